Source: an optimization exercise on an open RTL-to-GDS flow (aim: a short achievable clock period and few clock cycles per item). Production flows keep margins and buffers that such runs may drop.
Function was checked by simulation only, so behaviour that the tests miss may differ from the original.
The runs stand in the order in which they began. Some may have run side by side, so a run need not build on the results above it, and the first need not be the original design.
The series may have gaps, and a smaller design here may also do less where the tests do not look.
Power is estimated from default activity; no workload was simulated.

==> design/flow/run.sh <==
#!/bin/bash
# synth_recipe.tcl (not shown) runs the flow's synth.tcl, then flattens the netlist and writes it again
# the make line also repeats each setting of config.mk as NAME=value (left out here)
make -C /OpenROAD-flow-scripts/flow DESIGN_CONFIG=/design/flow/config.mk WORK_HOME=/design/flow/orfs CLKGATE_MAP_FILE= SYNTH_SCRIPT=/design/flow/synth_recipe.tcl finish
==> design/flow/config.mk <==
export PLATFORM = sky130hd
export DESIGN_NAME = cache_top
export DESIGN_NICKNAME = cache_top
export VERILOG_FILES = /design/flow/design.v
export SDC_FILE = /design/flow/constraint.sdc
export NUM_CORES = 4
export LEC_CHECK = 0
export ABC_CLOCK_PERIOD_IN_PS = 2500
export CAP_MARGIN = 20
export CORE_MARGIN = 2
export CORE_UTILIZATION = 40
export SETUP_SLACK_MARGIN = 5
export SLEW_MARGIN = 20
==> design/flow/constraint.sdc <==
create_clock -name core_clock -period 9.0 [get_ports {clk}]
set_input_delay 1.8000 -clock core_clock [delete_from_list [all_inputs] [get_ports {clk}]]
set_output_delay 1.8000 -clock core_clock [all_outputs]
set_load 0.01 [all_outputs]
==> design/flow/design.v <==
`default_nettype none
package cache_pkg;
        typedef logic [32-1:0] addr_t;
        typedef logic [32-1:0] word_t;
        typedef logic [4*32-1:0] line_t;   
        typedef logic [27-1:0] tag_t;
        typedef logic [$clog2(2)-1:0] set_t;
        typedef logic [$clog2(2)-1:0] way_t;
        typedef struct packed {
                logic valid;
                logic dirty;
                tag_t tag;
        } tag_entry_t;
        typedef enum logic [2:0] {
                IDLE       = 3'd0,
                LOOKUP     = 3'd1,
                EVICT      = 3'd2,       
                EVICT_WAIT = 3'd3,
                FILL       = 3'd4,       
                FILL_WAIT  = 3'd5
        } ctrl_state_t;
endpackage
`default_nettype wire
`default_nettype none
module cache_top
        (
        input  logic                    clk,
        input  logic                    reset,
        input  logic                    cpu_read,
        input  logic                    cpu_write,
        input  logic                    cpu_byte,
        input  cache_pkg::addr_t        cpu_addr,
        input  cache_pkg::word_t        cpu_wdata,
        output cache_pkg::word_t        cpu_rdata,
        output logic                    cpu_rvalid,
        output logic                    stall_pc,
        output logic                    mem_req,
        output logic                    mem_we,
        output cache_pkg::addr_t        mem_addr,
        output cache_pkg::line_t        mem_wdata,
        input  logic                    mem_ack,
        input  cache_pkg::line_t        mem_rdata
        );
        localparam int QD = 4;           
        localparam int AD = 8;           
        localparam int TW = 27;
        function automatic logic [31:0] ext(input logic [31:0] w, input logic [1:0] bs, input logic bm);
                logic [7:0] b;
                case (bs)
                2'd0: b = w[7:0];
                2'd1: b = w[15:8];
                2'd2: b = w[23:16];
                default: b = w[31:24];
                endcase
                ext = bm ? {24'b0, b} : w;
        endfunction
        logic [TW-1:0] tg [4];
        logic [3:0] vld;
        logic [3:0] dty;
        logic [1:0] lru;                 
        logic take;
        logic s0_set;
        logic [TW-1:0] s0_tag;
        logic [3:0] eq;
        logic s0_hit;
        logic s0_hway;
        logic s0_lw;
        logic s0_way;
        logic s0_wb;
        logic [TW-1:0] s0_vtag;
        assign take = (cpu_read || cpu_write) && !stall_pc;
        assign s0_set = cpu_addr[4];
        assign s0_tag = cpu_addr[31:5];
        always_comb
        begin
                for (int i = 0; i < 4; i++)
                        eq[i] = vld[i] && (tg[i] == s0_tag);
        end
        assign s0_hit = s0_set ? (eq[2] || eq[3]) : (eq[0] || eq[1]);
        assign s0_hway = s0_set ? eq[3] : eq[1];
        assign s0_lw = lru[s0_set];
        assign s0_way = s0_hit ? s0_hway : s0_lw;
        assign s0_wb = !s0_hit && vld[{s0_set, s0_lw}] && dty[{s0_set, s0_lw}];
        assign s0_vtag = tg[{s0_set, s0_lw}];
        always_ff @(posedge clk or posedge reset)
        begin
                if (reset)
                begin
                        vld <= '0;
                        dty <= '0;
                        lru <= '0;
                end
                else if (take)
                begin
                        lru[s0_set] <= !s0_way;
                        if (!s0_hit)
                        begin
                                vld[{s0_set, s0_lw}] <= 1'b1;
                                dty[{s0_set, s0_lw}] <= cpu_write;
                        end
                        else if (cpu_write)
                        begin
                                dty[{s0_set, s0_hway}] <= 1'b1;
                        end
                end
        end
        always_ff @(posedge clk)
        begin
                if (take && !s0_hit)
                        tg[{s0_set, s0_lw}] <= s0_tag;
        end
        logic           q_rd [QD];
        logic           q_bm [QD];
        logic           q_set [QD];
        logic [1:0]     q_wd [QD];
        logic [1:0]     q_bs [QD];
        logic [TW-1:0]  q_tag [QD];
        logic [31:0]    q_wdata [QD];
        logic           q_way [QD];
        logic           q_miss [QD];
        logic           q_wb [QD];
        logic [TW-1:0]  q_vtag [QD];
        logic [2:0]     qcnt;
        logic [2:0]     qcnt_pop;
        logic [2:0]     qcnt_next;
        logic           pop;
        assign qcnt_pop = qcnt - {2'b0, pop};
        assign qcnt_next = qcnt_pop + {2'b0, take};
        always_ff @(posedge clk)
        begin
                for (int i = 0; i < QD; i++)
                begin
                        if (take && qcnt_pop == 3'(i))
                        begin
                                q_rd[i] <= cpu_read;
                                q_bm[i] <= cpu_byte;
                                q_set[i] <= s0_set;
                                q_wd[i] <= cpu_addr[3:2];
                                q_bs[i] <= cpu_addr[1:0];
                                q_tag[i] <= s0_tag;
                                q_wdata[i] <= cpu_wdata;
                                q_way[i] <= s0_way;
                                q_miss[i] <= !s0_hit;
                                q_wb[i] <= s0_wb;
                                q_vtag[i] <= s0_vtag;
                        end
                        else if (pop && i < QD-1)
                        begin
                                q_rd[i] <= q_rd[i+1];
                                q_bm[i] <= q_bm[i+1];
                                q_set[i] <= q_set[i+1];
                                q_wd[i] <= q_wd[i+1];
                                q_bs[i] <= q_bs[i+1];
                                q_tag[i] <= q_tag[i+1];
                                q_wdata[i] <= q_wdata[i+1];
                                q_way[i] <= q_way[i+1];
                                q_miss[i] <= q_miss[i+1];
                                q_wb[i] <= q_wb[i+1];
                                q_vtag[i] <= q_vtag[i+1];
                        end
                end
        end
        always_ff @(posedge clk or posedge reset)
        begin
                if (reset)
                begin
                        qcnt <= '0;
                        stall_pc <= 1'b0;
                end
                else
                begin
                        qcnt <= qcnt_next;
                        stall_pc <= (qcnt_next == 3'(QD));
                end
        end
        logic [31:0] arr [16];           
        logic [1:0] mst;                 
        logic pend;                      
        logic pset;
        logic pway;
        logic [3:0] pmask;               
        logic [TW:0] raddr;              
        logic fill;
        logic qv;
        logic e_rd;
        logic e_set;
        logic e_way;
        logic [1:0] e_wd;
        logic e_slot_pend;
        logic a_room;
        logic [31:0] e_word;
        logic s1_wr;
        logic s1_rd;
        logic s1_wait;
        logic handoff;
        logic [AD-1:0] a_rdy;
        logic [31:0] a_dat [AD];
        logic [1:0] a_wd [AD];
        logic [1:0] a_bs [AD];
        logic a_bm [AD];
        logic [3:0] acnt;
        logic apop;
        assign pend = (mst != 2'd0);
        assign fill = (mst == 2'd2) && mem_ack;
        assign qv = (qcnt != 3'd0);
        assign e_rd = q_rd[0];
        assign e_set = q_set[0];
        assign e_way = q_way[0];
        assign e_wd = q_wd[0];
        assign e_slot_pend = pend && (e_set == pset) && (e_way == pway);
        assign apop = (acnt != 4'd0) && a_rdy[0];
        assign a_room = (acnt != 4'(AD)) || apop;
        assign pop = qv && !(q_miss[0] && pend) && !(e_rd && !a_room);
        assign handoff = pop && q_miss[0];
        assign s1_wr = pop && !e_rd;
        assign s1_rd = pop && e_rd;
        assign s1_wait = q_miss[0] || (e_slot_pend && !pmask[e_wd]);
        assign e_word = arr[{e_set, e_way, e_wd}];
        always_ff @(posedge clk)
        begin
                for (int i = 0; i < 16; i++)
                begin
                        if (s1_wr && 4'(i) == {e_set, e_way, e_wd})
                                arr[i] <= q_wdata[0];
                        else if (fill && 3'(i >> 2) == {1'b0, pset, pway} && !pmask[i % 4])
                                arr[i] <= mem_rdata[(i % 4)*32 +: 32];
                end
        end
        always_ff @(posedge clk or posedge reset)
        begin
                if (reset)
                begin
                        mst <= 2'd0;
                        mem_req <= 1'b0;
                end
                else
                begin
                        mem_req <= 1'b0;
                        if (handoff)
                        begin
                                mem_req <= 1'b1;
                                mst <= q_wb[0] ? 2'd1 : 2'd2;
                        end
                        else if (mst == 2'd1 && mem_ack)
                        begin
                                mem_req <= 1'b1;
                                mst <= 2'd2;
                        end
                        else if (fill)
                        begin
                                mst <= 2'd0;
                        end
                end
        end
        always_ff @(posedge clk)
        begin
                if (handoff)
                begin
                        mem_we <= q_wb[0];
                        mem_addr <= q_wb[0] ? {q_vtag[0], e_set, 4'b0} : {q_tag[0], e_set, 4'b0};
                        mem_wdata <= {arr[{e_set, e_way, 2'd3}], arr[{e_set, e_way, 2'd2}],
                                      arr[{e_set, e_way, 2'd1}], arr[{e_set, e_way, 2'd0}]};
                        raddr <= {q_tag[0], e_set};
                        pset <= e_set;
                        pway <= e_way;
                        pmask <= e_rd ? 4'b0 : (4'b1 << e_wd);
                end
                else
                begin
                        if (mst == 2'd1 && mem_ack)
                        begin
                                mem_we <= 1'b0;
                                mem_addr <= {raddr, 4'b0};
                        end
                        if (s1_wr && e_slot_pend)
                                pmask[e_wd] <= 1'b1;
                end
        end
        logic [AD-1:0] r_rdy;
        logic [31:0] r_dat [AD];
        logic p_rdy;
        logic [31:0] p_dat;
        logic [3:0] acnt_pop;
        assign acnt_pop = acnt - {3'b0, apop};
        always_comb
        begin
                for (int i = 0; i < AD; i++)
                begin
                        r_rdy[i] = a_rdy[i] || fill;
                        r_dat[i] = a_rdy[i] ? a_dat[i] : ext(mem_rdata[a_wd[i]*32 +: 32], a_bs[i], a_bm[i]);
                end
                p_rdy = !s1_wait || fill;
                p_dat = !s1_wait ? ext(e_word, q_bs[0], q_bm[0]) : ext(mem_rdata[e_wd*32 +: 32], q_bs[0], q_bm[0]);
        end
        always_ff @(posedge clk)
        begin
                for (int i = 0; i < AD; i++)
                begin
                        if (s1_rd && acnt_pop == 4'(i))
                        begin
                                a_rdy[i] <= p_rdy;
                                a_dat[i] <= p_dat;
                                a_wd[i] <= e_wd;
                                a_bs[i] <= q_bs[0];
                                a_bm[i] <= q_bm[0];
                        end
                        else if (apop && i < AD-1)
                        begin
                                a_rdy[i] <= r_rdy[i+1];
                                a_dat[i] <= r_dat[i+1];
                                a_wd[i] <= a_wd[i+1];
                                a_bs[i] <= a_bs[i+1];
                                a_bm[i] <= a_bm[i+1];
                        end
                        else
                        begin
                                a_rdy[i] <= r_rdy[i];
                                a_dat[i] <= r_dat[i];
                        end
                end
        end
        always_ff @(posedge clk or posedge reset)
        begin
                if (reset)
                begin
                        acnt <= '0;
                        cpu_rvalid <= 1'b0;
                end
                else
                begin
                        acnt <= acnt_pop + {3'b0, s1_rd};
                        cpu_rvalid <= apop;
                end
        end
        always_ff @(posedge clk)
        begin
                if (apop)
                        cpu_rdata <= a_dat[0];
        end
endmodule
`default_nettype wire
==> results of run 1 <==
cells in the mapped netlist, types with 17 or more instances:
cell type     n  area [um2]
nor3b_1      24         180
a22oi_1     222        1670
xor2_1       52         455
and2_1       25         156
o31ai_1      26         195
o221ai_1     36         315
o21ai_0     177         886
buf_4        28         210
and3_1       22         138
xnor2_1      66         578
nor3_1       60         300
inv_1        43         161
mux4_2      342        7700
mux2_2      894       10100
a221oi_1     20         175
edfxtp_1   1298       39000
mux2i_1     249        2490
a211oi_1    111         833
dfxtp_1     232        4640
nand2_1     590        2210
nor4_1       33         206
a22o_1       17         149
nand3_1      85         425
dfrtp_1      22         551
nand2b_1     40         250
or2_2        19         119
clkbuf_1    460        1730
nand4_1      25         156
a21oi_1     362        1810
o22ai_1      64         400
nor2b_1     108         676
buf_1        46         173
o211ai_1     22         165
nor2_1      274        1030
o41ai_1      20         175
buf_2       169         846
repair_timing:
item / 4_1_cts / 5_1_grt
endpoints found under the setup margin: 1066 / 600
cloned: 6 / 2
resized for setup: 84 / 67
pin swaps: 12 / 5
setup buffers: 19 / 10
worst register-to-register path, cell delays in order (launching register included):
cell	delay (ns)
edfxtp_1	0.32
buf_4	0.35
buf_16	0.45
nand2b_1	0.73
o22ai_1	0.22
a211o_1	0.28
o311ai_0	0.87
a21oi_2	0.40
nand2_1	0.16
nand2_1	0.13
path summary, 6_finish.rpt:
path,to,startpoint
setup / recovery,a_dat[0][23],q_wd[0][0]
hold / removal,cpu_rdata[15],a_dat[0][15]
setup reg to reg,a_dat[0][23],q_wd[0][0]
hold reg to reg,cpu_rdata[15],a_dat[0][15]
max in group asynchronous,asynchronous set/reset pin,reset
min in group asynchronous,cpu_rvalid,reset
sequential cells by signal, summed over array words and instances, names as in the netlist, 8 cells and up, named ones only:
register and flops:
a_bm 8, a_bs 16, a_dat 256, a_rdy 8, a_wd 16, arr 512
cpu_rdata 32, mem_addr 28, mem_wdata 128, q_bs 8, q_tag 108, q_vtag 108
q_wd 8, q_wdata 128, raddr 28, tg 108
through the flow:
step,hold slack [ns],cells
finish,0.418,9617
global route,0.427,9608
floorplan,0.400,6544
detailed placement,0.405,9246
global placement,0.404,9246
CTS,0.419,9590
metal layers:
layer	GRT usage [%]	vias to the layer above	wire, um
li1	-	25524	-
met1	39.0	31623	123000
met2	46.8	4630	147000
met3	8.87	1277	40700
met4	20.0	58	27100
met5	0	-	389
placed cells by master (no fill, tap or decap), types with 62 or more instances in the layout:
cell and count:
nand3_1 65, clkbuf_16 178, o21ai_0 153, a211oi_1 108, buf_4 229, xnor2_1 62
a21oi_1 361, o22ai_1 62, a22oi_1 222, edfxtp_1 1298, nor2_1 262, clkdlybuf4s50_1 353
dfxtp_1 229, mux2_2 894, mux2i_1 249, mux4_2 342, nor2b_1 100, nand2_1 584
cells by family after synthesis:
| logic type | Yosys count | share of synthesized area (%) |
|---|---|---|
| buffers and inverters | 750 | 3.78 |
| muxes | 1485 | 24.3 |
| and+or+nand+nor | 1367 | 7.62 |
| other | 1 | 0.00449 |
| AOI/OAI and AO/OA | 1260 | 10.0 |
| xor gates and xnor gates | 118 | 1.24 |
| adders and majority gates | 8 | 0.120 |
| DFF | 1552 | 52.9 |
where the power goes:
group	total (mW)	internal [mW]	switching (mW)
Combinational	20.1	7.35	12.8
Sequential	13.3	11.6	1.71
Clock	7.04	3.97	3.07
Total	40.5	22.9	17.5
area by class of cell:
type | count | share of cell area [%]
sequential | 1552 | 45.7
antenna | 14 | 0.0363
tap | 2788 | 3.61
timing repair buffer | 653 | 6.49
clock inverter | 95 | 0.905
multi-input combinational | 4247 | 38.2
clock buffer | 224 | 4.77
inverter | 44 | 0.229
==> flow_metrics.tcl, run 1 <==
set metrics [dict create \
    status "finished clean" \
    synth.avg_cell_area_um2 12.8 \
    path_depth 9 \
    fp-row-count 167 \
    ys_warn_count 19 \
    holdBufCountCts 0 \
    wl_per_cell_um 35.2 \
    routed_via_density 6.56 \
    place_ws_ns 3.17 \
    clk_path_buf_depth 3 \
    layout_min_cycle_time_ns 4.14 \
    power_density_mw_per_mm2 419 \
    clk_latency_ns 0.85 \
    min_path_type "reg -> reg" \
    critPathLaunchType "register" \
    gr-total-overflow 0 \
    start_util_pct 40.3 \
    cts_tree "built" \
    setup_viol 0 \
    r2r_slack_ns 4.86 \
    crit_top_cell "nand2_1" \
    max_freq_mhz 242 \
    area_growth_pct 15.8 \
    crit_path_max_incr_delay_ns 0.87 \
    remaining_drc_errors 0 \
    tns_ns 0 \
    synthArstFlopShare_pct 1.42 \
    grt_pass1_vias 60804 \
    layout-drive-gt1-share_pct 28.3 \
    drt_iter0_markers 9622 \
    track_usage_pct 31.0 \
    cap_violations 0 \
    netlist_instances 6541 \
    gp_congestion 0.966 \
    critPathKind "reg -> reg" \
    clkTransAtPathRegs_ns 0.06 \
    die-height_um 461 \
    nets 6878 \
    synth-main-ff-cell "edfxtp_1" \
    grt_pass1_wl_um 466000 \
    path_max_fanout 79 \
    skew_ns 0.0514 \
    synth_cell_type_count 93 \
    tightest_slew_ns 1.25 \
    seq_area_frac_synth_pct 52.9 \
    vdd_ir_drop_max_uv 349 \
    grt_max_degree 152 \
    postLayoutCoreUtil_pct 46.6 \
    power.leakage_nw 33.9 \
    clock-root-buffer "clkbuf_16" \
    antenna_found_initial 46 \
    synth-seq-cells 1552 \
    end_kind "register" \
    ant_nets 0 \
    stdcell_area_mm2 0.0966 \
    regArea_mm2 0.0442 \
    hold_violations 0 \
    syn_area_mm2 0.0834 \
    period_share_pct 46.0 \
    slew-limit-headroom_pct 16.5 \
    core_mm2 0.207 \
    dp_hpwl_um 224000 \
    cts_sinks 1552 \
    worstPathCellList "buf_4 > buf_16 > nand2b_1 > o22ai_1 > a211o_1 > o311ai_0 > a21oi_2 > nand2_1 > nand2_1" \
    synth_edf_count 1298 \
    finalMaxSlewViolations 0 \
    firstDrtPassIters 9 \
    critPathBufInv 2 \
    total_power_mw 40.5 \
    crit_path_top_delay_cell "o311ai_0" \
    dieWidth_um 461 \
    fin_ws_ns 4.86 \
    totalWireLength_um 338000 \
    die_area_mm2 0.212 \
    numCtsBuffers 174 \
    worst-endpoint-required_ns 9.57 \
    htreeDepth 4 \
    rsz0062_at_grt "true" \
    placed_area_mm2 0.0902 \
    ff2ff_path_depth 9 \
    holdPathStages 0 \
    fillers 18591 \
    worst-endpoint-arrival_ns 4.71 \
    vias 63112 \
    multi_input_area_mm2 0.0370 \
    io-pin-count 394 \
    path_delay_family "compound AO/OA/AOI/OAI gates" \
    port_buffers 389 \
]
Testbench counts, summed over its fixed seeds: cycles 18,515, requests 9,600.
==> run 2, diff against run 1 <==
==> design/flow/design.v (replaced) <==
`default_nettype none
package cache_pkg;
        typedef logic [32-1:0] addr_t;
        typedef logic [32-1:0] word_t;
        typedef logic [4*32-1:0] line_t;   
        typedef logic [27-1:0] tag_t;
        typedef logic [$clog2(2)-1:0] set_t;
        typedef logic [$clog2(2)-1:0] way_t;
        typedef struct packed {
                logic valid;
                logic dirty;
                tag_t tag;
        } tag_entry_t;
        typedef enum logic [2:0] {
                IDLE       = 3'd0,
                LOOKUP     = 3'd1,
                EVICT      = 3'd2,       
                EVICT_WAIT = 3'd3,
                FILL       = 3'd4,       
                FILL_WAIT  = 3'd5
        } ctrl_state_t;
endpackage
`default_nettype wire
`default_nettype none
module cache_top
        (
        input  logic                    clk,
        input  logic                    reset,
        input  logic                    cpu_read,
        input  logic                    cpu_write,
        input  logic                    cpu_byte,
        input  cache_pkg::addr_t        cpu_addr,
        input  cache_pkg::word_t        cpu_wdata,
        output cache_pkg::word_t        cpu_rdata,
        output logic                    cpu_rvalid,
        output logic                    stall_pc,
        output logic                    mem_req,
        output logic                    mem_we,
        output cache_pkg::addr_t        mem_addr,
        output cache_pkg::line_t        mem_wdata,
        input  logic                    mem_ack,
        input  cache_pkg::line_t        mem_rdata
        );
        localparam int TW = 27;
        localparam int QD = 4;                   
        localparam int AD = 24;                  
        localparam int MD = 4;                   
        localparam int QW = $clog2(QD+1);
        localparam int AW = $clog2(AD+1);
        localparam int MW = $clog2(MD+1);
        function automatic logic [31:0] ext(input logic [31:0] w, input logic [1:0] bs, input logic bm);
                logic [7:0] b;
                case (bs)
                2'd0: b = w[7:0];
                2'd1: b = w[15:8];
                2'd2: b = w[23:16];
                default: b = w[31:24];
                endcase
                ext = bm ? {24'b0, b} : w;
        endfunction
        logic [TW-1:0] tg [4];
        logic [3:0] vld;
        logic [3:0] dty;
        logic [1:0] lru;                 
        logic take;
        logic s0_set;
        logic [TW-1:0] s0_tag;
        logic [3:0] eq;
        logic s0_hit;
        logic s0_hway;
        logic s0_lw;
        logic s0_way;
        logic s0_wb;
        logic [TW-1:0] s0_vtag;
        assign take = (cpu_read || cpu_write) && !stall_pc;
        assign s0_set = cpu_addr[4];
        assign s0_tag = cpu_addr[31:5];
        always_comb
        begin
                for (int i = 0; i < 4; i++)
                        eq[i] = vld[i] && (tg[i] == s0_tag);
        end
        assign s0_hit = s0_set ? (eq[2] || eq[3]) : (eq[0] || eq[1]);
        assign s0_hway = s0_set ? eq[3] : eq[1];
        assign s0_lw = lru[s0_set];
        assign s0_way = s0_hit ? s0_hway : s0_lw;
        assign s0_wb = !s0_hit && vld[{s0_set, s0_lw}] && dty[{s0_set, s0_lw}];
        assign s0_vtag = tg[{s0_set, s0_lw}];
        always_ff @(posedge clk or posedge reset)
        begin
                if (reset)
                begin
                        vld <= '0;
                        dty <= '0;
                        lru <= '0;
                end
                else if (take)
                begin
                        lru[s0_set] <= !s0_way;
                        if (!s0_hit)
                        begin
                                vld[{s0_set, s0_lw}] <= 1'b1;
                                dty[{s0_set, s0_lw}] <= cpu_write;
                        end
                        else if (cpu_write)
                        begin
                                dty[{s0_set, s0_hway}] <= 1'b1;
                        end
                end
        end
        always_ff @(posedge clk)
        begin
                if (take && !s0_hit)
                        tg[{s0_set, s0_lw}] <= s0_tag;
        end
        logic           q_rd [QD];
        logic           q_bm [QD];
        logic           q_set [QD];
        logic [1:0]     q_wd [QD];
        logic [1:0]     q_bs [QD];
        logic [TW-1:0]  q_tag [QD];
        logic [31:0]    q_wdata [QD];
        logic           q_way [QD];
        logic           q_miss [QD];
        logic           q_wb [QD];
        logic [TW-1:0]  q_vtag [QD];
        logic [QD-1:0]  qt_oh;           
        logic [QD-1:0]  qh_oh;           
        logic [QW-1:0]  qcnt;
        logic [QW-1:0]  qcnt_next;
        logic           q_full;
        logic           qv;
        logic           pop;
        assign qcnt_next = qcnt - QW'(pop) + QW'(take);
        always_ff @(posedge clk)
        begin
                for (int i = 0; i < QD; i++)
                begin
                        if (qt_oh[i] && !q_full)
                        begin
                                q_rd[i] <= cpu_read;
                                q_bm[i] <= cpu_byte;
                                q_set[i] <= s0_set;
                                q_wd[i] <= cpu_addr[3:2];
                                q_bs[i] <= cpu_addr[1:0];
                                q_tag[i] <= s0_tag;
                                q_wdata[i] <= cpu_wdata;
                                q_way[i] <= s0_way;
                                q_miss[i] <= !s0_hit;
                                q_wb[i] <= s0_wb;
                                q_vtag[i] <= s0_vtag;
                        end
                end
        end
        always_ff @(posedge clk or posedge reset)
        begin
                if (reset)
                begin
                        qt_oh <= QD'(1);
                        qh_oh <= QD'(1);
                        qcnt <= '0;
                        q_full <= 1'b0;
                        qv <= 1'b0;
                        stall_pc <= 1'b0;
                end
                else
                begin
                        if (take)
                                qt_oh <= {qt_oh[QD-2:0], qt_oh[QD-1]};
                        if (pop)
                                qh_oh <= {qh_oh[QD-2:0], qh_oh[QD-1]};
                        qcnt <= qcnt_next;
                        q_full <= (qcnt_next == QW'(QD));
                        qv <= (qcnt_next != '0);
                        stall_pc <= (qcnt_next == QW'(QD));
                end
        end
        logic           e_rd;
        logic           e_bm;
        logic           e_set;
        logic [1:0]     e_wd;
        logic [1:0]     e_bs;
        logic [TW-1:0]  e_tag;
        logic [31:0]    e_wdata;
        logic           e_way;
        logic           e_miss;
        logic           e_wb;
        logic [TW-1:0]  e_vtag;
        logic [1:0]     e_slot;
        always_comb
        begin
                e_rd = 1'b0;
                e_bm = 1'b0;
                e_set = 1'b0;
                e_wd = '0;
                e_bs = '0;
                e_tag = '0;
                e_wdata = '0;
                e_way = 1'b0;
                e_miss = 1'b0;
                e_wb = 1'b0;
                e_vtag = '0;
                for (int i = 0; i < QD; i++)
                begin
                        if (qh_oh[i])
                        begin
                                e_rd = e_rd | q_rd[i];
                                e_bm = e_bm | q_bm[i];
                                e_set = e_set | q_set[i];
                                e_wd = e_wd | q_wd[i];
                                e_bs = e_bs | q_bs[i];
                                e_tag = e_tag | q_tag[i];
                                e_wdata = e_wdata | q_wdata[i];
                                e_way = e_way | q_way[i];
                                e_miss = e_miss | q_miss[i];
                                e_wb = e_wb | q_wb[i];
                                e_vtag = e_vtag | q_vtag[i];
                        end
                end
        end
        assign e_slot = {e_set, e_way};
        logic [31:0] arr [16];           
        logic [3:0] spend;               
        logic [3:0] smask [4];           
        logic e_pend;
        logic a_room;
        logic mf_full;
        logic [31:0] e_word;
        logic [127:0] e_line;
        logic s1_wr;
        logic s1_rd;
        logic s1_wait;
        logic handoff;
        logic [1:0] mst;                 
        logic [TW:0] cur_rdaddr;
        logic [1:0] cur_slot;
        logic fill;
        logic fill_q;                    
        logic [1:0] fslot_q;
        logic [127:0] rdata_q;
        assign e_pend = spend[e_slot];
        assign e_word = arr[{e_slot, e_wd}];
        assign e_line = {arr[{e_slot, 2'd3}], arr[{e_slot, 2'd2}], arr[{e_slot, 2'd1}], arr[{e_slot, 2'd0}]};
        assign pop = qv && !(e_miss && (e_pend || mf_full)) && !(e_rd && !a_room);
        assign handoff = pop && e_miss;
        assign s1_wr = pop && !e_rd;
        assign s1_rd = pop && e_rd;
        assign s1_wait = e_miss || (e_pend && !smask[e_slot][e_wd]);
        always_ff @(posedge clk)
        begin
                for (int i = 0; i < 16; i++)
                begin
                        if (s1_wr && 4'(i) == {e_slot, e_wd})
                                arr[i] <= e_wdata;
                        else if (fill_q && 2'(i >> 2) == fslot_q && !smask[i >> 2][i % 4])
                                arr[i] <= rdata_q[(i % 4)*32 +: 32];
                end
        end
        always_ff @(posedge clk or posedge reset)
        begin
                if (reset)
                begin
                        spend <= '0;
                end
                else
                begin
                        if (fill_q)
                                spend[fslot_q] <= 1'b0;
                        if (handoff)
                                spend[e_slot] <= 1'b1;
                end
        end
        always_ff @(posedge clk)
        begin
                if (handoff)
                        smask[e_slot] <= e_rd ? 4'b0 : (4'b1 << e_wd);
                else if (s1_wr && e_pend)
                        smask[e_slot][e_wd] <= 1'b1;
        end
        logic           mf_wb [MD];
        logic [TW:0]    mf_wbaddr [MD];
        logic [127:0]   mf_wbdata [MD];
        logic [TW:0]    mf_rdaddr [MD];
        logic [1:0]     mf_slot [MD];
        logic [MD-1:0]  mw_oh;
        logic [MD-1:0]  mr_oh;
        logic [MW-1:0]  mfcnt;
        logic           mf_nz;
        logic           seq_free;
        logic           issue;
        logic           push_mf;
        logic           pop_mf;
        logic           x_wb;
        logic [TW:0]    x_wbaddr;
        logic [127:0]   x_wbdata;
        logic [TW:0]    x_rdaddr;
        logic [1:0]     x_slot;
        assign fill = (mst == 2'd2) && mem_ack;
        assign seq_free = (mst == 2'd0) || fill;
        assign issue = seq_free && (mf_nz || handoff);
        assign pop_mf = seq_free && mf_nz;
        assign push_mf = handoff && !(seq_free && !mf_nz);
        always_ff @(posedge clk)
        begin
                for (int i = 0; i < MD; i++)
                begin
                        if (mw_oh[i])
                        begin
                                mf_wb[i] <= e_wb;
                                mf_wbaddr[i] <= {e_vtag, e_set};
                                mf_wbdata[i] <= e_line;
                                mf_rdaddr[i] <= {e_tag, e_set};
                                mf_slot[i] <= e_slot;
                        end
                end
        end
        always_comb
        begin
                x_wb = 1'b0;
                x_wbaddr = '0;
                x_wbdata = '0;
                x_rdaddr = '0;
                x_slot = '0;
                if (mf_nz)
                begin
                        for (int i = 0; i < MD; i++)
                        begin
                                if (mr_oh[i])
                                begin
                                        x_wb = x_wb | mf_wb[i];
                                        x_wbaddr = x_wbaddr | mf_wbaddr[i];
                                        x_wbdata = x_wbdata | mf_wbdata[i];
                                        x_rdaddr = x_rdaddr | mf_rdaddr[i];
                                        x_slot = x_slot | mf_slot[i];
                                end
                        end
                end
                else
                begin
                        x_wb = e_wb;
                        x_wbaddr = {e_vtag, e_set};
                        x_wbdata = e_line;
                        x_rdaddr = {e_tag, e_set};
                        x_slot = e_slot;
                end
        end
        assign mf_full = (mfcnt == MW'(MD));
        always_ff @(posedge clk or posedge reset)
        begin
                if (reset)
                begin
                        mst <= 2'd0;
                        mem_req <= 1'b0;
                        mw_oh <= MD'(1);
                        mr_oh <= MD'(1);
                        mfcnt <= '0;
                        mf_nz <= 1'b0;
                        fill_q <= 1'b0;
                end
                else
                begin
                        fill_q <= fill;
                        if (push_mf)
                                mw_oh <= {mw_oh[MD-2:0], mw_oh[MD-1]};
                        if (pop_mf)
                                mr_oh <= {mr_oh[MD-2:0], mr_oh[MD-1]};
                        mfcnt <= mfcnt + MW'(push_mf) - MW'(pop_mf);
                        mf_nz <= (mfcnt + MW'(push_mf) - MW'(pop_mf)) != '0;
                        mem_req <= 1'b0;
                        if (issue)
                        begin
                                mem_req <= 1'b1;
                                mst <= x_wb ? 2'd1 : 2'd2;
                        end
                        else if (mst == 2'd1 && mem_ack)
                        begin
                                mem_req <= 1'b1;
                                mst <= 2'd2;
                        end
                        else if (fill)
                        begin
                                mst <= 2'd0;
                        end
                end
        end
        always_ff @(posedge clk)
        begin
                mem_we <= (mst == 2'd1) ? 1'b0 : x_wb;
                mem_addr <= (mst == 2'd1) ? {cur_rdaddr, 4'b0} : (x_wb ? {x_wbaddr, 4'b0} : {x_rdaddr, 4'b0});
                mem_wdata <= x_wbdata;
                rdata_q <= mem_rdata;
                if (fill)
                        fslot_q <= cur_slot;
                if (issue)
                begin
                        cur_rdaddr <= x_rdaddr;
                        cur_slot <= x_slot;
                end
        end
        logic [AD-1:0]  a_rdy;
        logic [31:0]    a_dat [AD];
        logic [1:0]     a_wd [AD];
        logic [1:0]     a_bs [AD];
        logic           a_bm [AD];
        logic [1:0]     a_slot [AD];
        logic [AD-1:0]  at_oh;           
        logic [AD-1:0]  ah_oh;           
        logic [AW-1:0]  acnt;
        logic [AW-1:0]  acnt_next;
        logic           a_full;
        logic           a_nz;
        logic           apop;
        logic           p_rdy;
        logic [31:0]    p_dat;
        logic [31:0]    h_dat;
        assign apop = a_nz && |(a_rdy & ah_oh);
        assign a_room = !a_full || apop;
        assign acnt_next = acnt - AW'(apop) + AW'(s1_rd);
        assign p_rdy = !s1_wait || (fill_q && e_slot == fslot_q);
        assign p_dat = !s1_wait ? ext(e_word, e_bs, e_bm) : ext(rdata_q[e_wd*32 +: 32], e_bs, e_bm);
        always_ff @(posedge clk)
        begin
                for (int i = 0; i < AD; i++)
                begin
                        if (at_oh[i] && (!a_full || apop))
                        begin
                                a_rdy[i] <= p_rdy;
                                a_dat[i] <= p_dat;
                                a_wd[i] <= e_wd;
                                a_bs[i] <= e_bs;
                                a_bm[i] <= e_bm;
                                a_slot[i] <= e_slot;
                        end
                        else if (!a_rdy[i] && fill_q && a_slot[i] == fslot_q)
                        begin
                                a_rdy[i] <= 1'b1;
                                a_dat[i] <= ext(rdata_q[a_wd[i]*32 +: 32], a_bs[i], a_bm[i]);
                        end
                end
        end
        always_comb
        begin
                h_dat = '0;
                for (int i = 0; i < AD; i++)
                        if (ah_oh[i])
                                h_dat = h_dat | a_dat[i];
        end
        always_ff @(posedge clk or posedge reset)
        begin
                if (reset)
                begin
                        at_oh <= AD'(1);
                        ah_oh <= AD'(1);
                        acnt <= '0;
                        a_full <= 1'b0;
                        a_nz <= 1'b0;
                        cpu_rvalid <= 1'b0;
                end
                else
                begin
                        if (s1_rd)
                                at_oh <= {at_oh[AD-2:0], at_oh[AD-1]};
                        if (apop)
                                ah_oh <= {ah_oh[AD-2:0], ah_oh[AD-1]};
                        acnt <= acnt_next;
                        a_full <= (acnt_next == AW'(AD));
                        a_nz <= (acnt_next != '0);
                        cpu_rvalid <= apop;
                end
        end
        always_ff @(posedge clk)
        begin
                cpu_rdata <= h_dat;
        end
endmodule
`default_nettype wire
==> design/flow/flow/run.sh (new file) <==
#!/bin/bash
# Standard layout (standard.sh), with the timing repair after clock
# tree synthesis and global routing aiming further below the clock period.
# Synthesis, floorplan and placement run exactly as standard.sh has them.
set -e
bash standard.sh synth floorplan place > standard_1.log 2>&1
sed -E 's/SETUP_SLACK_MARGIN=[-0-9.]+/SETUP_SLACK_MARGIN=5.7/' standard.sh > standard_margin.sh
bash standard_margin.sh > standard_2.log 2>&1
==> design/flow/standard.sh (new file) <==
#!/bin/bash
# synth_recipe.tcl (not shown) runs the flow's synth.tcl, then flattens the netlist and writes it again
# the make line also repeats each setting of config.mk as NAME=value (left out here)
make -C /OpenROAD-flow-scripts/flow DESIGN_CONFIG=/design/flow/config.mk WORK_HOME=/design/flow/orfs CLKGATE_MAP_FILE= SYNTH_SCRIPT=/design/flow/synth_recipe.tcl "${@:-finish}"
removed: design/flow/run.sh
==> run 2 against run 1 <==
The run now fails in 5_1_grt. Synthesized cell count grew 93%. Synthesized area grew 89%.
==> flow_metrics.tcl, run 2 <==
set metrics [dict create \
    synth-main-ff-cell "edfxtp_1" \
    clk_path_buf_depth 4 \
    synth_edf_count 2751 \
    dp_hpwl_um 539000 \
    stop_stage "5_1_grt" \
    syn_area_mm2 0.158 \
    ys_warn_count 23 \
    synth.most_common_cell "edfxtp_1" \
    holdBufCountCts 0 \
    die-height_um 633 \
    status "did not finish" \
    synth_cell_type_count 88 \
    numCtsBuffers 348 \
    place_ws_ns 3.21 \
    synth_top_area_share_pct 52.3 \
    error_line "[ERROR GRT-0116] Global routing finished with congestion. Check the congestion regions in the DRC Viewer." \
    synthArstFlopShare_pct 3.13 \
    grt_max_degree 169 \
    synthTopCellsByArea "edfxtp_1 52%, mux4_2 11%, dfxtp_1 4.0%, a22oi_1 3.8%, nand2_1 2.9%" \
    fp-row-count 230 \
    synth-seq-cells 3167 \
    gp_congestion 1.18 \
    dieWidth_um 633 \
    htreeDepth 5 \
    clock-root-buffer "clkbuf_16" \
    io-pin-count 394 \
    synth.avg_cell_area_um2 12.5 \
    port_buffers 389 \
    track_usage_pct 58.4 \
    grt_pass1_wl_um 1580000 \
    grt_pass1_vias 155345 \
    yosys.area.top_type "edfxtp_1" \
    seq_area_frac_synth_pct 57.8 \
    synth_common_cells "2751 x edfxtp_1, 1217 x nand2_1, 1160 x clkbuf_1" \
    gr-total-overflow 328 \
    cts_sinks 3167 \
    start_util_pct 40.2 \
    netlist_instances 12625 \
]
==> run 2: logic make-up after synthesis <==
| family | share of synthesized area [%] |
|---|---|
| buf+inv | 4.07 |
| mux | 13.5 |
| other cells | 0.00237 |
| xor+xnor | 0.920 |
| simple gates | 8.19 |
| flops | 57.8 |
| compound gates | 15.4 |
| fa+ha+maj | 0.109 |
==> run 2: metrics by stage <==
step                      instance area [um2]  total power [mW]  cells
after floorplan                        158000              19.3  12628
after global placement                 168000              22.4  17293
after detailed placement               168000              22.5  17297
after CTS                              202000              39.8  18889
==> run 2: worst min-delay path by stage <==
stage                      end  slack (ns)  depth (start not counted)
floorplan           fslot_q[0]        0.40                          0
global placement    fslot_q[0]        0.44                          0
detailed placement  fslot_q[0]        0.42                          0
CTS                 fslot_q[0]        0.44                          0
==> run 2: repair_timing <==
action,in CTS
resized for setup,3508
endpoints found under the setup margin,3853
pin swaps,636
setup buffers,672
gates cloned,273
==> run 2: power by group through the flow <==
stage	sequential (mW)	combinational (mW)	clock, mW
floorplan	17.1	2.21	0
global placement	17.3	5.12	0
CTS	17.1	8.00	14.8
detailed placement	17.3	5.17	0
==> run 2: metal layers <==
layer | GRT usage [%] | overflow
met1 | 60.9 | 21
met2 | 68.1 | 126
met3 | 52.0 | 31
met4 | 47.8 | 145
met5 | 32.7 | 5
Testbench counts for the RTL of run 2, summed over its fixed seeds: cycles 15,808, requests 9,600.
==> run 3, diff against run 2 <==
--- a/design/flow/design.v
+++ b/design/flow/design.v
@@ -43,10 +43,14 @@
         );
         localparam int TW = 27;
-        localparam int QD = 4;                   
-        localparam int AD = 24;                  
-        localparam int MD = 4;                   
-        localparam int QW = $clog2(QD+1);
-        localparam int AW = $clog2(AD+1);
+        localparam int BD = 4;                   
+        localparam int AD = 16;                  
+        localparam int MD = 2;                   
+        localparam int BP = $clog2(BD);
+        localparam int AP = $clog2(AD);
+        localparam int MP = $clog2(MD);
+        localparam int BW = $clog2(BD+1);
+        localparam int AW = $clog2(AD+2);
         localparam int MW = $clog2(MD+1);
+        localparam int EW = 1 + 1 + 1 + 2 + 2 + TW + 32 + 1 + 1 + 1 + TW;      
         function automatic logic [31:0] ext(input logic [31:0] w, input logic [1:0] bs, input logic bm);
                 logic [7:0] b;
@@ -73,4 +77,5 @@
         logic s0_wb;
         logic [TW-1:0] s0_vtag;
+        logic [EW-1:0] s0_ent;
         assign take = (cpu_read || cpu_write) && !stall_pc;
         assign s0_set = cpu_addr[4];
@@ -114,42 +119,36 @@
                         tg[{s0_set, s0_lw}] <= s0_tag;
         end
-        logic           q_rd [QD];
-        logic           q_bm [QD];
-        logic           q_set [QD];
-        logic [1:0]     q_wd [QD];
-        logic [1:0]     q_bs [QD];
-        logic [TW-1:0]  q_tag [QD];
-        logic [31:0]    q_wdata [QD];
-        logic           q_way [QD];
-        logic           q_miss [QD];
-        logic           q_wb [QD];
-        logic [TW-1:0]  q_vtag [QD];
-        logic [QD-1:0]  qt_oh;           
-        logic [QD-1:0]  qh_oh;           
-        logic [QW-1:0]  qcnt;
-        logic [QW-1:0]  qcnt_next;
-        logic           q_full;
-        logic           qv;
-        logic           pop;
-        assign qcnt_next = qcnt - QW'(pop) + QW'(take);
+        assign s0_ent = {cpu_read, cpu_byte, s0_set, cpu_addr[3:2], cpu_addr[1:0], s0_tag,
+                         cpu_wdata, s0_way, !s0_hit, s0_wb, s0_vtag};
+        logic [EW-1:0]  b_ent [BD];
+        logic [BP-1:0]  b_wp;
+        logic [BP-1:0]  b_rp;
+        logic [BW-1:0]  b_cnt;
+        logic           b_full;
+        logic           b_empty;
+        logic [EW-1:0]  h_ent;
+        logic           hv;              
+        logic           pop;             
+        logic           h_load;          
+        logic           to_h;            
+        logic           b_push;
+        logic           b_pop;
+        logic [BW-1:0]  b_cnt_next;
+        assign h_load = pop || !hv;
+        assign to_h = b_empty && h_load;
+        assign b_push = take && !to_h;
+        assign b_pop = h_load && !b_empty;
+        assign b_cnt_next = b_cnt + BW'(b_push) - BW'(b_pop);
+        logic b_cnt_is_m1;
+        logic b_cnt_is_1;
+        assign b_cnt_is_m1 = (b_cnt == BW'(BD - 1));
+        assign b_cnt_is_1 = (b_cnt == BW'(1));
         always_ff @(posedge clk)
         begin
-                for (int i = 0; i < QD; i++)
-                begin
-                        if (qt_oh[i] && !q_full)
-                        begin
-                                q_rd[i] <= cpu_read;
-                                q_bm[i] <= cpu_byte;
-                                q_set[i] <= s0_set;
-                                q_wd[i] <= cpu_addr[3:2];
-                                q_bs[i] <= cpu_addr[1:0];
-                                q_tag[i] <= s0_tag;
-                                q_wdata[i] <= cpu_wdata;
-                                q_way[i] <= s0_way;
-                                q_miss[i] <= !s0_hit;
-                                q_wb[i] <= s0_wb;
-                                q_vtag[i] <= s0_vtag;
-                        end
-                end
+                for (int i = 0; i < BD; i++)
+                        if (b_wp == BP'(i) && !b_full)
+                                b_ent[i] <= s0_ent;
+                if (h_load)
+                        h_ent <= b_empty ? s0_ent : b_ent[b_rp];
         end
         always_ff @(posedge clk or posedge reset)
@@ -157,21 +156,41 @@
                 if (reset)
                 begin
-                        qt_oh <= QD'(1);
-                        qh_oh <= QD'(1);
-                        qcnt <= '0;
-                        q_full <= 1'b0;
-                        qv <= 1'b0;
+                        b_wp <= '0;
+                        b_rp <= '0;
+                        b_cnt <= '0;
+                        b_full <= 1'b0;
+                        b_empty <= 1'b1;
+                        hv <= 1'b0;
                         stall_pc <= 1'b0;
                 end
                 else
                 begin
-                        if (take)
-                                qt_oh <= {qt_oh[QD-2:0], qt_oh[QD-1]};
-                        if (pop)
-                                qh_oh <= {qh_oh[QD-2:0], qh_oh[QD-1]};
-                        qcnt <= qcnt_next;
-                        q_full <= (qcnt_next == QW'(QD));
-                        qv <= (qcnt_next != '0);
-                        stall_pc <= (qcnt_next == QW'(QD));
+                        if (b_push)
+                                b_wp <= b_wp + BP'(1);
+                        if (b_pop)
+                                b_rp <= b_rp + BP'(1);
+                        b_cnt <= b_cnt_next;
+                        case ({b_push, b_pop})
+                        2'b10:
+                        begin
+                                b_full <= b_cnt_is_m1;
+                                stall_pc <= b_cnt_is_m1;
+                                b_empty <= 1'b0;
+                        end
+                        2'b01:
+                        begin
+                                b_full <= 1'b0;
+                                stall_pc <= 1'b0;
+                                b_empty <= b_cnt_is_1;
+                        end
+                        default:
+                        begin
+                                b_full <= b_full;
+                                stall_pc <= b_full;
+                                b_empty <= b_empty;
+                        end
+                        endcase
+                        if (h_load)
+                                hv <= b_empty ? take : 1'b1;
                 end
         end
@@ -188,35 +207,5 @@
         logic [TW-1:0]  e_vtag;
         logic [1:0]     e_slot;
-        always_comb
-        begin
-                e_rd = 1'b0;
-                e_bm = 1'b0;
-                e_set = 1'b0;
-                e_wd = '0;
-                e_bs = '0;
-                e_tag = '0;
-                e_wdata = '0;
-                e_way = 1'b0;
-                e_miss = 1'b0;
-                e_wb = 1'b0;
-                e_vtag = '0;
-                for (int i = 0; i < QD; i++)
-                begin
-                        if (qh_oh[i])
-                        begin
-                                e_rd = e_rd | q_rd[i];
-                                e_bm = e_bm | q_bm[i];
-                                e_set = e_set | q_set[i];
-                                e_wd = e_wd | q_wd[i];
-                                e_bs = e_bs | q_bs[i];
-                                e_tag = e_tag | q_tag[i];
-                                e_wdata = e_wdata | q_wdata[i];
-                                e_way = e_way | q_way[i];
-                                e_miss = e_miss | q_miss[i];
-                                e_wb = e_wb | q_wb[i];
-                                e_vtag = e_vtag | q_vtag[i];
-                        end
-                end
-        end
+        assign {e_rd, e_bm, e_set, e_wd, e_bs, e_tag, e_wdata, e_way, e_miss, e_wb, e_vtag} = h_ent;
         assign e_slot = {e_set, e_way};
         logic [31:0] arr [16];           
@@ -224,4 +213,5 @@
         logic [3:0] smask [4];           
         logic e_pend;
+        logic e_fill;                    
         logic a_room;
         logic mf_full;
@@ -239,8 +229,12 @@
         logic [1:0] fslot_q;
         logic [127:0] rdata_q;
+        assign fill_q = fill;
+        assign fslot_q = cur_slot;
+        assign rdata_q = mem_rdata;
         assign e_pend = spend[e_slot];
+        assign e_fill = fill_q && (fslot_q == e_slot);
         assign e_word = arr[{e_slot, e_wd}];
         assign e_line = {arr[{e_slot, 2'd3}], arr[{e_slot, 2'd2}], arr[{e_slot, 2'd1}], arr[{e_slot, 2'd0}]};
-        assign pop = qv && !(e_miss && (e_pend || mf_full)) && !(e_rd && !a_room);
+        assign pop = hv && !(e_miss && (e_pend || mf_full)) && !(e_rd && !a_room);
         assign handoff = pop && e_miss;
         assign s1_wr = pop && !e_rd;
@@ -283,7 +277,8 @@
         logic [TW:0]    mf_rdaddr [MD];
         logic [1:0]     mf_slot [MD];
-        logic [MD-1:0]  mw_oh;
-        logic [MD-1:0]  mr_oh;
+        logic [MP-1:0]  mf_wp;
+        logic [MP-1:0]  mf_rp;
         logic [MW-1:0]  mfcnt;
+        logic [MW-1:0]  mfcnt_next;
         logic           mf_nz;
         logic           seq_free;
@@ -301,9 +296,10 @@
         assign pop_mf = seq_free && mf_nz;
         assign push_mf = handoff && !(seq_free && !mf_nz);
+        assign mfcnt_next = mfcnt + MW'(push_mf) - MW'(pop_mf);
         always_ff @(posedge clk)
         begin
                 for (int i = 0; i < MD; i++)
                 begin
-                        if (mw_oh[i])
+                        if (mf_wp == MP'(i) && !mf_full)
                         begin
                                 mf_wb[i] <= e_wb;
@@ -317,22 +313,11 @@
         always_comb
         begin
-                x_wb = 1'b0;
-                x_wbaddr = '0;
-                x_wbdata = '0;
-                x_rdaddr = '0;
-                x_slot = '0;
                 if (mf_nz)
                 begin
-                        for (int i = 0; i < MD; i++)
-                        begin
-                                if (mr_oh[i])
-                                begin
-                                        x_wb = x_wb | mf_wb[i];
-                                        x_wbaddr = x_wbaddr | mf_wbaddr[i];
-                                        x_wbdata = x_wbdata | mf_wbdata[i];
-                                        x_rdaddr = x_rdaddr | mf_rdaddr[i];
-                                        x_slot = x_slot | mf_slot[i];
-                                end
-                        end
+                        x_wb = mf_wb[mf_rp];
+                        x_wbaddr = mf_wbaddr[mf_rp];
+                        x_wbdata = mf_wbdata[mf_rp];
+                        x_rdaddr = mf_rdaddr[mf_rp];
+                        x_slot = mf_slot[mf_rp];
                 end
                 else
@@ -345,5 +330,4 @@
                 end
         end
-        assign mf_full = (mfcnt == MW'(MD));
         always_ff @(posedge clk or posedge reset)
         begin
@@ -352,19 +336,34 @@
                         mst <= 2'd0;
                         mem_req <= 1'b0;
-                        mw_oh <= MD'(1);
-                        mr_oh <= MD'(1);
+                        mf_wp <= '0;
+                        mf_rp <= '0;
                         mfcnt <= '0;
                         mf_nz <= 1'b0;
-                        fill_q <= 1'b0;
+                        mf_full <= 1'b0;
                 end
                 else
                 begin
-                        fill_q <= fill;
                         if (push_mf)
-                                mw_oh <= {mw_oh[MD-2:0], mw_oh[MD-1]};
+                                mf_wp <= mf_wp + MP'(1);
                         if (pop_mf)
-                                mr_oh <= {mr_oh[MD-2:0], mr_oh[MD-1]};
-                        mfcnt <= mfcnt + MW'(push_mf) - MW'(pop_mf);
-                        mf_nz <= (mfcnt + MW'(push_mf) - MW'(pop_mf)) != '0;
+                                mf_rp <= mf_rp + MP'(1);
+                        mfcnt <= mfcnt_next;
+                        case ({push_mf, pop_mf})
+                        2'b10:
+                        begin
+                                mf_nz <= 1'b1;
+                                mf_full <= (mfcnt == MW'(MD - 1));
+                        end
+                        2'b01:
+                        begin
+                                mf_nz <= (mfcnt != MW'(1));
+                                mf_full <= 1'b0;
+                        end
+                        default:
+                        begin
+                                mf_nz <= mf_nz;
+                                mf_full <= mf_full;
+                        end
+                        endcase
                         mem_req <= 1'b0;
                         if (issue)
@@ -389,7 +388,4 @@
                 mem_addr <= (mst == 2'd1) ? {cur_rdaddr, 4'b0} : (x_wb ? {x_wbaddr, 4'b0} : {x_rdaddr, 4'b0});
                 mem_wdata <= x_wbdata;
-                rdata_q <= mem_rdata;
-                if (fill)
-                        fslot_q <= cur_slot;
                 if (issue)
                 begin
@@ -398,4 +394,12 @@
                 end
         end
+        logic           r_v;
+        logic           r_rdy;
+        logic [31:0]    r_dat;
+        logic [1:0]     r_wd;
+        logic [1:0]     r_bs;
+        logic           r_bm;
+        logic [1:0]     r_slot;
+        logic           r_res;           
         logic [AD-1:0]  a_rdy;
         logic [31:0]    a_dat [AD];
@@ -404,31 +408,40 @@
         logic           a_bm [AD];
         logic [1:0]     a_slot [AD];
-        logic [AD-1:0]  at_oh;           
-        logic [AD-1:0]  ah_oh;           
-        logic [AW-1:0]  acnt;
-        logic [AW-1:0]  acnt_next;
-        logic           a_full;
+        logic [AP-1:0]  a_wp;
+        logic [AP-1:0]  a_rp;
+        logic [AW-1:0]  a_tot;           
+        logic [AW-1:0]  a_tot_next;
+        logic [AW-1:0]  a_cnt;           
         logic           a_nz;
         logic           apop;
-        logic           p_rdy;
-        logic [31:0]    p_dat;
-        logic [31:0]    h_dat;
-        assign apop = a_nz && |(a_rdy & ah_oh);
-        assign a_room = !a_full || apop;
-        assign acnt_next = acnt - AW'(apop) + AW'(s1_rd);
-        assign p_rdy = !s1_wait || (fill_q && e_slot == fslot_q);
-        assign p_dat = !s1_wait ? ext(e_word, e_bs, e_bm) : ext(rdata_q[e_wd*32 +: 32], e_bs, e_bm);
+        always_ff @(posedge clk or posedge reset)
+        begin
+                if (reset)
+                        r_v <= 1'b0;
+                else
+                        r_v <= s1_rd;
+        end
+        always_ff @(posedge clk)
+        begin
+                r_rdy <= !s1_wait || (e_fill && !e_miss);
+                r_dat <= !s1_wait ? ext(e_word, e_bs, e_bm) : ext(rdata_q[e_wd*32 +: 32], e_bs, e_bm);
+                r_wd <= e_wd;
+                r_bs <= e_bs;
+                r_bm <= e_bm;
+                r_slot <= e_slot;
+        end
+        assign r_res = !r_rdy && fill_q && (r_slot == fslot_q);
         always_ff @(posedge clk)
         begin
                 for (int i = 0; i < AD; i++)
                 begin
-                        if (at_oh[i] && (!a_full || apop))
+                        if (r_v && a_wp == AP'(i))
                         begin
-                                a_rdy[i] <= p_rdy;
-                                a_dat[i] <= p_dat;
-                                a_wd[i] <= e_wd;
-                                a_bs[i] <= e_bs;
-                                a_bm[i] <= e_bm;
-                                a_slot[i] <= e_slot;
+                                a_rdy[i] <= r_rdy || r_res;
+                                a_dat[i] <= r_rdy ? r_dat : ext(rdata_q[r_wd*32 +: 32], r_bs, r_bm);
+                                a_wd[i] <= r_wd;
+                                a_bs[i] <= r_bs;
+                                a_bm[i] <= r_bm;
+                                a_slot[i] <= r_slot;
                         end
                         else if (!a_rdy[i] && fill_q && a_slot[i] == fslot_q)
@@ -439,31 +452,32 @@
                 end
         end
-        always_comb
-        begin
-                h_dat = '0;
-                for (int i = 0; i < AD; i++)
-                        if (ah_oh[i])
-                                h_dat = h_dat | a_dat[i];
-        end
+        assign apop = a_nz && a_rdy[a_rp];
+        assign a_tot_next = a_tot + AW'(s1_rd) - AW'(apop);
         always_ff @(posedge clk or posedge reset)
         begin
                 if (reset)
                 begin
-                        at_oh <= AD'(1);
-                        ah_oh <= AD'(1);
-                        acnt <= '0;
-                        a_full <= 1'b0;
+                        a_wp <= '0;
+                        a_rp <= '0;
+                        a_tot <= '0;
+                        a_cnt <= '0;
                         a_nz <= 1'b0;
+                        a_room <= 1'b1;
                         cpu_rvalid <= 1'b0;
                 end
                 else
                 begin
-                        if (s1_rd)
-                                at_oh <= {at_oh[AD-2:0], at_oh[AD-1]};
+                        if (r_v)
+                                a_wp <= a_wp + AP'(1);
                         if (apop)
-                                ah_oh <= {ah_oh[AD-2:0], ah_oh[AD-1]};
-                        acnt <= acnt_next;
-                        a_full <= (acnt_next == AW'(AD));
-                        a_nz <= (acnt_next != '0);
+                                a_rp <= a_rp + AP'(1);
+                        a_tot <= a_tot_next;
+                        a_cnt <= a_cnt + AW'(r_v) - AW'(apop);
+                        a_nz <= apop ? ((a_cnt != AW'(1)) || r_v) : (a_nz || r_v);
+                        case ({s1_rd, apop})
+                        2'b10: a_room <= (a_tot < AW'(AD - 2));
+                        2'b01: a_room <= (a_tot < AW'(AD));
+                        default: a_room <= (a_tot < AW'(AD - 1));
+                        endcase
                         cpu_rvalid <= apop;
                 end
@@ -471,5 +485,5 @@
         always_ff @(posedge clk)
         begin
-                cpu_rdata <= h_dat;
+                cpu_rdata <= a_dat[a_rp];
         end
 endmodule
==> design/flow/flow/run.sh (replaced) <==
#!/bin/bash
# Standard layout (standard.sh): synthesis and floorplan exactly as
# standard.sh runs them; then placement, clock tree synthesis, routing and
# finishing with two changes: the port buffers are plain buffers (buf_4, which
# the repair steps may resize) instead of whatever buffer_ports picks, and the
# timing repair aims further below the clock period.
set -e
bash standard.sh synth floorplan > standard_1.log 2>&1
sed -E 's/SETUP_SLACK_MARGIN=[-0-9.]+/SETUP_SLACK_MARGIN=6.0 "BUFFER_PORTS_ARGS=-buffer_cell sky130_fd_sc_hd__buf_4"/' standard.sh > standard_2.sh
bash standard_2.sh > standard_2.log 2>&1
--- a/design/flow/config.mk
+++ b/design/flow/config.mk
@@ -9,5 +9,6 @@
 export CAP_MARGIN = 20
 export CORE_MARGIN = 2
-export CORE_UTILIZATION = 40
+export CORE_UTILIZATION = 35
 export SETUP_SLACK_MARGIN = 5
 export SLEW_MARGIN = 20
+export TNS_END_PERCENT = 20
==> run 3 against run 2 <==
Now clean on timing, DRC and antenna. Synthesized area fell by 22%. Synthesized cell count fell by 30%.
==> flow_metrics.tcl, run 3 <==
set metrics [dict create \
    status "finished clean" \
    final_cell_mix "2155 x edfxtp_1, 784 x nand2_1, 708 x mux4_2" \
    worstPathCellList "and3_1 > nand2_1 > buf_4 > inv_1 > nor2_4 > buf_4 > nand2_1 > o21ai_0" \
    gr-total-overflow 0 \
    synth.avg_cell_area_um2 13.9 \
    ant_nets 0 \
    synth-simple-area-share_pct 4.99 \
    ff2ff_path_depth 8 \
    core_mm2 0.349 \
    numCtsBuffers 284 \
    reg_top3 "a_dat x512, arr x512, b_ent x384" \
    worstReg2RegEnd "a_dat[13][22]" \
    io-pin-count 394 \
    skew_ns 0.118 \
    tns_ns 0 \
    cts_sinks 2441 \
    path_max_fanout 40 \
    regArea_mm2 0.0708 \
    synth_comb_area_leader "multiplexers" \
    fp-row-count 217 \
    clk_latency_ns 0.98 \
    netlist_instances 8842 \
    worst-endpoint-required_ns 9.69 \
    dp_hpwl_um 365000 \
    die_area_mm2 0.356 \
    antenna_found_initial 98 \
    min_path_type "reg -> reg" \
    totalWireLength_um 598000 \
    clk_path_buf_depth 4 \
    r2r_slack_ns 5.63 \
    total_power_mw 51.3 \
    grt_pass1_wl_um 782000 \
    end_kind "register" \
    setup_viol 0 \
    stdcell_area_mm2 0.146 \
    nets 9244 \
    drt_iter0_markers 18308 \
    reg2reg_from "r_v" \
    synth_xor_area_share_pct 1.18 \
    grt_pass1_vias 89471 \
    vias 95613 \
    routed_via_density 6.88 \
    fillers 31640 \
    start_util_pct 35.2 \
    synth_compound_area_share_pct 11.4 \
    hold_violations 0 \
    yosys.area.top_type "edfxtp_1" \
    finalMaxSlewViolations 0 \
    power.leakage_nw 51.0 \
    synth-seq-cells 2441 \
    synthMuxAreaShare_pct 20.9 \
    period_share_pct 37.4 \
    dieWidth_um 597 \
    synth_edf_count 2155 \
    multi_input_area_mm2 0.0500 \
    wl_per_cell_um 43.0 \
    syn_area_mm2 0.123 \
    holdBufCountCts 0 \
    synth_cell_type_count 82 \
    worst-endpoint-arrival_ns 4.05 \
    gp_congestion 1.07 \
    placed_area_mm2 0.131 \
    max_freq_mhz 297 \
    power_density_mw_per_mm2 352 \
    htreeDepth 5 \
    synthAdderAreaFrac_pct 0.426 \
    rsz0062_at_grt "true" \
    crit_end "a_dat[13][22]" \
    synth.most_common_cell "edfxtp_1" \
    ys_warn_count 13 \
    seq_area_frac_synth_pct 57.5 \
    layout_min_cycle_time_ns 3.37 \
    vdd_ir_drop_max_uv 263 \
    cts_tree "built" \
    firstDrtPassIters 13 \
    holdCritStartpoint "cur_rdaddr[18]" \
    postLayoutCoreUtil_pct 41.7 \
    critPathKind "reg -> reg" \
    synth_top_area_share_pct 52.7 \
    layout-drive-gt1-share_pct 31.7 \
    crit_path_top_delay_cell "buf_4" \
    die-height_um 597 \
    synthTopCellsByArea "edfxtp_1 53%, mux4_2 13%, mux2_2 4.9%, dfxtp_1 3.8%, mux2i_1 3.1%" \
    area_growth_pct 18.5 \
    synth_common_cells "2155 x edfxtp_1, 805 x nand2_1, 798 x clkbuf_1" \
    critPathLaunch "r_v" \
    grt_max_degree 131 \
    track_usage_pct 32.1 \
    clock-root-buffer "clkbuf_16" \
    final_common_cell "edfxtp_1" \
    clkTransAtPathRegs_ns 0.06 \
    synthArstFlopShare_pct 2.25 \
    remaining_drc_errors 0 \
    crit_path_max_incr_delay_ns 0.69 \
    synth-main-ff-cell "edfxtp_1" \
    tightest_slew_ns 1.27 \
    slew-limit-headroom_pct 15.5 \
    cap_violations 0 \
    critPathLaunchType "register" \
    port_buffers 389 \
]
## run 3: cell count changes after synthesis, moves of 121 or more
cell       change
a22oi_1      -637
edfxtp_1     -596
nor2_1       -594
mux2_2       +435
a21oi_1      -421
nand2_1      -412
a22o_1       -407
clkbuf_1     -362
a31oi_1      -273
nand3b_1     -163
and3_1       -128
o2bb2ai_1    +121
## run 3: critical path: cells and delay by family, from the launching register on
family,cells,cell delay [ns]
AOI/OAI and AO/OA,1,0.12
and+or+nand+nor,4,0.65
DFF,1,0.51
buffers and inverters,3,1.86
## run 3: where the power goes
group          switching, mW  internal (mW)  total (mW)
registers               1.78           16.7        18.5
clock network           4.98           6.82        11.8
logic                   14.0           6.96        21.0
total                   20.8           30.5        51.3
## run 3: cell families (layout without fill, tap and decap cells)
kind of cell	count (synthesis)	after routing
muxes	1619	1619
other	1	67
xor gates and xnor gates	165	165
adders and majority gates	40	40
DFF	2441	2441
buffers and inverters	1104	1489
and+or+nand+nor	1447	1457
AOI/OAI and AO/OA	2025	2026
## run 3: area by class of cell
class                   instances  area share [%]
well taps                    4599            3.95
diodes                         63           0.108
flip-flops and latches       2441            48.6
clock inverters               155           0.979
clock buffers                 366            5.44
inverters                      65           0.222
multi-input cells            5311            34.3
repair buffers                903            6.38
## run 3: layer usage
layer  share of wire (%)  vias up  track usage [%]  wire [um]
met4                 9.0       98             21.5      53600
met1                  34    48018             37.9     201000
met5                0.19        -            0.690       1150
li1                    -    35278                -          -
met2                  41     9451             45.1     242000
met3                  17     2768             16.7      99600
## run 3: worst min path at each step
stage	to	cells past startpoint	slack (ns)
6_report	mem_addr[22]	2	0.45
3_5_place_dp	mem_addr[22]	2	0.43
5_1_grt	mf_wbaddr[1][13]	0	0.48
4_1_cts	mem_addr[15]	2	0.45
2_1_floorplan	r_wd[0]	0	0.34
3_3_place_gp	mem_addr[23]	2	0.44
## run 3: timing repair
action                                   CTS  global route
gates cloned                              20            29
endpoints found under the setup margin  2821          2195
pin swaps                                 41            66
resized for setup                        232           397
setup buffers                             73           108
## run 3: metrics by stage
stage               std cells  hold slack (ns)  setup slack [ns]
floorplan                8845            0.343              3.28
global placement        13077            0.438              4.31
detailed placement      13079            0.434              4.36
CTS                     13693            0.452              5.59
global route            13854            0.483              5.62
finish                  13903            0.447              5.63
Testbench counts for the RTL of run 3, summed over its fixed seeds: cycles 15,871, requests 9,600.
==> run 4, diff against run 3 <==
--- a/design/flow/design.v
+++ b/design/flow/design.v
@@ -43,5 +43,5 @@
         );
         localparam int TW = 27;
-        localparam int BD = 4;                   
+        localparam int BD = 2;                   
         localparam int AD = 16;                  
         localparam int MD = 2;                   
@@ -68,4 +68,5 @@
         logic [1:0] lru;                 
         logic take;
+        logic b_full;
         logic s0_set;
         logic [TW-1:0] s0_tag;
@@ -78,5 +79,5 @@
         logic [TW-1:0] s0_vtag;
         logic [EW-1:0] s0_ent;
-        assign take = (cpu_read || cpu_write) && !stall_pc;
+        assign take = (cpu_read || cpu_write) && !b_full;        
         assign s0_set = cpu_addr[4];
         assign s0_tag = cpu_addr[31:5];
@@ -125,5 +126,4 @@
         logic [BP-1:0]  b_rp;
         logic [BW-1:0]  b_cnt;
-        logic           b_full;
         logic           b_empty;
         logic [EW-1:0]  h_ent;
@@ -162,5 +162,4 @@
                         b_empty <= 1'b1;
                         hv <= 1'b0;
-                        stall_pc <= 1'b0;
                 end
                 else
@@ -175,5 +174,4 @@
                         begin
                                 b_full <= b_cnt_is_m1;
-                                stall_pc <= b_cnt_is_m1;
                                 b_empty <= 1'b0;
                         end
@@ -181,5 +179,4 @@
                         begin
                                 b_full <= 1'b0;
-                                stall_pc <= 1'b0;
                                 b_empty <= b_cnt_is_1;
                         end
@@ -187,5 +184,4 @@
                         begin
                                 b_full <= b_full;
-                                stall_pc <= b_full;
                                 b_empty <= b_empty;
                         end
@@ -195,4 +191,13 @@
                 end
         end
+        always_ff @(posedge clk)
+        begin
+                if (reset)
+                        stall_pc <= 1'b0;
+                else if (b_push && !b_pop)
+                        stall_pc <= b_cnt_is_m1;
+                else if (b_pop && !b_push)
+                        stall_pc <= 1'b0;
+        end
         logic           e_rd;
         logic           e_bm;
--- a/design/flow/config.mk
+++ b/design/flow/config.mk
@@ -10,4 +10,5 @@
 export CORE_MARGIN = 2
 export CORE_UTILIZATION = 35
+export PLACE_DENSITY = 0.5
 export SETUP_SLACK_MARGIN = 5
 export SLEW_MARGIN = 20
==> run 4 against run 3 <==
Die area shrank 4.9%. Register-to-register slack lost 0.16 ns. Critical path depth grew 1. Worst setup slack lost 0.16 ns. Fmax shrank 4.5%. First-iteration DRC count shrank 10%. Non-clock buffer count grew 80. Final cell count shrank 1.6%. Largest power group unchanged. Highest routed layer unchanged.
==> flow_metrics.tcl, run 4 <==
set metrics [dict create \
    path_depth 9 \
    power_density_mw_per_mm2 348 \
    fin_ws_ns 5.48 \
    numCtsBuffers 276 \
    dp_hpwl_um 376000 \
    slew-limit-headroom_pct 8.98 \
    path_delay_family "buffers and inverters" \
    wl_per_cell_um 44.7 \
    critPathBufInv 3 \
    clkTransAtPathRegs_ns 0.06 \
    hold_violations 0 \
    clk_path_buf_depth 4 \
    p_seq_share_pct 34.8 \
    power_frac_clock_pct 22.9 \
    ant_nets 0 \
    total_power_mw 49.3 \
    crit_end "cpu_rdata[5]" \
    period_share_pct 39.1 \
    totalWireLength_um 611000 \
    synth.avg_cell_area_um2 13.4 \
    netlist_instances 8738 \
    holdBufCountCts 0 \
    reg_top3 "a_dat x512, arr x512, mf_wbdata x256" \
    remaining_drc_errors 0 \
    clock-root-buffer "clkbuf_16" \
    stdcell_area_mm2 0.142 \
    synth-seq-cells 2247 \
    seq_area_frac_synth_pct 55.5 \
    firstDrtPassIters 12 \
    skew_ns 0.0874 \
    cts_sinks 2247 \
    place_inst 12835 \
    synth_edf_count 1963 \
    core_mm2 0.333 \
    rsz0062_at_grt "true" \
    postLayoutCoreUtil_pct 42.5 \
    end_kind "register" \
    track_usage_pct 34.3 \
    worstReg2RegEnd "cpu_rdata[5]" \
    final_cell_mix "1963 x edfxtp_1, 892 x nand2_1, 685 x mux4_2" \
    place_ws_ns 4.08 \
    critPathKind "reg -> reg" \
    gr-total-overflow 0 \
    vias 92682 \
    synth_top_area_share_pct 50.5 \
    synth.most_common_cell "edfxtp_1" \
    crit_path_top_delay_cell "buf_4" \
    critPathLaunch "a_rp[3]" \
    drt_iter0_markers 16402 \
    p_sw_share_pct 41.1 \
    nets 9248 \
    tns_ns 0 \
    synth-main-ff-cell "edfxtp_1" \
    vdd_ir_drop_max_uv 237 \
    htreeDepth 5 \
    final_common_cell "edfxtp_1" \
    worstPathCellList "buf_4 > nor2_1 > buf_4 > and2_1 > buf_4 > a22oi_1 > nand4_1 > nor2_1 > a21oi_1" \
    start_util_pct 35.1 \
    worst-endpoint-arrival_ns 4.27 \
    p_switching_mw 20.2 \
    power_frac_comb_pct 42.4 \
    critPathLaunchType "register" \
    min_path_type "reg -> reg" \
    clk_latency_ns 0.97 \
    die_area_mm2 0.338 \
    die-height_um 582 \
    ff2ff_path_depth 9 \
    layout_min_cycle_time_ns 3.52 \
    synthTopCellsByArea "edfxtp_1 50%, mux4_2 13%, mux2i_1 4.5%, mux2_2 4.1%, dfxtp_1 4.0%" \
    layout-drive-gt1-share_pct 33.1 \
    placed_area_mm2 0.124 \
    tightest_slew_ns 1.37 \
    cts_tree "built" \
    fp-row-count 212 \
    p_int_mw 29.1 \
    synth_cell_type_count 84 \
    crit_path_max_incr_delay_ns 0.68 \
    routed_via_density 6.77 \
    final_cell_count_no_fill 13685 \
    area_growth_pct 21.2 \
    grt_pass1_wl_um 788000 \
    finalMaxSlewViolations 0 \
    whs_ns 0.388 \
    max_freq_mhz 284 \
    port_buffers 389 \
    gp_congestion 1.06 \
    synthArstFlopShare_pct 2.31 \
    power.leakage_nw 49.5 \
    status "finished clean" \
    antenna_found_initial 102 \
    grt_pass1_vias 86263 \
    reg2reg_from "a_rp[3]" \
    dieWidth_um 582 \
    synth_common_cells "1963 x edfxtp_1, 909 x nand2_1, 826 x o21ai_0" \
    yosys.area.top_type "edfxtp_1" \
    grt_max_degree 171 \
    ys_warn_count 13 \
    cap_violations 0 \
    path_max_fanout 30 \
    setup_viol 0 \
    io-pin-count 394 \
    crit_top_cell "buf_4" \
    r2r_slack_ns 5.48 \
    worst-endpoint-required_ns 9.74 \
    syn_area_mm2 0.117 \
]
==> run 4: changes by cell type in the layout (fill, tap and decap cells not counted), moves of 90 or more <==
cell       previous run  this run
a21o_1              119        10
a222oi_1            119        26
edfxtp_1           2155      1963
mux2_2              531       420
mux2_4                0       126
mux2i_1             339       460
nand2_1             784       892
o211a_1              93         3
o21ai_0             559       662
o2bb2ai_1           112         6
==> run 4: worst reg2reg max path, cell delays in order, from the launching register on <==
cell and delay (ns):
dfrtp_1 0.39, buf_4 0.32, nor2_1 0.19, buf_4 0.33, and2_1 0.22, buf_4 0.68, a22oi_1 0.30, nand4_1 0.21
nor2_1 0.08, a21oi_1 0.64
==> run 4: cell type report <==
cell class / count / area, um2
fillers: 30355 / 191000
diodes: 54 / 135
inverters: 68 / 288
flip-flops and latches: 2247 / 64900
clock inverters: 93 / 853
well taps: 4387 / 5490
clock buffers: 411 / 8040
multi-input cells: 5442 / 50300
repair buffers: 983 / 11500
==> run 4: routing by layer <==
| metal | GRT usage (%) | part of all wire [%] | vias up |
|---|---|---|---|
| li1 | - | - | 34495 |
| met1 | 42.1 | 35 | 46967 |
| met2 | 47.5 | 40 | 8683 |
| met3 | 18.0 | 17 | 2423 |
| met4 | 20.0 | 7.9 | 114 |
| met5 | 1.73 | 0.24 | - |
==> run 4: worst min path at each step <==
stage	start	to	cells past startpoint
after detailed placement	a_tot[4]	a_room	1
after global routing	a_tot[4]	a_room	1
after global placement	a_tot[4]	a_room	1
final	a_tot[4]	a_room	1
after CTS	a_tot[4]	a_room	1
after floorplan	h_ent[91]	r_wd[0]	0
==> run 4: repair_timing <==
item	CTS	global route
resized for setup	420	627
gates cloned	56	34
pin swaps	33	69
setup endpoints to repair	2663	2139
setup buffers	110	90
==> run 4: logic make-up (layout without fill, tap and decap cells) <==
group	count (synthesis)	in the layout	synth area share, %
flops	2247	2247	55.5
compound gates	1861	1861	9.78
mux	1760	1760	23.4
simple gates	1612	1621	5.88
buf+inv	1061	1555	3.82
xor+xnor	164	164	1.23
fa+ha+maj	32	32	0.356
other cells	1	58	0.00321
==> run 4: power groups by stage <==
stage / registers, mW / clock network [mW] / logic [mW]
after floorplan: 16.7 / 0 / 9.47
after global placement: 17.2 / 0 / 17.2
after detailed placement: 17.3 / 0 / 17.3
after CTS: 17.1 / 11.4 / 19.3
after global routing: 17.4 / 11.7 / 21.3
final: 17.1 / 11.3 / 20.9
Testbench counts for the RTL of run 4, summed over its fixed seeds: cycles 15,874, requests 9,600.
==> run 5, diff against run 4 <==
--- a/design/flow/config.mk
+++ b/design/flow/config.mk
@@ -7,9 +7,9 @@
 export LEC_CHECK = 0
 export ABC_CLOCK_PERIOD_IN_PS = 2500
-export CAP_MARGIN = 20
+export CAP_MARGIN = 40
 export CORE_MARGIN = 2
 export CORE_UTILIZATION = 35
 export PLACE_DENSITY = 0.5
 export SETUP_SLACK_MARGIN = 5
-export SLEW_MARGIN = 20
+export SLEW_MARGIN = 40
 export TNS_END_PERCENT = 20
==> run 5 against run 4 <==
Sequential cell count is the same. Non-clock buffer count shrank 45. Final area shrank 0.96%. Largest power group unchanged. Critical path type unchanged.
==> flow_metrics.tcl, run 5 <==
set metrics [dict create \
    status "finished clean" \
    clk_path_buf_depth 4 \
    fin_ws_ns 5.50 \
    hold_end "a_room" \
    htreeDepth 5 \
    drt_iter0_markers 16238 \
    synth-seq-cells 2247 \
    clock-root-buffer "clkbuf_16" \
    critPathLaunchType "register" \
    nets 9199 \
    dieWidth_um 582 \
    port_buffers 389 \
    p_seq_share_pct 34.7 \
    power_frac_comb_pct 42.1 \
    ant_nets 0 \
    synthTopCellsByArea "edfxtp_1 50%, mux4_2 13%, mux2i_1 4.5%, mux2_2 4.1%, dfxtp_1 4.0%" \
    seq_area_frac_synth_pct 55.5 \
    firstDrtPassIters 14 \
    hold_violations 0 \
    track_usage_pct 33.8 \
    grt_max_degree 171 \
    final_cell_mix "1963 x edfxtp_1, 895 x nand2_1, 685 x mux4_2" \
    vdd_ir_drop_max_uv 323 \
    p_switching_mw 19.9 \
    grt_pass1_wl_um 778000 \
    io-pin-count 394 \
    place_ws_ns 4.32 \
    routed_via_density 6.69 \
    min_path_type "reg -> reg" \
    dp_hpwl_um 380000 \
    start_util_pct 35.1 \
    antenna_found_initial 101 \
    fillers 30468 \
    netlist_instances 8738 \
    multi_input_area_mm2 0.0501 \
    synth.most_common_cell "edfxtp_1" \
    max_freq_mhz 286 \
    gr-total-overflow 0 \
    cts_tree "built" \
    layout-drive-gt1-share_pct 32.4 \
    critPathBufInv 2 \
    syn_area_mm2 0.117 \
    wl_per_cell_um 43.7 \
    synth-main-ff-cell "edfxtp_1" \
    cap_violations 0 \
    worst-endpoint-arrival_ns 4.13 \
    rsz0062_at_grt "true" \
    final_common_cell "edfxtp_1" \
    crit_path_max_incr_delay_ns 0.61 \
    worstPathCellList "buf_4 > buf_4 > mux4_2 > mux2i_1 > nand2_1 > o21ai_0 > nand2_1 > o211ai_1 > o21ai_0" \
    synthArstFlopShare_pct 2.31 \
    setup_viol 0 \
    p_int_mw 28.8 \
    holdCritStartpoint "a_tot[4]" \
    layout_min_cycle_time_ns 3.50 \
    tightest_slew_ns 1.15 \
    p_sw_share_pct 40.8 \
    power.leakage_nw 48.9 \
    power_density_mw_per_mm2 347 \
    synth_edf_count 1963 \
    totalWireLength_um 596000 \
    skew_ns 0.0949 \
    path_max_fanout 18 \
    grt_pass1_vias 86022 \
    cts_sinks 2247 \
    worst-endpoint-required_ns 9.64 \
    vias 91192 \
    yosys.area.top_type "edfxtp_1" \
    end_kind "register" \
    tns_ns 0 \
    ff2ff_path_depth 9 \
    synth_cell_type_count 84 \
    synth_common_cells "1963 x edfxtp_1, 909 x nand2_1, 826 x o21ai_0" \
    period_share_pct 38.9 \
    die-height_um 582 \
    core_mm2 0.333 \
    crit_path_top_delay_cell "buf_4" \
    reg_top3 "a_dat x512, arr x512, mf_wbdata x256" \
    synth_top_area_share_pct 50.5 \
    slew-limit-headroom_pct 22.2 \
    r2r_slack_ns 5.50 \
    finalMaxSlewViolations 0 \
    die_area_mm2 0.338 \
    critPathKind "reg -> reg" \
    synth.avg_cell_area_um2 13.4 \
    numCtsBuffers 278 \
    regArea_mm2 0.0649 \
    remaining_drc_errors 0 \
    area_growth_pct 20.1 \
    ys_warn_count 13 \
    holdPathStages 1 \
    gp_congestion 1.06 \
    clk_latency_ns 0.98 \
    worstReg2RegEnd "a_dat[12][6]" \
    fp-row-count 212 \
    reg2reg_from "a_wd[12][1]" \
    power_frac_clock_pct 23.2 \
    path_delay_family "buffers and inverters" \
    clkTransAtPathRegs_ns 0.05 \
]
[run 5: metrics by stage]
step | area (um2) | hold WS (ns) | power, mW | std cells | util, %
global route | 140000 | 0.418 | 49.9 | 13586 | 42.1
floorplan | 117000 | 0.349 | 26.2 | 8741 | -
detailed placement | 125000 | 0.386 | 34.8 | 12875 | 37.6
CTS | 137000 | 0.400 | 47.5 | 13491 | 41.1
finish | 140000 | 0.393 | 48.7 | 13632 | 42.1
global placement | 124000 | 0.383 | 34.4 | 12831 | 37.3
[run 5: routing by layer]
metal / vias up / share of wire (%) / GRT usage, %
met4: 106 / 7.5 / 19.2
li1: 34361 / - / -
met1: 46368 / 36 / 41.6
met2: 8145 / 41 / 47.3
met3: 2212 / 16 / 17.1
met5: - / 0.21 / 0.780
[run 5: power by group through the flow]
| stage | Combinational, mW | Clock (mW) | Sequential, mW |
|---|---|---|---|
| 2_1_floorplan | 9.47 | 0 | 16.7 |
| 3_3_place_gp | 17.2 | 0 | 17.2 |
| 3_5_place_dp | 17.7 | 0 | 17.2 |
| 4_1_cts | 19.1 | 11.4 | 17.0 |
| 5_1_grt | 21.0 | 11.8 | 17.2 |
| 6_report | 20.5 | 11.3 | 16.9 |
[run 5: repair_timing]
action | in CTS | in global routing
resized for setup | 250 | 578
endpoints found under the setup margin | 2086 | 1593
pin swaps | 14 | 46
hold buffers | 0 | 0
gates cloned | 29 | 25
setup buffers | 83 | 53
[run 5: how the worst max path moves through the flow]
| stage | start | endpoint | slack (ns) | cells after the start |
|---|---|---|---|---|
| CTS | mem_req | mem_req | 5.64 | 1 |
| global route | mem_req | mem_req | 5.64 | 1 |
| global placement | mem_rdata[120] | a_dat[5][0] | 4.10 | 8 |
| detailed placement | mem_rdata[120] | a_dat[3][0] | 4.32 | 8 |
| finish | a_wd[12][1] | a_dat[12][6] | 5.50 | 9 |
| floorplan | mf_full | mf_rdaddr[0][0] | 3.28 | 1 |
[run 5: logic make-up after synthesis]
group                      after synthesis  synth area share (%)
AOI/OAI and AO/OA                     1861                  9.78
muxes                                 1760                  23.4
DFF                                   2247                  55.5
buffers and inverters                 1061                  3.82
and+or+nand+nor                       1612                  5.88
adders and majority gates               32                 0.356
xor gates and xnor gates               164                  1.23
other                                    1               0.00321
[run 5: area by class of cell]
class | instances | area share [%]
Sequential cell | 2247 | 46.3
Multi-Input combinational cell | 5436 | 35.7
Timing Repair Buffer | 938 | 7.42
Clock buffer | 395 | 5.69
Tap cell | 4387 | 3.91
Clock inverter | 109 | 0.663
Inverter | 68 | 0.194
Antenna cell | 52 | 0.0928
==> run 6, diff against run 5 <==
--- a/design/flow/design.v
+++ b/design/flow/design.v
@@ -67,4 +67,21 @@
         logic [3:0] dty;
         logic [1:0] lru;                 
+        logic           hv;              
+        logic [31:0] arr [16];           
+        logic [3:0] spend;               
+        logic [3:0] smask [4];           
+        logic mf_full;
+        logic           e_rd;
+        logic           e_bm;
+        logic           e_set;
+        logic [1:0]     e_wd;
+        logic [1:0]     e_bs;
+        logic [TW-1:0]  e_tag;
+        logic [31:0]    e_wdata;
+        logic           e_way;
+        logic           e_miss;
+        logic           e_wb;
+        logic [TW-1:0]  e_vtag;
+        logic [1:0]     e_slot;
         logic take;
         logic b_full;
@@ -79,4 +96,8 @@
         logic [TW-1:0] s0_vtag;
         logic [EW-1:0] s0_ent;
+        logic [1:0] s0_vslot;            
+        logic s0_haz;                    
+        logic s0_ho;                     
+        logic [127:0] s0_line;
         assign take = (cpu_read || cpu_write) && !b_full;        
         assign s0_set = cpu_addr[4];
@@ -120,7 +141,12 @@
                         tg[{s0_set, s0_lw}] <= s0_tag;
         end
+        assign s0_vslot = {s0_set, s0_lw};
+        assign s0_line = {arr[{s0_vslot, 2'd3}], arr[{s0_vslot, 2'd2}], arr[{s0_vslot, 2'd1}], arr[{s0_vslot, 2'd0}]};
+        assign s0_ho = take && !s0_hit && !spend[s0_vslot] && !s0_haz && !mf_full;
         assign s0_ent = {cpu_read, cpu_byte, s0_set, cpu_addr[3:2], cpu_addr[1:0], s0_tag,
-                         cpu_wdata, s0_way, !s0_hit, s0_wb, s0_vtag};
+                         cpu_wdata, s0_way, !s0_hit && !s0_ho, s0_wb, s0_vtag};
         logic [EW-1:0]  b_ent [BD];
+        logic [BD-1:0]  bvld;            
+        logic [BD-1:0]  b_hz;
         logic [BP-1:0]  b_wp;
         logic [BP-1:0]  b_rp;
@@ -128,5 +154,4 @@
         logic           b_empty;
         logic [EW-1:0]  h_ent;
-        logic           hv;              
         logic           pop;             
         logic           h_load;          
@@ -152,4 +177,22 @@
                         h_ent <= b_empty ? s0_ent : b_ent[b_rp];
         end
+        always_comb
+        begin
+                for (int i = 0; i < BD; i++)
+                        b_hz[i] = bvld[i] && (b_ent[i][TW+1] || {b_ent[i][2*TW+39], b_ent[i][TW+2]} == s0_vslot);
+        end
+        assign s0_haz = (hv && (e_miss || e_slot == s0_vslot)) || (|b_hz);
+        always_ff @(posedge clk or posedge reset)
+        begin
+                if (reset)
+                        bvld <= '0;
+                else
+                begin
+                        if (b_pop)
+                                bvld[b_rp] <= 1'b0;
+                        if (b_push)
+                                bvld[b_wp] <= 1'b1;
+                end
+        end
         always_ff @(posedge clk or posedge reset)
         begin
@@ -200,25 +243,9 @@
                         stall_pc <= 1'b0;
         end
-        logic           e_rd;
-        logic           e_bm;
-        logic           e_set;
-        logic [1:0]     e_wd;
-        logic [1:0]     e_bs;
-        logic [TW-1:0]  e_tag;
-        logic [31:0]    e_wdata;
-        logic           e_way;
-        logic           e_miss;
-        logic           e_wb;
-        logic [TW-1:0]  e_vtag;
-        logic [1:0]     e_slot;
         assign {e_rd, e_bm, e_set, e_wd, e_bs, e_tag, e_wdata, e_way, e_miss, e_wb, e_vtag} = h_ent;
         assign e_slot = {e_set, e_way};
-        logic [31:0] arr [16];           
-        logic [3:0] spend;               
-        logic [3:0] smask [4];           
         logic e_pend;
         logic e_fill;                    
         logic a_room;
-        logic mf_full;
         logic [31:0] e_word;
         logic [127:0] e_line;
@@ -268,4 +295,6 @@
                         if (handoff)
                                 spend[e_slot] <= 1'b1;
+                        if (s0_ho)
+                                spend[s0_vslot] <= 1'b1;
                 end
         end
@@ -276,4 +305,6 @@
                 else if (s1_wr && e_pend)
                         smask[e_slot][e_wd] <= 1'b1;
+                if (s0_ho)
+                        smask[s0_vslot] <= 4'b0;
         end
         logic           mf_wb [MD];
@@ -300,5 +331,17 @@
         assign issue = seq_free && (mf_nz || handoff);
         assign pop_mf = seq_free && mf_nz;
-        assign push_mf = handoff && !(seq_free && !mf_nz);
+        assign push_mf = s0_ho || (handoff && !(seq_free && !mf_nz));
+        logic           n_wb;
+        logic [TW:0]    n_wbaddr;
+        logic [127:0]   n_wbdata;
+        logic [TW:0]    n_rdaddr;
+        logic [1:0]     n_slot;
+        logic n_s1;
+        assign n_s1 = hv && e_miss;
+        assign n_wb = n_s1 ? e_wb : s0_wb;
+        assign n_wbaddr = n_s1 ? {e_vtag, e_set} : {s0_vtag, s0_set};
+        assign n_wbdata = n_s1 ? e_line : s0_line;
+        assign n_rdaddr = n_s1 ? {e_tag, e_set} : {s0_tag, s0_set};
+        assign n_slot = n_s1 ? e_slot : s0_vslot;
         assign mfcnt_next = mfcnt + MW'(push_mf) - MW'(pop_mf);
         always_ff @(posedge clk)
@@ -308,9 +351,9 @@
                         if (mf_wp == MP'(i) && !mf_full)
                         begin
-                                mf_wb[i] <= e_wb;
-                                mf_wbaddr[i] <= {e_vtag, e_set};
-                                mf_wbdata[i] <= e_line;
-                                mf_rdaddr[i] <= {e_tag, e_set};
-                                mf_slot[i] <= e_slot;
+                                mf_wb[i] <= n_wb;
+                                mf_wbaddr[i] <= n_wbaddr;
+                                mf_wbdata[i] <= n_wbdata;
+                                mf_rdaddr[i] <= n_rdaddr;
+                                mf_slot[i] <= n_slot;
                         end
                 end
==> run 6 against run 5 <==
Still clean. Non-clock buffer count is 9 higher. Via count rose by 4.8%. Routed wire length up 1.4%. Utilization decreased by 0.20 points. Hold slack improved by 0.0021 ns. Synthesized area increased by 4.3%. Synthesized cell count rose by 11%. Die area up 4.2%. Global-route usage is 0.86 points lower. Register-to-register slack improved by 0.26 ns. Sequential cell count up 2. Clock skew up 0.018 ns. Critical path type is now in -> reg.
==> flow_metrics.tcl, run 6 <==
set metrics [dict create \
    clk_path_buf_depth 4 \
    skew_ns 0.113 \
    grt_max_degree 155 \
    end_kind "register" \
    synth-seq-cells 2249 \
    slew-limit-headroom_pct 34.8 \
    numCtsBuffers 282 \
    final_common_cell "edfxtp_1" \
    layout-drive-gt1-share_pct 29.2 \
    rsz0062_at_grt "true" \
    totalWireLength_um 605000 \
    synthTopCellsByArea "edfxtp_1 48%, mux4_2 13%, mux2i_1 4.9%, dfxtp_1 4.1%, mux2_2 4.0%" \
    critPathLaunchType "primary input" \
    routed_via_density 6.51 \
    holdPathStages 1 \
    cts_tree "built" \
    synthArstFlopShare_pct 2.40 \
    htreeDepth 5 \
    gr-total-overflow 0 \
    ys_warn_count 13 \
    clkTransAtPathRegs_ns 0.06 \
    syn_area_mm2 0.122 \
    finalMaxSlewViolations 0 \
    r2r_slack_ns 5.76 \
    critPathKind "in -> reg" \
    vias 95575 \
    power_density_mw_per_mm2 362 \
    synth_cell_type_count 93 \
    yosys.area.top_type "edfxtp_1" \
    drt_iter0_markers 14574 \
    core_mm2 0.346 \
    antenna_found_initial 72 \
    crit_path_max_incr_delay_ns 0.35 \
    remaining_drc_errors 0 \
    fillers 31973 \
    worstPathCellList "buf_12 > xnor2_2 > nand4_1 > nor4_4 > nand4_1 > a22oi_2 > buf_6 > buf_6 > nand2b_4 > nor3_4 > buf_12 > clkbuf_16" \
    synth.most_common_cell "edfxtp_1" \
    ant_nets 0 \
    grt_pass1_vias 91355 \
    start_util_pct 35.2 \
    die-height_um 594 \
    firstDrtPassIters 7 \
    port_buffers 389 \
    status "finished clean" \
    seq_area_frac_synth_pct 53.2 \
    netlist_instances 9692 \
    wl_per_cell_um 41.2 \
    synth-main-ff-cell "edfxtp_1" \
    vdd_ir_drop_max_uv 238 \
    layout_min_cycle_time_ns 3.33 \
    power.leakage_nw 51.0 \
    synth_edf_count 1947 \
    crit_path_top_delay_cell "nor4_4" \
    period_share_pct 37.0 \
    synth.avg_cell_area_um2 12.6 \
    worst-endpoint-required_ns 9.66 \
    track_usage_pct 32.9 \
    dieWidth_um 594 \
    max_freq_mhz 300 \
    area_growth_pct 19.2 \
    synth_common_cells "1947 x edfxtp_1, 1195 x nand2_1, 940 x o21ai_0" \
    tightest_slew_ns 0.975 \
    fp-row-count 216 \
    grt_pass1_wl_um 803000 \
    die_area_mm2 0.353 \
    dp_hpwl_um 414000 \
    cap_violations 0 \
    min_path_type "reg -> reg" \
    io-pin-count 394 \
    hold_violations 0 \
    path_max_fanout 12 \
    cts_sinks 2249 \
    reg_top3 "a_dat x512, arr x512, mf_wbdata x256" \
    fin_ws_ns 5.67 \
    ff2ff_path_depth 12 \
    clock-root-buffer "clkbuf_16" \
    final_cell_mix "1947 x edfxtp_1, 1177 x nand2_1, 856 x o21ai_0" \
    gp_congestion 0.995 \
    worst-endpoint-arrival_ns 3.99 \
    nets 10071 \
    tns_ns 0 \
    synth_top_area_share_pct 48.0 \
    setup_viol 0 \
    place_ws_ns 4.14 \
    clk_latency_ns 0.99 \
]
[run 6: cell count changes in the layout (fill, tap and decap cells not counted), sizes merged, moves of 28 or more]
cell,previous run,this run
a21oi,313,390
nand2,924,1196
nor2,385,480
a31oi,22,50
a22oi,153,223
mux2,546,629
mux2i,529,593
o21ai,830,947
[run 6: area by class of cell]
class	instances	area, um2	share of cell area (%)
antenna	48	120	0.0827
timing repair buffer	947	9900	6.82
clock buffer	389	7890	5.44
inverter	70	310	0.214
multi-input combinational	6292	54900	37.8
tap	4578	5730	3.95
clock inverter	118	1400	0.962
sequential	2249	64900	44.7
[run 6: report_power, final]
group          total [mW]  internal (mW)  switching (mW)  leakage [nW]
clock                11.7           6.83            4.85          4.51
sequential           17.3           15.5            1.80          20.7
combinational        23.5           7.69            15.8          25.7
total                52.5           30.1            22.4          51.0
[run 6: worst paths after layout]
check                              from       end
min                            a_tot[4]    a_room
min in group asynchronous         reset  b_cnt[1]
max                        cpu_addr[13]  tg[2][5]
max reg2reg                     a_rp[0]  a_tot[4]
min reg2reg                    a_tot[4]    a_room
max in group asynchronous         reset   mem_req
[run 6: kinds of logic after synthesis]
group	count (synthesis)	synth area share, %
other	1	0.00308
AO/OA/AOI/OAI	2205	11.2
multiplexers	1911	23.4
flip-flops	2249	53.2
adder cells (fa/ha/maj)	31	0.331
buffers and inverters	1156	3.96
XOR/XNOR	169	1.22
AND/OR/NAND/NOR	1970	6.71
[run 6: critical path, delay by kind of cell]
kind / cells / cell delay [ns]
buf+inv: 5 / 0.72
xor+xnor: 1 / 0.17
simple gates: 5 / 0.99
compound gates: 1 / 0.28
[run 6: repair_timing]
item,4_1_cts,5_1_grt
gates resized for setup,276,449
endpoints found under the setup margin,2232,1765
hold buffers,0,0
setup buffers,70,52
pin swaps,53,77
cloned,26,20
[run 6: metrics by stage]
stage | power (mW) | std cells | utilization (%) | instance area [um2] | hold WS [ns]
after floorplan | 28.0 | 9695 | - | 122000 | 0.346
after global placement | 37.5 | 13919 | 37.4 | 129000 | 0.388
after detailed placement | 38.0 | 13955 | 37.6 | 130000 | 0.386
after CTS | 51.1 | 14558 | 41.1 | 142000 | 0.393
after global routing | 53.9 | 14657 | 41.9 | 145000 | 0.415
final | 52.5 | 14691 | 41.9 | 145000 | 0.395
[run 6: metal layers]
layer / global-route usage, % / share of wire, % / vias up / routed length (um)
li1: - / - / 37613 / -
met1: 43.2 / 38 / 49189 / 232000
met2: 47.7 / 42 / 7189 / 255000
met3: 11.1 / 13 / 1526 / 77000
met4: 17.9 / 6.6 / 58 / 40200
met5: 0 / 0.065 / - / 391
Testbench counts for the RTL of run 6, summed over its fixed seeds: cycles 15,808, requests 9,600.

==> what the ideal ports hide <==
In the flow no input, the clock included, has a driving cell. The finished layouts below were timed again as built, in two steps. Step 1 (the two cells are an assumption about what drives the block):
set clk [get_ports {clk}]
set_driving_cell -lib_cell sky130_fd_sc_hd__clkbuf_16 $clk
set_driving_cell -lib_cell sky130_fd_sc_hd__buf_2 [delete_from_list [all_inputs] $clk]
Step 2 adds t to the input delays and takes it off the output delays; t is the mean of the earliest and latest rising clock arrival at the registers after step 1. Input paths then give back, and output paths get back, about the clock's delay inside the block. Slacks: ideal ports / drivers / drivers and shift; pairs: ideal ports / drivers.
run | shift t [ns] | slack for setup (ns) | clock arrival spread, ns | cell pins on the clock port's net
run 1 | 0.919 | 4.862 / 4.862 / 4.048 | 0.055 / 0.055 | 1
run 3 | 1.016 | 5.634 / 5.568 / 4.594 | 0.121 / 0.121 | 1
run 4 | 1.044 | 5.477 / 5.477 / 4.525 | 0.089 / 0.089 | 1
run 5 | 1.039 | 5.503 / 5.503 / 4.552 | 0.098 / 0.099 | 1
run 6 | 1.049 | 5.670 / 5.564 / 4.649 | 0.118 / 0.118 | 1
After both steps setup and hold are still met in every run listed. The setup slack of run 3, which loses most, moves by -0.066 ns with the drivers and by -1.040 ns with both steps.
